From an optimization exercise on the open Yosys and OpenROAD flow, aimed at small area and a short achievable clock period; shortcuts taken in it are not production practice.
At most, simulation tests tie the RTL to the original design; equivalence was not proved.
Runs are listed by start time; runs that overlapped did not see each other's results, and the first one shown may already differ from the original design.
Not every run is shown, and edits may drop behaviour that the tests do not exercise.
For runs 2 and 3, only the layout was checked, not whether the RTL still works.
Power and IR drop assume default switching activity.

`design/flow/run.sh`:
```
#!/bin/bash
# synth_recipe.tcl (not shown) runs the flow's synth.tcl, then flattens the netlist and writes it again
# the make line also repeats each setting of config.mk as NAME=value (left out here)
make -C /OpenROAD-flow-scripts/flow DESIGN_CONFIG=/design/flow/config.mk WORK_HOME=/design/flow/orfs CLKGATE_MAP_FILE= SYNTH_SCRIPT=/design/flow/synth_recipe.tcl finish
```
`design/flow/config.mk`:
```
export PLATFORM = sky130hd
export DESIGN_NAME = mini_core
export DESIGN_NICKNAME = mini_core
export VERILOG_FILES = /design/flow/design.v
export SDC_FILE = /design/flow/constraint.sdc
export NUM_CORES = 4
export LEC_CHECK = 0
export CAP_MARGIN = 20
export CORE_MARGIN = 2
export CORE_UTILIZATION = 20
export PLACE_DENSITY = 0.35
export SLEW_MARGIN = 20
```
`design/flow/constraint.sdc`:
```
create_clock -name core_clock -period 7.5 [get_ports {clk}]
set_input_delay 1.5000 -clock core_clock [delete_from_list [all_inputs] [get_ports {clk}]]
set_output_delay 1.5000 -clock core_clock [all_outputs]
set_load 0.01 [all_outputs]
```
`design/flow/design.v`:
```
`default_nettype none
package core_pkg;
    parameter int XLEN = 32;
    typedef union packed {
        struct packed {
            logic [6:0] funct7;
            logic [4:0] rs2;
            logic [4:0] rs1;
            logic [2:0] funct3;
            logic [4:0] rd;
            logic [6:0] opcode;
        } r;
        struct packed {
            logic [11:0] imm;
            logic [4:0]  rs1;
            logic [2:0]  funct3;
            logic [4:0]  rd;
            logic [6:0]  opcode;
        } i;
    } instr_t;
    parameter logic [6:0] OPC_OP     = 7'b0110011;
    parameter logic [6:0] OPC_OP_IMM = 7'b0010011;
    parameter logic [6:0] OPC_LUI    = 7'b0110111;
    parameter logic [2:0] F3_ADD_SUB = 3'b000;
    parameter logic [2:0] F3_SLL     = 3'b001;
    parameter logic [2:0] F3_SLT     = 3'b010;
    parameter logic [2:0] F3_SLTU    = 3'b011;
    parameter logic [2:0] F3_XOR     = 3'b100;
    parameter logic [2:0] F3_SRL_SRA = 3'b101;
    parameter logic [2:0] F3_OR      = 3'b110;
    parameter logic [2:0] F3_AND     = 3'b111;
    parameter logic [6:0] F7_BASE = 7'b0000000;
    parameter logic [6:0] F7_ALT  = 7'b0100000;
    parameter logic [3:0] ALU_ADD    = 4'd0;
    parameter logic [3:0] ALU_SUB    = 4'd1;
    parameter logic [3:0] ALU_AND    = 4'd2;
    parameter logic [3:0] ALU_OR     = 4'd3;
    parameter logic [3:0] ALU_XOR    = 4'd4;
    parameter logic [3:0] ALU_SLL    = 4'd5;
    parameter logic [3:0] ALU_SRL    = 4'd6;
    parameter logic [3:0] ALU_SRA    = 4'd7;
    parameter logic [3:0] ALU_SLT    = 4'd8;
    parameter logic [3:0] ALU_SLTU   = 4'd9;
    parameter logic [3:0] ALU_PASS_B = 4'd10;
endpackage
`default_nettype wire
`timescale 1ns/1ns
`default_nettype none
import core_pkg::*;
module reg_file #(
    parameter int NUM_REGS = 32
) (
    input  wire logic            clk,
    input  wire logic            rst,
    input  wire logic [4:0]      rs1_addr,
    input  wire logic [4:0]      rs2_addr,
    input  wire logic [4:0]      debug_addr,
    input  wire logic            wr_en,
    input  wire logic [4:0]      wr_addr,
    input  wire logic [XLEN-1:0] wr_data,
    output logic      [XLEN-1:0] rs1_data,
    output logic      [XLEN-1:0] rs2_data,
    output logic      [XLEN-1:0] debug_data
);
    localparam int IDX_SPAN = 32;
    logic [XLEN-1:0] regs [1:NUM_REGS-1];
    logic [XLEN-1:0] view [IDX_SPAN];
    always_ff @(posedge clk) begin
        if (rst) begin
            for (int i = 1; i < NUM_REGS; i++) begin
                regs[i] <= '0;
            end
        end else if (wr_en && wr_addr != 5'd0 && int'(wr_addr) < NUM_REGS) begin
            regs[wr_addr] <= wr_data;
        end
    end
    for (genvar g = 0; g < IDX_SPAN; g++) begin : g_view
        if (g == 0 || g >= NUM_REGS) begin : g_zero
            assign view[g] = '0;
        end else begin : g_reg
            assign view[g] = regs[g];
        end
    end
    assign rs1_data   = view[rs1_addr];
    assign rs2_data   = view[rs2_addr];
    assign debug_data = view[debug_addr];
endmodule
`default_nettype wire
`timescale 1ns/1ns
`default_nettype none
import core_pkg::*;
module instr_decode #(
    parameter int NUM_REGS = 32
) (
    input  wire logic            clk,
    input  wire logic            rst,
    input  wire logic            instr_valid,
    input  wire logic [31:0]     instr,
    input  wire logic [XLEN-1:0] rs1_data,
    input  wire logic [XLEN-1:0] rs2_data,
    output logic      [4:0]      rs1_addr,
    output logic      [4:0]      rs2_addr,
    output logic                 dec_valid,
    output logic      [4:0]      dec_rd,
    output logic      [4:0]      dec_rs1,
    output logic      [4:0]      dec_rs2,
    output logic      [XLEN-1:0] dec_op_a,
    output logic      [XLEN-1:0] dec_op_b,
    output logic                 dec_use_imm,
    output logic      [XLEN-1:0] dec_imm,
    output logic      [3:0]      dec_alu_op,
    output logic                 dec_illegal
);
    logic            is_op;
    logic            is_op_imm;
    logic            is_lui;
    logic            alt;
    logic            enc_ok;
    logic            idx_ok;
    logic [4:0]      src1;
    logic [4:0]      src2;
    logic [XLEN-1:0] imm;
    logic [3:0]      alu_op;
    assign is_op     = instr[6:0] == OPC_OP;
    assign is_op_imm = instr[6:0] == OPC_OP_IMM;
    assign is_lui    = instr[6:0] == OPC_LUI;
    assign alt       = instr[31:25] == F7_ALT;
    always_comb begin
        enc_ok = 1'b0;
        if (is_op) begin
            enc_ok = instr[31:25] == F7_BASE ||
                     (alt && (instr[14:12] == F3_ADD_SUB ||
                              instr[14:12] == F3_SRL_SRA));
        end else if (is_op_imm) begin
            if (instr[14:12] == F3_SLL) begin
                enc_ok = instr[31:25] == F7_BASE;
            end else if (instr[14:12] == F3_SRL_SRA) begin
                enc_ok = instr[31:25] == F7_BASE || alt;
            end else begin
                enc_ok = 1'b1;
            end
        end else if (is_lui) begin
            enc_ok = 1'b1;
        end
    end
    assign src1 = is_lui ? 5'd0 : instr[19:15];
    assign src2 = is_op ? instr[24:20] : 5'd0;
    assign rs1_addr = src1;
    assign rs2_addr = src2;
    assign idx_ok = int'(instr[11:7]) < NUM_REGS && int'(src1) < NUM_REGS &&
                    int'(src2) < NUM_REGS;
    assign imm = is_lui ? {instr[31:12], 12'h000} :
                          {{(XLEN-12){instr[31]}}, instr[31:20]};
    always_comb begin
        case (instr[14:12])
            F3_ADD_SUB: alu_op = (is_op && alt) ? ALU_SUB : ALU_ADD;
            F3_SLL:     alu_op = ALU_SLL;
            F3_SLT:     alu_op = ALU_SLT;
            F3_SLTU:    alu_op = ALU_SLTU;
            F3_XOR:     alu_op = ALU_XOR;
            F3_SRL_SRA: alu_op = alt ? ALU_SRA : ALU_SRL;
            F3_OR:      alu_op = ALU_OR;
            default:    alu_op = ALU_AND;
        endcase
        if (is_lui) begin
            alu_op = ALU_PASS_B;
        end
    end
    always_ff @(posedge clk) begin
        if (rst) begin
            dec_valid   <= 1'b0;
            dec_illegal <= 1'b0;
            dec_rd      <= '0;
            dec_rs1     <= '0;
            dec_rs2     <= '0;
            dec_op_a    <= '0;
            dec_op_b    <= '0;
            dec_use_imm <= 1'b0;
            dec_imm     <= '0;
            dec_alu_op  <= ALU_ADD;
        end else begin
            dec_valid   <= instr_valid;
            dec_illegal <= instr_valid && !(enc_ok && idx_ok);
            if (instr_valid) begin
                dec_rd      <= instr[11:7];
                dec_rs1     <= src1;
                dec_rs2     <= src2;
                dec_op_a    <= rs1_data;
                dec_op_b    <= rs2_data;
                dec_use_imm <= is_op_imm || is_lui;
                dec_imm     <= imm;
                dec_alu_op  <= alu_op;
            end
        end
    end
endmodule
`default_nettype wire
`timescale 1ns/1ns
`default_nettype none
import core_pkg::*;
module alu_execute (
    input  wire logic            clk,
    input  wire logic            rst,
    input  wire logic            dec_valid,
    input  wire logic [4:0]      dec_rd,
    input  wire logic [4:0]      dec_rs1,
    input  wire logic [4:0]      dec_rs2,
    input  wire logic [XLEN-1:0] dec_op_a,
    input  wire logic [XLEN-1:0] dec_op_b,
    input  wire logic            dec_use_imm,
    input  wire logic [XLEN-1:0] dec_imm,
    input  wire logic [3:0]      dec_alu_op,
    input  wire logic            dec_illegal,
    input  wire logic            retire_valid,
    input  wire logic [4:0]      retire_rd,
    input  wire logic [XLEN-1:0] retire_data,
    output logic                 ex_valid,
    output logic      [4:0]      ex_rd,
    output logic      [XLEN-1:0] ex_result,
    output logic                 ex_illegal
);
    logic            ex_fwd_ok;
    logic            rt_fwd_ok;
    logic            rt_legal;
    logic            hit_ex_a;
    logic            hit_rt_a;
    logic            hit_ex_b;
    logic            hit_rt_b;
    logic [XLEN-1:0] op_a;
    logic [XLEN-1:0] op_b;
    logic [XLEN-1:0] src_b;
    logic [4:0]      shamt;
    logic [XLEN-1:0] alu_out;
    assign ex_fwd_ok = ex_valid && !ex_illegal;
    assign rt_fwd_ok = retire_valid && rt_legal;
    assign hit_ex_a = ex_fwd_ok && dec_rs1 != 5'd0 && ex_rd == dec_rs1;
    assign hit_rt_a = rt_fwd_ok && dec_rs1 != 5'd0 && retire_rd == dec_rs1;
    assign hit_ex_b = ex_fwd_ok && dec_rs2 != 5'd0 && ex_rd == dec_rs2;
    assign hit_rt_b = rt_fwd_ok && dec_rs2 != 5'd0 && retire_rd == dec_rs2;
    assign op_a = hit_ex_a ? ex_result : hit_rt_a ? retire_data : dec_op_a;
    assign op_b = hit_ex_b ? ex_result : hit_rt_b ? retire_data : dec_op_b;
    assign src_b = dec_use_imm ? dec_imm : op_b;
    assign shamt = src_b[4:0];
    always_comb begin
        case (dec_alu_op)
            ALU_ADD:    alu_out = op_a + src_b;
            ALU_SUB:    alu_out = op_a - src_b;
            ALU_AND:    alu_out = op_a & src_b;
            ALU_OR:     alu_out = op_a | src_b;
            ALU_XOR:    alu_out = op_a ^ src_b;
            ALU_SLL:    alu_out = op_a << shamt;
            ALU_SRL:    alu_out = op_a >> shamt;
            ALU_SRA:    alu_out = $signed(op_a) >>> shamt;
            ALU_SLT:    alu_out = {{(XLEN-1){1'b0}}, $signed(op_a) < $signed(src_b)};
            ALU_SLTU:   alu_out = {{(XLEN-1){1'b0}}, op_a < src_b};
            ALU_PASS_B: alu_out = src_b;
            default:    alu_out = '0;
        endcase
    end
    always_ff @(posedge clk) begin
        if (rst) begin
            ex_valid   <= 1'b0;
            ex_illegal <= 1'b0;
            ex_rd      <= '0;
            ex_result  <= '0;
            rt_legal   <= 1'b0;
        end else begin
            ex_valid   <= dec_valid;
            ex_illegal <= dec_valid && dec_illegal;
            rt_legal   <= ex_valid && !ex_illegal;
            if (dec_valid) begin
                ex_rd     <= dec_rd;
                ex_result <= alu_out;
            end
        end
    end
endmodule
`default_nettype wire
`timescale 1ns/1ns
`default_nettype none
import core_pkg::*;
module result_writeback (
    input  wire logic            clk,
    input  wire logic            rst,
    input  wire logic            ex_valid,
    input  wire logic [4:0]      ex_rd,
    input  wire logic [XLEN-1:0] ex_result,
    input  wire logic            ex_illegal,
    output logic                 wr_en,
    output logic      [4:0]      wr_addr,
    output logic      [XLEN-1:0] wr_data,
    output logic                 retire_valid,
    output logic      [4:0]      retire_rd,
    output logic      [XLEN-1:0] retire_data,
    output logic                 retire_illegal
);
    assign wr_en   = ex_valid && !ex_illegal && ex_rd != 5'd0;
    assign wr_addr = ex_rd;
    assign wr_data = ex_result;
    always_ff @(posedge clk) begin
        if (rst) begin
            retire_valid   <= 1'b0;
            retire_illegal <= 1'b0;
            retire_rd      <= '0;
            retire_data    <= '0;
        end else begin
            retire_valid   <= ex_valid;
            retire_illegal <= ex_valid && ex_illegal;
            if (ex_valid) begin
                retire_rd <= ex_rd;
                retire_data <= ex_illegal ? '0 : ex_result;
            end
        end
    end
endmodule
`default_nettype wire
`timescale 1ns/1ns
`default_nettype none
import core_pkg::*;
module mini_core #(
    parameter int NUM_REGS = 32
) (
    input  wire logic            clk,
    input  wire logic            rst,
    input  wire logic            instr_valid,
    input  wire logic [31:0]     instr,
    input  wire logic [4:0]      debug_addr,
    output logic                 retire_valid,
    output logic      [4:0]      retire_rd,
    output logic      [XLEN-1:0] retire_data,
    output logic                 retire_illegal,
    output logic      [XLEN-1:0] debug_data
);
    logic [4:0]      rs1_addr;
    logic [4:0]      rs2_addr;
    logic [XLEN-1:0] rs1_data;
    logic [XLEN-1:0] rs2_data;
    logic            dec_valid;
    logic [4:0]      dec_rd;
    logic [4:0]      dec_rs1;
    logic [4:0]      dec_rs2;
    logic [XLEN-1:0] dec_op_a;
    logic [XLEN-1:0] dec_op_b;
    logic            dec_use_imm;
    logic [XLEN-1:0] dec_imm;
    logic [3:0]      dec_alu_op;
    logic            dec_illegal;
    logic            ex_valid;
    logic [4:0]      ex_rd;
    logic [XLEN-1:0] ex_result;
    logic            ex_illegal;
    logic            wr_en;
    logic [4:0]      wr_addr;
    logic [XLEN-1:0] wr_data;
    reg_file #(.NUM_REGS(NUM_REGS)) u_reg_file (.*);
    instr_decode #(.NUM_REGS(NUM_REGS)) u_decode (.*);
    alu_execute u_execute (.*);
    result_writeback u_result (.*);
endmodule
`default_nettype wire
```
==> results of run 1 <==
-- routing by layer --
| layer | vias up | share of wire [%] | GRT usage, % |
|---|---|---|---|
| met5 | - | 0.034 | 0.132 |
| met2 | 8093 | 40 | 46.7 |
| met3 | 1995 | 13 | 11.8 |
| met1 | 41100 | 40 | 44.6 |
| met4 | 26 | 7.0 | 19.4 |
| li1 | 28800 | - | - |
-- cells by family after synthesis --
family / count (synthesis) / synth area share [%]
flip-flops: 1189 / 46.9
buffers and inverters: 854 / 4.58
AND/OR/NAND/NOR: 2425 / 18.6
adder cells (fa/ha/maj): 99 / 1.74
XOR/XNOR: 32 / 0.390
AO/OA/AOI/OAI: 2506 / 26.5
multiplexers: 72 / 1.18
-- area by class of cell --
cell class	instances	area, µm²	share of cell area, %
Multi-Input combinational cell	5134	36000	41.2
Sequential cell	1189	33700	38.6
Timing Repair Buffer	669	6120	6.99
Tap cell	4773	5970	6.83
Clock buffer	191	4210	4.82
Clock inverter	87	820	0.937
Inverter	97	364	0.416
Antenna cell	91	228	0.260
-- through the flow --
step           power (µW)  hold slack, ns
6_report            17800           0.469
4_1_cts             17700           0.473
3_3_place_gp         9970           0.455
5_1_grt             18000           0.486
2_1_floorplan        8540           0.406
3_5_place_dp         9930           0.463
-- report_power, final --
group	internal [µW]	total (µW)	switching, µW
Combinational	567	2220	1660
Sequential	7370	7720	352
Clock	4410	7840	3420
Total	12300	17800	5430
-- state kept, by name, indices dropped and copies added, names as in the netlist, 4 cells and up --
signal,count
u_reg_file.regs,992
u_decode.dec_imm,32
u_decode.dec_op_a,32
u_decode.dec_op_b,32
u_execute.ex_result,32
u_result.retire_data,32
u_decode.dec_rd,5
u_decode.dec_rs1,5
u_decode.dec_rs2,5
u_execute.ex_rd,5
u_result.retire_rd,5
u_decode.dec_alu_op,4
-- Yosys cell counts, types with 85 or more instances --
cell type,n
nand2_1,270
a222oi_1,139
a21oi_1,267
nand2b_1,94
clkbuf_1,620
nor3_1,170
nor2_1,305
nand4_1,218
a221oi_1,357
and2_1,896
inv_1,90
edfxtp_1,992
ha_1,97
buf_1,85
dfxtp_1,197
a22oi_1,622
a22o_1,364
o21ai_0,182
nand3_1,221
-- tightest hold or removal path: stages (launching register included) --
cell and delay (ns):
dfxtp_1 0.30, nand2b_1 0.06, a21oi_1 0.05
-- final timing paths --
kind / startpoint / to / cells past startpoint
worst max register to register: u_execute.ex_rd[1] / u_execute.ex_result[20] / 21
worst max-delay path: debug_addr[4] / debug_data[1] / 11
worst min register to register: u_decode.dec_op_a[5] / u_decode.dec_op_a[5] / 2
worst min-delay path: u_decode.dec_op_a[5] / u_decode.dec_op_a[5] / 2
==> reports/qor.yml, run 1 <==
antenna_found_initial: 82
grt_remaining_overflow: 0
max_freq_ghz: 0.140
ant_nets: 0
p_per_area_nw_per_um2: 203
cts-root-buf: "clkbuf_16"
slew_viol_final: 0
finalCriticalPeriod_ns: 7.16
crit_fanout: 13
critical_path_required_ns: 6.00
nNetsFinal: 7385
die_area_um2: 364000
synth_area_leaders: "edfxtp_1 (41%), and2_1 (7.8%), a22oi_1 (6.5%), dfxtp_1 (5.5%), a22o_1 (4.4%)"
drt_iter0_markers: 18000
die_x_um: 603
cts_tree: "built"
cts.path.max_buffers: 4
slew_headroom_pct: 6.72
worst_slack_ns: 0.341
min_path_type: "register to register"
syn2layout_area_growth_pct: 21.7
synth_top_area_share_pct: 41.4
leakagePower_uw: 0.0290
finalHoldViolCount: 0
wire_per_inst_um: 52.0
final_cell_mix: "edfxtp_1 (992), and2_1 (896), a22oi_1 (622)"
finalSetupViolations: 0
ys_async_sr_fraction_pct: 0
r2r_slack_ns: 0.90
dp_cells: 11900
maxCapViolations: 0
synthesis.area_um2: 71900
drive_gt1_share_pct: 14.3
cp.arrival_ns: 5.66
drc: 0
clkLatencyLatePin_ns: 0.92
final_cell_area_um2: 87400
yosysSeqAreaShare_pct: 46.9
ir_drop_mv: 0.155
num_vias: 80000
end_kind: "primary output"
routed_wl_mm: 636
dr.pass1.iters: 11
numCtsBuffers: 155
crit_buf_inv: 4
pre_cts_ws_ns: 0.550
syn-instance-count: 7177
io_pins: 111
gp_congestion: 1.00
htreeDepth: 4
postCtsSetupBuffers: 0
synth_edf_count: 992
yosys.area.top_type: "edfxtp_1"
die_h_um: 603
synthDistinctLibCells: 97
n_fill_cell: 38200
path_clk_slew_ns: 0.06
critical_path.slowest_cell: "nor2_4"
worst_slew_pin_slew_ns: 1.40
cts_resized: 0
start_util_pct: 20.1
post-route-period-util_pct: 95.5
grtUsageTotal_pct: 33.6
avgSynthCellArea_um2: 10.0
critPathLaunchType: "input pin"
coreArea_um2: 358000
status: "complete, no violations"
portBuffers: 110
cts.sinks: 1189
viasPerCell: 6.54
slowest_delay_ns: 0.93
placedInstanceArea_um2: 82100
rsz0062_at_grt: "false"
grt_pass1_vias: 71900
ys.flop_type: "edfxtp_1"
crit_family: "buffers and inverters"
tns_ns: 0
fin_cells: 12200
ys_warn_count: 5
holdBufCountCts: 0
dp_hpwl_mm: 413
post-route-util_pct: 24.4
grt_max_degree: 119
skew_ns: 0.0999
final_common_cell: "edfxtp_1"
grt_pass1_wl_mm: 804
crit_type: "input pin to primary output"
yosys_register_bits: 1189
core.rowCount: 220
crit_chain: "clkdlybuf4s50_1 > nand2_1 > buf_4 > nor2_4 > buf_4 > a22o_1 > a221oi_1 > nand3_1 > nor3_1 > nand2_1 > clkdlybuf4s50_1"
==> inputs of run 2 (changes only) <==
==> design/flow/design.v (replaced) <==
`default_nettype none
package core_pkg;
    parameter int XLEN = 32;
    parameter logic [6:0] OPC_OP     = 7'b0110011;
    parameter logic [6:0] OPC_OP_IMM = 7'b0010011;
    parameter logic [6:0] OPC_LUI    = 7'b0110111;
    parameter logic [2:0] F3_ADD_SUB = 3'b000;
    parameter logic [2:0] F3_SLL     = 3'b001;
    parameter logic [2:0] F3_SLT     = 3'b010;
    parameter logic [2:0] F3_SLTU    = 3'b011;
    parameter logic [2:0] F3_XOR     = 3'b100;
    parameter logic [2:0] F3_SRL_SRA = 3'b101;
    parameter logic [2:0] F3_OR      = 3'b110;
    parameter logic [2:0] F3_AND     = 3'b111;
    parameter logic [6:0] F7_BASE = 7'b0000000;
    parameter logic [6:0] F7_ALT  = 7'b0100000;
    parameter int C_SUB   = 0;   
    parameter int C_UNS   = 1;   
    parameter int C_ADD   = 2;   
    parameter int C_LT    = 3;   
    parameter int C_AND   = 4;   
    parameter int C_XOR   = 5;   
    parameter int C_SR    = 6;   
    parameter int C_SL    = 7;   
    parameter int C_SRA   = 8;   
    parameter int CTL_W   = 9;
endpackage
`default_nettype wire
`timescale 1ns/1ns
`default_nettype none
import core_pkg::*;
module reg_file (
    input  wire logic            clk,
    input  wire logic            rst,
    input  wire logic [4:0]      rs1_addr,
    input  wire logic [4:0]      rs2_addr,
    input  wire logic [4:0]      debug_addr,
    input  wire logic            wr_en,
    input  wire logic [4:0]      wr_addr,
    input  wire logic [XLEN-1:0] wr_data,
    output logic      [XLEN-1:0] rs1_data,
    output logic      [XLEN-1:0] rs2_data,
    output logic      [XLEN-1:0] debug_data
);
    logic [31:1][XLEN-1:0] regs;
    logic [XLEN-1:0]       wd;
    assign wd = rst ? '0 : wr_data;
    for (genvar g = 1; g < 32; g++) begin : g_reg
        always_ff @(posedge clk) begin
            if (rst || (wr_en && wr_addr == 5'(g))) begin
                regs[g] <= wd;
            end
        end
    end
    always_comb begin
        rs1_data   = '0;
        rs2_data   = '0;
        debug_data = '0;
        for (int i = 1; i < 32; i++) begin
            rs1_data   = rs1_data   | (regs[i] & {XLEN{rs1_addr   == 5'(i)}});
            rs2_data   = rs2_data   | (regs[i] & {XLEN{rs2_addr   == 5'(i)}});
            debug_data = debug_data | (regs[i] & {XLEN{debug_addr == 5'(i)}});
        end
    end
endmodule
`default_nettype wire
`timescale 1ns/1ns
`default_nettype none
import core_pkg::*;
module instr_decode (
    input  wire logic            clk,
    input  wire logic            rst,
    input  wire logic            instr_valid,
    input  wire logic [31:0]     instr,
    output logic                 dec_valid,
    output logic                 dec_wen,
    output logic                 dec_illegal,
    output logic      [4:0]      dec_rd,
    output logic      [4:0]      dec_rs1,
    output logic      [4:0]      dec_rs2,
    output logic      [19:0]     dec_imm_raw,
    output logic                 dec_op_imm,
    output logic                 dec_lui,
    output logic      [CTL_W-1:0] dec_ctl
);
    logic     is_op;
    logic     is_op_imm;
    logic     is_lui;
    logic     f7_base;
    logic     f7_alt;
    logic     legal;
    logic [2:0] f3;
    logic [CTL_W-1:0] ctl;
    assign is_op     = instr[6:0] == OPC_OP;
    assign is_op_imm = instr[6:0] == OPC_OP_IMM;
    assign is_lui    = instr[6:0] == OPC_LUI;
    assign f7_base   = instr[31:25] == F7_BASE;
    assign f7_alt    = instr[31:25] == F7_ALT;
    assign f3        = instr[14:12];
    always_comb begin
        legal = 1'b0;
        if (is_op) begin
            legal = f7_base || (f7_alt && (f3 == F3_ADD_SUB || f3 == F3_SRL_SRA));
        end else if (is_op_imm) begin
            if (f3 == F3_SLL) begin
                legal = f7_base;
            end else if (f3 == F3_SRL_SRA) begin
                legal = f7_base || f7_alt;
            end else begin
                legal = 1'b1;
            end
        end else if (is_lui) begin
            legal = 1'b1;
        end
    end
    always_comb begin
        ctl = '0;
        if (is_lui) begin
            ctl[C_ADD] = 1'b1;
        end else begin
            case (f3)
                F3_ADD_SUB: begin
                    ctl[C_ADD] = 1'b1;
                    ctl[C_SUB]   = is_op && instr[30];
                end
                F3_SLL:     ctl[C_SL] = 1'b1;
                F3_SLT:     begin ctl[C_LT] = 1'b1; ctl[C_SUB] = 1'b1; end
                F3_SLTU:    begin ctl[C_LT] = 1'b1; ctl[C_SUB] = 1'b1; ctl[C_UNS] = 1'b1; end
                F3_XOR:     ctl[C_XOR] = 1'b1;
                F3_SRL_SRA: begin ctl[C_SR] = 1'b1; ctl[C_SRA] = instr[30]; end
                F3_OR:      begin ctl[C_AND] = 1'b1; ctl[C_XOR] = 1'b1; end
                default:    ctl[C_AND] = 1'b1;
            endcase
        end
        if (!legal) begin
            ctl = '0;
        end
    end
    always_ff @(posedge clk) begin
        if (rst) begin
            dec_valid <= 1'b0;
            dec_wen   <= 1'b0;
        end else begin
            dec_valid <= instr_valid;
            dec_wen   <= instr_valid && legal && instr[11:7] != 5'd0;
        end
    end
    always_ff @(posedge clk) begin
        dec_illegal <= !legal;
        dec_rd      <= instr[11:7];
        dec_rs1     <= is_lui ? 5'd0 : instr[19:15];
        dec_rs2     <= is_op ? instr[24:20] : 5'd0;
        dec_imm_raw <= instr[31:12];
        dec_op_imm  <= is_op_imm;
        dec_lui     <= is_lui;
        dec_ctl     <= ctl;
    end
endmodule
`default_nettype wire
`timescale 1ns/1ns
`default_nettype none
import core_pkg::*;
module alu_execute (
    input  wire logic            clk,
    input  wire logic            rst,
    input  wire logic            dec_valid,
    input  wire logic            dec_wen,
    input  wire logic            dec_illegal,
    input  wire logic [4:0]      dec_rd,
    input  wire logic [4:0]      dec_rs1,
    input  wire logic [4:0]      dec_rs2,
    input  wire logic [19:0]     dec_imm_raw,
    input  wire logic            dec_op_imm,
    input  wire logic            dec_lui,
    input  wire logic [CTL_W-1:0] dec_ctl,
    input  wire logic [XLEN-1:0] rs1_data,
    input  wire logic [XLEN-1:0] rs2_data,
    output logic                 ex_valid,
    output logic                 ex_wen,
    output logic                 ex_illegal,
    output logic      [4:0]      ex_rd,
    output logic      [XLEN-1:0] ex_result
);
    logic [XLEN-1:0] imm;
    logic [XLEN-1:0] op_a;
    logic [XLEN-1:0] op_b;
    logic [XLEN-1:0] b_in;
    logic [XLEN+1:0] sum_w;
    logic [XLEN-1:0] sum;
    logic            carry;
    logic            lt;
    logic [XLEN-1:0] sh_in;
    logic [XLEN:0]   sh_w;
    logic [XLEN-1:0] sr;
    logic [XLEN-1:0] sl;
    logic [XLEN-1:0] alu_out;
    assign imm[11:0]  = dec_op_imm ? dec_imm_raw[19:8] : 12'd0;
    assign imm[31:12] = dec_lui ? dec_imm_raw :
                        dec_op_imm ? {20{dec_imm_raw[19]}} : 20'd0;
    assign op_a = (ex_wen && ex_rd == dec_rs1) ? ex_result : rs1_data;
    assign op_b = ((ex_wen && ex_rd == dec_rs2) ? ex_result : rs2_data) | imm;
    assign b_in  = op_b ^ {XLEN{dec_ctl[C_SUB]}};
    assign sum_w = {1'b0, op_a, 1'b1} + {1'b0, b_in, dec_ctl[C_SUB]};
    assign sum   = sum_w[XLEN:1];
    assign carry = sum_w[XLEN+1];
    assign lt    = dec_ctl[C_UNS] ? !carry :
                   (op_a[XLEN-1] ^ op_b[XLEN-1]) ? op_a[XLEN-1] : sum[XLEN-1];
    always_comb begin
        for (int i = 0; i < XLEN; i++) begin
            sh_in[i] = dec_ctl[C_SL] ? op_a[XLEN-1-i] : op_a[i];
        end
    end
    assign sh_w = $signed({dec_ctl[C_SRA] && op_a[XLEN-1], sh_in}) >>> op_b[4:0];
    assign sr   = sh_w[XLEN-1:0];
    always_comb begin
        for (int i = 0; i < XLEN; i++) begin
            sl[i] = sr[XLEN-1-i];
        end
    end
    assign alu_out = ({XLEN{dec_ctl[C_ADD]}} & sum) |
                     ({XLEN{dec_ctl[C_AND]}} & (op_a & op_b)) |
                     ({XLEN{dec_ctl[C_XOR]}} & (op_a ^ op_b)) |
                     ({XLEN{dec_ctl[C_SR]}}  & sr) |
                     ({XLEN{dec_ctl[C_SL]}}  & sl) |
                     {{(XLEN-1){1'b0}}, dec_ctl[C_LT] && lt};
    always_ff @(posedge clk) begin
        if (rst) begin
            ex_valid <= 1'b0;
            ex_wen   <= 1'b0;
        end else begin
            ex_valid <= dec_valid;
            ex_wen   <= dec_valid && dec_wen;
        end
    end
    always_ff @(posedge clk) begin
        ex_illegal <= dec_illegal;
        ex_rd      <= dec_rd;
        ex_result  <= alu_out;
    end
endmodule
`default_nettype wire
`timescale 1ns/1ns
`default_nettype none
import core_pkg::*;
module result_writeback (
    input  wire logic            clk,
    input  wire logic            rst,
    input  wire logic            ex_valid,
    input  wire logic            ex_wen,
    input  wire logic [4:0]      ex_rd,
    input  wire logic [XLEN-1:0] ex_result,
    input  wire logic            ex_illegal,
    output logic                 wr_en,
    output logic      [4:0]      wr_addr,
    output logic      [XLEN-1:0] wr_data,
    output logic                 retire_valid,
    output logic      [4:0]      retire_rd,
    output logic      [XLEN-1:0] retire_data,
    output logic                 retire_illegal
);
    assign wr_en   = ex_wen;
    assign wr_addr = ex_rd;
    assign wr_data = ex_result;
    always_ff @(posedge clk) begin
        if (rst) begin
            retire_valid <= 1'b0;
        end else begin
            retire_valid <= ex_valid;
        end
    end
    always_ff @(posedge clk) begin
        retire_illegal <= ex_illegal;
        retire_rd      <= ex_rd;
        retire_data    <= ex_result;
    end
endmodule
`default_nettype wire
`timescale 1ns/1ns
`default_nettype none
import core_pkg::*;
module mini_core (
    input  wire logic            clk,
    input  wire logic            rst,
    input  wire logic            instr_valid,
    input  wire logic [31:0]     instr,
    input  wire logic [4:0]      debug_addr,
    output logic                 retire_valid,
    output logic      [4:0]      retire_rd,
    output logic      [XLEN-1:0] retire_data,
    output logic                 retire_illegal,
    output logic      [XLEN-1:0] debug_data
);
    logic [4:0]      rs1_addr;
    logic [4:0]      rs2_addr;
    logic [XLEN-1:0] rs1_data;
    logic [XLEN-1:0] rs2_data;
    logic            dec_valid;
    logic            dec_wen;
    logic            dec_illegal;
    logic [4:0]      dec_rd;
    logic [4:0]      dec_rs1;
    logic [4:0]      dec_rs2;
    logic [19:0]     dec_imm_raw;
    logic            dec_op_imm;
    logic            dec_lui;
    logic [CTL_W-1:0] dec_ctl;
    logic            ex_valid;
    logic            ex_wen;
    logic            ex_illegal;
    logic [4:0]      ex_rd;
    logic [XLEN-1:0] ex_result;
    logic            wr_en;
    logic [4:0]      wr_addr;
    logic [XLEN-1:0] wr_data;
    assign rs1_addr = dec_rs1;
    assign rs2_addr = dec_rs2;
    reg_file u_reg_file (.*);
    instr_decode u_decode (.*);
    alu_execute u_execute (.*);
    result_writeback u_result (.*);
endmodule
`default_nettype wire
==> run 2 against run 1 <==
Still clean on timing, DRC and antenna. Power decreased by 7.6%. Flip-flop and latch count decreased by 69. Area after synthesis decreased by 18%. Clock-buffer cell count decreased by 20. Critical path depth decreased by 2. Highest routed layer unchanged.
==> reports/qor.yml, run 2 <==
status: "complete, no violations"
top_regs: "u_reg_file.regs (992), u_execute.ex_result (32), u_result.retire_data (32)"
r2r_end: "u_execute.ex_result[0]"
syn-instance-count: 5144
ant_nets: 0
largest-register: "u_reg_file.regs"
cts.path.max_buffers: 3
grt_pass1_vias: 56200
p_per_area_nw_per_um2: 223
rsz0062_at_grt: "false"
power_uw: 16400
final_common_cell: "edfxtp_1"
skew_ns: 0.0835
cts-root-buf: "clkbuf_16"
drive_gt1_share_pct: 17.0
reg2reg_depth: 25
die_area_um2: 300000
htreeDepth: 4
nNetsFinal: 5489
grt_pass1_wl_mm: 594
postCtsSetupBuffers: 0
path_clk_slew_ns: 0.06
yosys.area.top_type: "edfxtp_1"
synthesis.area_um2: 59200
cts.sinks: 1120
post-route-period-util_pct: 94.2
core.rowCount: 199
grt_remaining_overflow: 0
finalCriticalPeriod_ns: 7.07
ir_drop_mv: 0.182
fin_cells: 9456
critPathLaunchType: "input pin"
gp_congestion: 0.974
viasPerCell: 6.46
dr.pass1.iters: 8
numCtsBuffers: 142
worst_slew_pin_slew_ns: 1.33
ys_async_sr_fraction_pct: 0
ys_warn_count: 4
antenna_found_initial: 50
critical_path.slowest_cell: "nor2_4"
holdBufCountCts: 0
dp_hpwl_mm: 301
avgSynthCellArea_um2: 11.5
crit_type: "input pin to primary output"
maxCapViolations: 0
die_x_um: 548
cp.arrival_ns: 5.57
num_vias: 61100
min_from: "u_execute.ex_illegal"
worstHoldPathCells: 0
coreArea_um2: 294000
synth_most_common_cell: "edfxtp_1"
r2r_start: "u_decode.dec_rs2[0]"
drc: 0
portBuffers: 110
start_util_pct: 20.1
r2r_slack_ns: 0.58
cts_tree: "built"
leakagePower_uw: 0.0267
finalSetupViolations: 0
ys.flop_type: "edfxtp_1"
dp_cells: 9160
drt_iter0_markers: 13500
synth_area_leaders: "edfxtp_1 (50%), a22oi_1 (10%), dfxtp_1 (4.3%), and3_1 (3.7%), nand3_1 (3.0%)"
grt_max_degree: 62
synth_top_area_share_pct: 50.3
largest_reg_flops: 992
synthDistinctLibCells: 97
wire_per_inst_um: 49.2
io_pins: 111
grtUsageTotal_pct: 29.8
tns_ns: 0
crit_fanout: 13
synth_edf_count: 992
crit_chain: "clkdlybuf4s50_1 > nand2b_1 > nor2_4 > buf_4 > a22o_1 > a221oi_1 > nand3_1 > or3_1 > clkdlybuf4s50_1"
syn2layout_area_growth_pct: 24.2
die_h_um: 548
routed_wl_mm: 465
min_path_type: "register to register"
slew_headroom_pct: 10.9
slew_viol_final: 0
yosysSeqAreaShare_pct: 54.7
n_fill_cell: 30800
clkLatencyLatePin_ns: 0.86
cpMostUsedCell: "clkdlybuf4s50_1"
max_freq_ghz: 0.141
hold_end: "u_result.retire_illegal"
synthTopCellsByCount: "edfxtp_1 (992), a22oi_1 (799), nand3_1 (350)"
finalHoldViolCount: 0
cts_resized: 0
yosys_register_bits: 1120
slowest_delay_ns: 1.17
final_cell_mix: "edfxtp_1 (992), a22oi_1 (799), buf_4 (371)"
critical_path_required_ns: 6.00
end_kind: "primary output"
==> run 2: changes by cell type after synthesis, moves of 129 or more <==
cell / previous run / this run
and3_1: 27 / 347
a22o_1: 364 / 124
a221oi_1: 357 / 117
nand3_1: 221 / 350
a22oi_1: 622 / 799
clkbuf_1: 620 / 329
and2_1: 896 / 34
a21oi_1: 267 / 91
==> run 2: stage by stage <==
step | hold slack, ns | utilization (%) | cell area, µm² | setup WS, ns
2_1_floorplan | 0.310 | - | 59200 | 1.91
3_3_place_gp | 0.312 | 23.2 | 68200 | 0.597
3_5_place_dp | 0.312 | 23.3 | 68400 | 0.594
4_1_cts | 0.327 | 24.9 | 73300 | 0.592
5_1_grt | 0.335 | 25.0 | 73400 | 0.444
6_report | 0.326 | 25.0 | 73500 | 0.432
==> run 2: power breakdown <==
group	internal (µW)	leakage (µW)	total [µW]	switching, µW
clock network	4240	0.00236	7370	3130
logic	458	0.0131	1770	1310
registers	6990	0.0113	7280	296
==> run 2: worst max-delay path by stage <==
stage / from / end / slack [ns] / cells after the start
floorplan: u_decode.dec_rs2[3] / u_execute.ex_result[28] / 1.91 / 23
global placement: debug_addr[0] / debug_data[25] / 0.60 / 8
detailed placement: debug_addr[0] / debug_data[17] / 0.59 / 9
CTS: debug_addr[0] / debug_data[17] / 0.59 / 9
global route: u_decode.dec_rs2[0] / u_execute.ex_result[0] / 0.44 / 26
finish: debug_addr[0] / debug_data[8] / 0.43 / 9
==> run 2: layer usage <==
metal	up-vias	share of wire [%]	GRT usage, %
met5	-	0.031	0
li1	21900	-	-
met1	31100	39	38.0
met3	1726	14	12.3
met2	6357	40	42.0
met4	22	7.0	17.1
==> run 2: area by class of cell <==
| class | instances | area, µm² | share of cell area, % |
|---|---|---|---|
| Antenna cell | 38 | 95.1 | 0.129 |
| Clock buffer | 171 | 3720 | 5.07 |
| Clock inverter | 87 | 1140 | 1.55 |
| Inverter | 36 | 138 | 0.187 |
| Multi-Input combinational cell | 3550 | 26100 | 35.6 |
| Sequential cell | 1120 | 32400 | 44.0 |
| Tap cell | 3919 | 4900 | 6.67 |
| Timing Repair Buffer | 535 | 4990 | 6.79 |
==> run 2: worst max-delay path, delay by kind of cell <==
family | cells | cell delay [ns]
buffers and inverters | 3 | 1.68
and+or+nand+nor | 4 | 2.10
AOI/OAI and AO/OA | 2 | 0.25
==> run 2: kinds of logic after synthesis <==
kind of cell / after synthesis / synth area share (%)
flops: 1120 / 54.7
mux: 123 / 2.77
simple gates: 1681 / 15.6
buf+inv: 474 / 3.37
compound gates: 1608 / 21.1
fa+ha+maj: 64 / 1.35
xor+xnor: 74 / 1.10
==> inputs of run 3 (changes only) <==
--- a/design/flow/design.v
+++ b/design/flow/design.v
@@ -29,11 +29,97 @@
 `timescale 1ns/1ns
 `default_nettype none
 import core_pkg::*;
+module rf_decode (
+    input  wire logic [4:0]  addr,
+    input  wire logic        kill,
+    output logic      [31:1] sel
+);
+    for (genvar g = 1; g < 32; g++) begin : g_sel
+        assign sel[g] = !kill && addr == 5'(g);
+    end
+endmodule
+module rf_ao3 (
+    input  wire logic a0,
+    input  wire logic s0,
+    input  wire logic a1,
+    input  wire logic s1,
+    input  wire logic a2,
+    input  wire logic s2,
+    output logic      y_n
+);
+    assign y_n = !((a0 && s0) || (a1 && s1) || (a2 && s2));
+endmodule
+module rf_ao2 (
+    input  wire logic a0,
+    input  wire logic s0,
+    input  wire logic a1,
+    input  wire logic s1,
+    output logic      y_n
+);
+    assign y_n = !((a0 && s0) || (a1 && s1));
+endmodule
+module rf_ao1 (
+    input  wire logic a0,
+    input  wire logic s0,
+    output logic      y_n
+);
+    assign y_n = !(a0 && s0);
+endmodule
+module rf_or11 (
+    input  wire logic [10:0] t_n,
+    output logic             y
+);
+    assign y = !(&t_n);
+endmodule
+module rf_or12 (
+    input  wire logic [10:0] t_n,
+    input  wire logic        t,
+    output logic             y
+);
+    assign y = !(&t_n) || t;
+endmodule
+module rf_read_bit #(
+    parameter bit EXTRA = 1'b1,
+    parameter bit OR_IN = 1'b0
+) (
+    input  wire logic [31:1] d,
+    input  wire logic [31:1] sel,
+    input  wire logic        x,
+    input  wire logic        x_sel,
+    input  wire logic        o,
+    output logic             y
+);
+    logic [10:0] t_n;
+    for (genvar g = 0; g < 10; g++) begin : g_ao
+        rf_ao3 u_ao (
+            .a0(d[3*g+1]), .s0(sel[3*g+1]),
+            .a1(d[3*g+2]), .s1(sel[3*g+2]),
+            .a2(d[3*g+3]), .s2(sel[3*g+3]),
+            .y_n(t_n[g])
+        );
+    end
+    if (EXTRA) begin : g_x
+        rf_ao2 u_ao (.a0(d[31]), .s0(sel[31]), .a1(x), .s1(x_sel), .y_n(t_n[10]));
+    end else begin : g_nx
+        rf_ao1 u_ao (.a0(d[31]), .s0(sel[31]), .y_n(t_n[10]));
+    end
+    if (OR_IN) begin : g_o
+        rf_or12 u_or (.t_n(t_n), .t(o), .y(y));
+    end else begin : g_no
+        rf_or11 u_or (.t_n(t_n), .y(y));
+    end
+endmodule
 module reg_file (
     input  wire logic            clk,
     input  wire logic            rst,
     input  wire logic [4:0]      rs1_addr,
     input  wire logic [4:0]      rs2_addr,
+    input  wire logic            rs1_kill,
+    input  wire logic            rs2_kill,
+    input  wire logic            rs1_fwd,
+    input  wire logic            rs2_fwd,
+    input  wire logic [XLEN-1:0] fwd_data,
+    input  wire logic [XLEN-1:0] imm,
     input  wire logic [4:0]      debug_addr,
     input  wire logic            wr_en,
     input  wire logic [4:0]      wr_addr,
@@ -44,23 +130,43 @@
 );
     logic [31:1][XLEN-1:0] regs;
     logic [XLEN-1:0]       wd;
+    logic [31:1]           we;
+    logic [31:1]           sel1;
+    logic [31:1]           sel2;
+    logic [31:1]           seld;
     assign wd = rst ? '0 : wr_data;
+    always_comb begin
+        for (int i = 1; i < 32; i++) begin
+            we[i] = rst || (wr_en && wr_addr == 5'(i));
+        end
+    end
     for (genvar g = 1; g < 32; g++) begin : g_reg
         always_ff @(posedge clk) begin
-            if (rst || (wr_en && wr_addr == 5'(g))) begin
+            if (we[g]) begin
                 regs[g] <= wd;
             end
         end
     end
-    always_comb begin
-        rs1_data   = '0;
-        rs2_data   = '0;
-        debug_data = '0;
-        for (int i = 1; i < 32; i++) begin
-            rs1_data   = rs1_data   | (regs[i] & {XLEN{rs1_addr   == 5'(i)}});
-            rs2_data   = rs2_data   | (regs[i] & {XLEN{rs2_addr   == 5'(i)}});
-            debug_data = debug_data | (regs[i] & {XLEN{debug_addr == 5'(i)}});
+    rf_decode u_dec1 (.addr(rs1_addr),   .kill(rs1_kill), .sel(sel1));
+    rf_decode u_dec2 (.addr(rs2_addr),   .kill(rs2_kill), .sel(sel2));
+    rf_decode u_decd (.addr(debug_addr), .kill(1'b0),    .sel(seld));
+    for (genvar b = 0; b < XLEN; b++) begin : g_bit
+        logic [31:1] col;
+        for (genvar g = 1; g < 32; g++) begin : g_col
+            assign col[g] = regs[g][b];
         end
+        rf_read_bit #(.EXTRA(1'b1), .OR_IN(1'b0)) u_rd1 (
+            .d(col), .sel(sel1), .x(fwd_data[b]), .x_sel(rs1_fwd), .o(1'b0),
+            .y(rs1_data[b])
+        );
+        rf_read_bit #(.EXTRA(1'b1), .OR_IN(1'b1)) u_rd2 (
+            .d(col), .sel(sel2), .x(fwd_data[b]), .x_sel(rs2_fwd), .o(imm[b]),
+            .y(rs2_data[b])
+        );
+        rf_read_bit #(.EXTRA(1'b0), .OR_IN(1'b0)) u_rdd (
+            .d(col), .sel(seld), .x(1'b0), .x_sel(1'b0), .o(1'b0),
+            .y(debug_data[b])
+        );
     end
 endmodule
 `default_nettype wire
@@ -72,15 +178,21 @@
     input  wire logic            rst,
     input  wire logic            instr_valid,
     input  wire logic [31:0]     instr,
+    output logic      [4:0]      rs1_addr,
+    output logic      [4:0]      rs2_addr,
+    output logic                 rs1_off,
+    output logic                 rs2_off,
+    input  wire logic [XLEN-1:0] rs1_data,
+    input  wire logic [XLEN-1:0] rs2_data,
+    output logic      [XLEN-1:0] imm,
     output logic                 dec_valid,
     output logic                 dec_wen,
     output logic                 dec_illegal,
     output logic      [4:0]      dec_rd,
-    output logic      [4:0]      dec_rs1,
-    output logic      [4:0]      dec_rs2,
-    output logic      [19:0]     dec_imm_raw,
-    output logic                 dec_op_imm,
-    output logic                 dec_lui,
+    output logic                 dec_fwd1,
+    output logic                 dec_fwd2,
+    output logic      [XLEN-1:0] dec_op_a,
+    output logic      [XLEN-1:0] dec_op_b,
     output logic      [CTL_W-1:0] dec_ctl
 );
     logic     is_op;
@@ -90,6 +202,8 @@
     logic     f7_alt;
     logic     legal;
     logic [2:0] f3;
+    logic [4:0] src1;
+    logic [4:0] src2;
     logic [CTL_W-1:0] ctl;
     assign is_op     = instr[6:0] == OPC_OP;
     assign is_op_imm = instr[6:0] == OPC_OP_IMM;
@@ -121,7 +235,7 @@
             case (f3)
                 F3_ADD_SUB: begin
                     ctl[C_ADD] = 1'b1;
-                    ctl[C_SUB]   = is_op && instr[30];
+                    ctl[C_SUB] = is_op && instr[30];
                 end
                 F3_SLL:     ctl[C_SL] = 1'b1;
                 F3_SLT:     begin ctl[C_LT] = 1'b1; ctl[C_SUB] = 1'b1; end
@@ -136,6 +250,15 @@
             ctl = '0;
         end
     end
+    assign src1 = is_lui ? 5'd0 : instr[19:15];
+    assign src2 = is_op ? instr[24:20] : 5'd0;
+    assign rs1_addr = instr[19:15];
+    assign rs2_addr = instr[24:20];
+    assign rs1_off  = is_lui;
+    assign rs2_off  = !is_op;
+    assign imm[11:0]  = is_op_imm ? instr[31:20] : 12'd0;
+    assign imm[31:12] = is_lui ? instr[31:12] :
+                        is_op_imm ? {20{instr[31]}} : 20'd0;
     always_ff @(posedge clk) begin
         if (rst) begin
             dec_valid <= 1'b0;
@@ -148,11 +271,10 @@
     always_ff @(posedge clk) begin
         dec_illegal <= !legal;
         dec_rd      <= instr[11:7];
-        dec_rs1     <= is_lui ? 5'd0 : instr[19:15];
-        dec_rs2     <= is_op ? instr[24:20] : 5'd0;
-        dec_imm_raw <= instr[31:12];
-        dec_op_imm  <= is_op_imm;
-        dec_lui     <= is_lui;
+        dec_fwd1    <= dec_wen && dec_rd == src1;
+        dec_fwd2    <= dec_wen && dec_rd == src2;
+        dec_op_a    <= rs1_data;
+        dec_op_b    <= rs2_data;
         dec_ctl     <= ctl;
     end
 endmodule
@@ -160,6 +282,42 @@
 `timescale 1ns/1ns
 `default_nettype none
 import core_pkg::*;
+module alu_add (
+    input  wire logic [XLEN-1:0] a,
+    input  wire logic [XLEN-1:0] b,
+    input  wire logic            cin,
+    output logic      [XLEN-1:0] sum,
+    output logic                 cout
+);
+    logic [XLEN-1:0] p;
+    logic [XLEN-1:0] g;
+    logic [XLEN-1:0] pg;
+    logic [XLEN-1:0] gg;
+    always_comb begin
+        p  = a ^ b;
+        g  = a & b;
+        gg = g;
+        pg = p;
+        gg[0] = g[0] | (p[0] & cin);
+        for (int l = 0; l < 5; l++) begin
+            for (int i = (2 << l) - 1; i < XLEN; i += (2 << l)) begin
+                gg[i] = gg[i] | (pg[i] & gg[i - (1 << l)]);
+                pg[i] = pg[i] & pg[i - (1 << l)];
+            end
+        end
+        for (int l = 3; l >= 0; l--) begin
+            for (int i = 3 * (1 << l) - 1; i < XLEN; i += (2 << l)) begin
+                gg[i] = gg[i] | (pg[i] & gg[i - (1 << l)]);
+                pg[i] = pg[i] & pg[i - (1 << l)];
+            end
+        end
+        sum[0] = p[0] ^ cin;
+        for (int i = 1; i < XLEN; i++) begin
+            sum[i] = p[i] ^ gg[i - 1];
+        end
+        cout = gg[XLEN-1];
+    end
+endmodule
 module alu_execute (
     input  wire logic            clk,
     input  wire logic            rst,
@@ -167,25 +325,20 @@
     input  wire logic            dec_wen,
     input  wire logic            dec_illegal,
     input  wire logic [4:0]      dec_rd,
-    input  wire logic [4:0]      dec_rs1,
-    input  wire logic [4:0]      dec_rs2,
-    input  wire logic [19:0]     dec_imm_raw,
-    input  wire logic            dec_op_imm,
-    input  wire logic            dec_lui,
+    input  wire logic            dec_fwd1,
+    input  wire logic            dec_fwd2,
+    input  wire logic [XLEN-1:0] dec_op_a,
+    input  wire logic [XLEN-1:0] dec_op_b,
     input  wire logic [CTL_W-1:0] dec_ctl,
-    input  wire logic [XLEN-1:0] rs1_data,
-    input  wire logic [XLEN-1:0] rs2_data,
     output logic                 ex_valid,
     output logic                 ex_wen,
     output logic                 ex_illegal,
     output logic      [4:0]      ex_rd,
     output logic      [XLEN-1:0] ex_result
 );
-    logic [XLEN-1:0] imm;
     logic [XLEN-1:0] op_a;
     logic [XLEN-1:0] op_b;
     logic [XLEN-1:0] b_in;
-    logic [XLEN+1:0] sum_w;
     logic [XLEN-1:0] sum;
     logic            carry;
     logic            lt;
@@ -194,15 +347,10 @@
     logic [XLEN-1:0] sr;
     logic [XLEN-1:0] sl;
     logic [XLEN-1:0] alu_out;
-    assign imm[11:0]  = dec_op_imm ? dec_imm_raw[19:8] : 12'd0;
-    assign imm[31:12] = dec_lui ? dec_imm_raw :
-                        dec_op_imm ? {20{dec_imm_raw[19]}} : 20'd0;
-    assign op_a = (ex_wen && ex_rd == dec_rs1) ? ex_result : rs1_data;
-    assign op_b = ((ex_wen && ex_rd == dec_rs2) ? ex_result : rs2_data) | imm;
+    assign op_a = dec_fwd1 ? ex_result : dec_op_a;
+    assign op_b = dec_fwd2 ? ex_result : dec_op_b;
     assign b_in  = op_b ^ {XLEN{dec_ctl[C_SUB]}};
-    assign sum_w = {1'b0, op_a, 1'b1} + {1'b0, b_in, dec_ctl[C_SUB]};
-    assign sum   = sum_w[XLEN:1];
-    assign carry = sum_w[XLEN+1];
+    alu_add u_add (.a(op_a), .b(b_in), .cin(dec_ctl[C_SUB]), .sum(sum), .cout(carry));
     assign lt    = dec_ctl[C_UNS] ? !carry :
                    (op_a[XLEN-1] ^ op_b[XLEN-1]) ? op_a[XLEN-1] : sum[XLEN-1];
     always_comb begin
@@ -294,15 +442,24 @@
     logic [4:0]      rs2_addr;
     logic [XLEN-1:0] rs1_data;
     logic [XLEN-1:0] rs2_data;
+    logic            rs1_off;
+    logic            rs2_off;
+    logic            rs1_hit;
+    logic            rs2_hit;
+    logic            rs1_kill;
+    logic            rs2_kill;
+    logic            rs1_fwd;
+    logic            rs2_fwd;
+    logic [XLEN-1:0] fwd_data;
+    logic [XLEN-1:0] imm;
     logic            dec_valid;
     logic            dec_wen;
     logic            dec_illegal;
     logic [4:0]      dec_rd;
-    logic [4:0]      dec_rs1;
-    logic [4:0]      dec_rs2;
-    logic [19:0]     dec_imm_raw;
-    logic            dec_op_imm;
-    logic            dec_lui;
+    logic            dec_fwd1;
+    logic            dec_fwd2;
+    logic [XLEN-1:0] dec_op_a;
+    logic [XLEN-1:0] dec_op_b;
     logic [CTL_W-1:0] dec_ctl;
     logic            ex_valid;
     logic            ex_wen;
@@ -312,8 +469,13 @@
     logic            wr_en;
     logic [4:0]      wr_addr;
     logic [XLEN-1:0] wr_data;
-    assign rs1_addr = dec_rs1;
-    assign rs2_addr = dec_rs2;
+    assign rs1_hit  = ex_wen && ex_rd == rs1_addr;
+    assign rs2_hit  = ex_wen && ex_rd == rs2_addr;
+    assign rs1_kill = rs1_off || rs1_hit;
+    assign rs2_kill = rs2_off || rs2_hit;
+    assign rs1_fwd  = !rs1_off && rs1_hit;
+    assign rs2_fwd  = !rs2_off && rs2_hit;
+    assign fwd_data = ex_result;
     reg_file u_reg_file (.*);
     instr_decode u_decode (.*);
     alu_execute u_execute (.*);
--- a/design/flow/config.mk
+++ b/design/flow/config.mk
@@ -7,6 +7,8 @@
 export LEC_CHECK = 0
 export CAP_MARGIN = 20
 export CORE_MARGIN = 2
-export CORE_UTILIZATION = 20
-export PLACE_DENSITY = 0.35
+export CORE_UTILIZATION = 35
+export PLACE_DENSITY = 0.5
+export SETUP_SLACK_MARGIN = 2.5
 export SLEW_MARGIN = 20
+export SYNTH_HIERARCHICAL = 1
==> run 3 against run 2 <==
Hold slack gained 0.0086 ns. Combinational power fell by 34%. Clock-buffer cell count shrank 1. Maximum frequency up 37%. Final cell count is 32% lower. Area after synthesis decreased by 6.6%. Die area fell by 46%. Sequential share of layout area is 4.7 points higher. Power fell by 7.9%. Via count down 18%. Utilization rose by 18 points. Final area shrank 7.8%. Largest power group is now registers. Highest routed layer unchanged.
==> reports/qor.yml, run 3 <==
die_h_um: 401
leakagePower_uw: 0.0237
clkLatencyLatePin_ns: 0.80
coreArea_um2: 157000
r2r_end: "u_execute.ex_result[14]"
synth_most_common_cell: "a222oi_1"
post-route-period-util_pct: 68.9
end_kind: "register"
maxCapViolations: 0
holdBufCountCts: 0
synth_area_leaders: "edfxtp_1 (54%), a222oi_1 (18%), dfxtp_1 (5.9%), nand4_1 (2.3%), mux2_2 (1.5%)"
start_util_pct: 35.3
n_fill_cell: 14100
syn2layout_area_growth_pct: 22.7
core.rowCount: 145
rsz0062_at_grt: "true"
yosys_register_bits: 1154
die_x_um: 401
power_frac_clock_pct: 43.4
grt_remaining_overflow: 0
cts-root-buf: "clkbuf_16"
dr.pass1.iters: 17
synthDistinctLibCells: 97
endpoint: "u_decode.dec_op_b[24]"
synth_top_area_share_pct: 53.9
cts.sinks: 1154
htreeDepth: 4
critPathLaunchType: "input pin"
ys_async_sr_fraction_pct: 0
dp_hpwl_mm: 178
die_area_um2: 161000
grt_pass1_wl_mm: 388
ys_warn_count: 11
ir_drop_mv: 0.252
wire_per_inst_um: 45.8
p_per_area_nw_per_um2: 223
largest_reg_flops: 992
syn-instance-count: 3777
cts_tree: "built"
final_common_cell: "a222oi_1"
grt_pass1_vias: 46000
viasPerCell: 7.85
p_sw_uw: 3860
cp.arrival_ns: 5.88
dp_cells: 6038
pre_cts_ws_ns: 0.977
synthesis.area_um2: 55200
crit_fanout: 10
max_freq_ghz: 0.193
worst_slew_pin_slew_ns: 1.33
grt_max_degree: 40
startpoint: "instr[5]"
worst_slack_ns: 2.33
yosys.area.top_type: "edfxtp_1"
portBuffers: 110
finalCriticalPeriod_ns: 5.17
finalHoldViolCount: 0
p_int_uw: 11300
r2r_slack_ns: 2.64
skew_ns: 0.0535
io_pins: 111
ant_nets: 0
synth_edf_count: 992
final-seq-area_um2: 33000
crit_buf_inv: 2
synthTopCellsByCount: "a222oi_1 (994), edfxtp_1 (992), nand4_1 (199)"
crit_family: "simple AND/OR/NAND/NOR gates"
status: "complete, no violations"
grtUsageTotal_pct: 34.6
routed_wl_mm: 294
crit_chain: "clkdlybuf4s50_1 > buf_4 > nand2b_1 > or4_1 > o21bai_4 > or4b_4 > nor2_2 > a222oi_1 > nand4_1 > or3_1"
pwr-share-seq_pct: 48.9
slew_headroom_pct: 11.4
r2r_start: "u_decode.dec_fwd2"
drc: 0
crit_type: "input pin to register"
antenna_found_initial: 35
slew_viol_final: 0
multi_input_comb_area_um2: 22700
min_path_type: "register to register"
critical_path_depth: 10
critical_path.slowest_cell: "nor2_2"
largest-register: "u_reg_file.regs"
critical_path_required_ns: 8.22
slowest_delay_ns: 1.04
gp_congestion: 0.966
numCtsBuffers: 132
yosysSeqAreaShare_pct: 59.8
ys.flop_type: "edfxtp_1"
netSwitchingFraction_pct: 25.5
fin_cells: 6410
drive_gt1_share_pct: 22.8
cts.path.max_buffers: 3
avgSynthCellArea_um2: 14.6
reg2reg_depth: 14
combPwrFrac_pct: 7.7
num_vias: 50300
final_cell_mix: "a222oi_1 (994), edfxtp_1 (992), buf_4 (221)"
finalSetupViolations: 0
drt_iter0_markers: 17000
tns_ns: 0
nNetsFinal: 4352
path_clk_slew_ns: 0.06
## run 3: cell types whose count changed in the layout (fill, tap and decap cells not counted), sizes merged, moves of 55 or more
| cell | before | now |
|---|---|---|
| a2111oi | 90 | 1 |
| a221oi | 117 | 8 |
| a222oi | 82 | 994 |
| a22o | 124 | 0 |
| a22oi | 799 | 67 |
| and3 | 349 | 11 |
| buf | 426 | 368 |
| mux2 | 18 | 73 |
| nand2 | 253 | 133 |
| nand3 | 350 | 73 |
| nor2 | 198 | 128 |
| or3 | 23 | 98 |
## run 3: per-stage QoR
stage | cell area (µm²) | utilization (%) | power (µW) | hold WS [ns]
floorplan | 55400 | - | 7990 | 0.310
global placement | 61000 | 39.0 | 8570 | 0.318
detailed placement | 61100 | 39.0 | 8570 | 0.320
CTS | 67200 | 42.9 | 15100 | 0.338
global route | 67800 | 43.3 | 15400 | 0.345
finish | 67800 | 43.3 | 15100 | 0.334
## run 3: power by group through the flow
stage	Sequential (µW)	Combinational, µW	Clock (µW)
5_1_grt	7420	1190	6850
3_3_place_gp	7510	1050	0
6_report	7400	1170	6570
4_1_cts	7390	1110	6600
3_5_place_dp	7520	1060	0
2_1_floorplan	7450	532	0
## run 3: worst min-delay path by stage
stage                               from                       to  slack (ns)  cells after the start
finish              u_execute.ex_illegal  u_result.retire_illegal        0.33                      0
floorplan           u_decode.dec_illegal     u_execute.ex_illegal        0.31                      0
CTS                 u_decode.dec_illegal     u_execute.ex_illegal        0.34                      0
detailed placement  u_decode.dec_illegal     u_execute.ex_illegal        0.32                      0
global placement    u_decode.dec_illegal     u_execute.ex_illegal        0.32                      0
global route        u_execute.ex_illegal  u_result.retire_illegal        0.35                      0
## run 3: logic make-up after synthesis
family | count (synthesis) | share of synthesized area [%]
AO/OA/AOI/OAI | 1303 | 22.6
flip-flops | 1154 | 59.8
AND/OR/NAND/NOR | 836 | 8.68
buffers and inverters | 176 | 1.83
multiplexers | 166 | 4.12
adder cells (fa/ha/maj) | 79 | 2.02
XOR/XNOR | 62 | 0.983
other | 1 | 0.00679
## run 3: layer usage
layer	GRT usage (%)	vias to the layer above	part of all wire, %	wire length (µm)
met3	14.7	1190	16	46600
li1	-	18900	-	-
met1	42.3	25000	34	101000
met4	20.7	32	7.5	22100
met2	50.6	5210	42	124000
met5	0.595	-	0.12	356
## run 3: timing repair
action                                  in CTS  in global routing
pin swaps                                  118                105
gates cloned                                13                  6
resized for setup                          329                 41
endpoints found under the setup margin      99                 66
setup buffers                               74                 26
## run 3: area by class of cell
class / instances / share of cell area (%)
Timing Repair Buffer: 445 / 7.31
Clock buffer: 170 / 5.22
Clock inverter: 72 / 1.15
Sequential cell: 1154 / 48.7
Multi-Input combinational cell: 2457 / 33.5
Antenna cell: 11 / 0.0406
Inverter: 43 / 0.238
Tap cell: 2058 / 3.80
## run 3: worst register-to-register path, cell delays in order, from the launching register on
cell and delay [ns]:
dfxtp_4 0.44, buf_4 0.41, mux2_2 0.51, xor2_1 0.17, ha_1 0.40, o211ai_1 0.33
o211ai_2 0.29, a21boi_1 0.12, o21a_1 0.25, o21ai_1 0.18, fa_1 0.43, a222oi_1 0.46
nand2_1 0.21, a221oi_1 0.26, o221ai_1 0.24
## run 3: Yosys stat by module, one instance, submodules excluded, excerpt
| module | cells inside | flip-flops and latches |
|---|---|---|
| alu_add | 168 | 0 |
| rf_decode | 49 | 0 |
| alu_execute | 638 | 40 |
| reg_file | 1087 | 992 |
| instr_decode | 201 | 83 |
| rf_ao1 | 1 | 0 |
| result_writeback | 78 | 39 |
| rf_ao3 | 1 | 0 |
| mini_core | 18 | 0 |
==> inputs of run 4 (changes only) <==
--- a/design/flow/design.v
+++ b/design/flow/design.v
@@ -29,13 +29,71 @@
 `timescale 1ns/1ns
 `default_nettype none
 import core_pkg::*;
-module rf_decode (
-    input  wire logic [4:0]  addr,
-    input  wire logic        kill,
-    output logic      [31:1] sel
+module rf_pre2 (
+    input  wire logic [1:0] a,
+    output logic      [3:0] y_n
 );
-    for (genvar g = 1; g < 32; g++) begin : g_sel
-        assign sel[g] = !kill && addr == 5'(g);
+    for (genvar k = 0; k < 4; k++) begin : g_k
+        assign y_n[k] = a != 2'(k);
+    end
+endmodule
+module rf_inv (
+    input  wire logic a,
+    output logic      y
+);
+    assign y = !a;
+endmodule
+module rf_pre3 (
+    input  wire logic [2:0] a,
+    output logic      [7:0] y_n
+);
+    logic [2:0] a_n;
+    for (genvar j = 0; j < 3; j++) begin : g_inv
+        rf_inv u_inv (.a(a[j]), .y(a_n[j]));
+    end
+    for (genvar k = 0; k < 8; k++) begin : g_k
+        rf_nand3 u_n (
+            .u_n({k[2] ? a[2] : a_n[2], k[1] ? a[1] : a_n[1], k[0] ? a[0] : a_n[0]}),
+            .y(y_n[k])
+        );
+    end
+endmodule
+module rf_pre3k (
+    input  wire logic [2:0] a,
+    input  wire logic       kill,
+    output logic      [7:0] y_n
+);
+    for (genvar k = 0; k < 8; k++) begin : g_k
+        assign y_n[k] = kill || a != 3'(k);
+    end
+endmodule
+module rf_sel (
+    input  wire logic lo_n,
+    input  wire logic hi_n,
+    output logic      sel
+);
+    assign sel = !(lo_n || hi_n);
+endmodule
+module rf_decode #(
+    parameter bit KILL   = 1'b1,
+    parameter int COPIES = 1
+) (
+    input  wire logic [4:0]               addr,
+    input  wire logic                     kill,
+    output logic      [COPIES-1:0][31:1]  sel
+);
+    logic [3:0] lo_n;
+    logic [7:0] hi_n;
+    rf_pre2 u_lo (.a(addr[1:0]), .y_n(lo_n));
+    if (KILL) begin : g_k
+        rf_pre3k u_hi (.a(addr[4:2]), .kill(kill), .y_n(hi_n));
+    end else begin : g_nk
+        rf_pre3 u_hi (.a(addr[4:2]), .y_n(hi_n));
+    end
+    for (genvar c = 0; c < COPIES; c++) begin : g_copy
+        for (genvar g = 1; g < 32; g++) begin : g_sel
+            rf_sel u_sel (.lo_n(lo_n[g % 4]), .hi_n(hi_n[g / 4]), .sel(sel[c][g]));
+        end
     end
 endmodule
 module rf_ao3 (
@@ -65,27 +123,57 @@
 );
     assign y_n = !(a0 && s0);
 endmodule
+module rf_and4 (
+    input  wire logic [3:0] t_n,
+    output logic            u_n
+);
+    assign u_n = &t_n;
+endmodule
+module rf_and3 (
+    input  wire logic [2:0] t_n,
+    output logic            u_n
+);
+    assign u_n = &t_n;
+endmodule
+module rf_nand3 (
+    input  wire logic [2:0] u_n,
+    output logic            y
+);
+    assign y = !(&u_n);
+endmodule
 module rf_or11 (
     input  wire logic [10:0] t_n,
     output logic             y
 );
-    assign y = !(&t_n);
+    logic [2:0] u_n;
+    rf_and4 u_a0 (.t_n(t_n[3:0]),  .u_n(u_n[0]));
+    rf_and4 u_a1 (.t_n(t_n[7:4]),  .u_n(u_n[1]));
+    rf_and3 u_a2 (.t_n(t_n[10:8]), .u_n(u_n[2]));
+    rf_nand3 u_o (.u_n(u_n), .y(y));
 endmodule
-module rf_or12 (
+module rf_or11e (
     input  wire logic [10:0] t_n,
+    input  wire logic        en,
+    output logic             y
+);
+    assign y = en && !(&t_n);
+endmodule
+module rf_or12e (
+    input  wire logic [10:0] t_n,
+    input  wire logic        en,
     input  wire logic        t,
     output logic             y
 );
-    assign y = !(&t_n) || t;
+    assign y = (en && !(&t_n)) || t;
 endmodule
 module rf_read_bit #(
-    parameter bit EXTRA = 1'b1,
-    parameter bit OR_IN = 1'b0
+    parameter int MODE = 0   
 ) (
     input  wire logic [31:1] d,
     input  wire logic [31:1] sel,
     input  wire logic        x,
     input  wire logic        x_sel,
+    input  wire logic        en,
     input  wire logic        o,
     output logic             y
 );
@@ -98,15 +186,16 @@
             .y_n(t_n[g])
         );
     end
-    if (EXTRA) begin : g_x
-        rf_ao2 u_ao (.a0(d[31]), .s0(sel[31]), .a1(x), .s1(x_sel), .y_n(t_n[10]));
-    end else begin : g_nx
+    if (MODE == 0) begin : g_dbg
         rf_ao1 u_ao (.a0(d[31]), .s0(sel[31]), .y_n(t_n[10]));
-    end
-    if (OR_IN) begin : g_o
-        rf_or12 u_or (.t_n(t_n), .t(o), .y(y));
-    end else begin : g_no
         rf_or11 u_or (.t_n(t_n), .y(y));
+    end else begin : g_src
+        rf_ao2 u_ao (.a0(d[31]), .s0(sel[31]), .a1(x), .s1(x_sel), .y_n(t_n[10]));
+        if (MODE == 1) begin : g_rs1
+            rf_or11e u_or (.t_n(t_n), .en(en), .y(y));
+        end else begin : g_rs2
+            rf_or12e u_or (.t_n(t_n), .en(en), .t(o), .y(y));
+        end
     end
 endmodule
 module reg_file (
@@ -114,10 +203,10 @@
     input  wire logic            rst,
     input  wire logic [4:0]      rs1_addr,
     input  wire logic [4:0]      rs2_addr,
-    input  wire logic            rs1_kill,
-    input  wire logic            rs2_kill,
     input  wire logic            rs1_fwd,
     input  wire logic            rs2_fwd,
+    input  wire logic            rs1_en,
+    input  wire logic            rs2_en,
     input  wire logic [XLEN-1:0] fwd_data,
     input  wire logic [XLEN-1:0] imm,
     input  wire logic [4:0]      debug_addr,
@@ -131,9 +220,9 @@
     logic [31:1][XLEN-1:0] regs;
     logic [XLEN-1:0]       wd;
     logic [31:1]           we;
-    logic [31:1]           sel1;
-    logic [31:1]           sel2;
-    logic [31:1]           seld;
+    logic [1:0][31:1]      sel1;
+    logic [1:0][31:1]      sel2;
+    logic [3:0][31:1]      seld;
     assign wd = rst ? '0 : wr_data;
     always_comb begin
         for (int i = 1; i < 32; i++) begin
@@ -147,24 +236,24 @@
             end
         end
     end
-    rf_decode u_dec1 (.addr(rs1_addr),   .kill(rs1_kill), .sel(sel1));
-    rf_decode u_dec2 (.addr(rs2_addr),   .kill(rs2_kill), .sel(sel2));
-    rf_decode u_decd (.addr(debug_addr), .kill(1'b0),    .sel(seld));
+    rf_decode #(.KILL(1'b1), .COPIES(2)) u_dec1 (.addr(rs1_addr), .kill(rs1_fwd), .sel(sel1));
+    rf_decode #(.KILL(1'b1), .COPIES(2)) u_dec2 (.addr(rs2_addr), .kill(rs2_fwd), .sel(sel2));
+    rf_decode #(.KILL(1'b0), .COPIES(4)) u_decd (.addr(debug_addr), .kill(1'b0), .sel(seld));
     for (genvar b = 0; b < XLEN; b++) begin : g_bit
         logic [31:1] col;
         for (genvar g = 1; g < 32; g++) begin : g_col
             assign col[g] = regs[g][b];
         end
-        rf_read_bit #(.EXTRA(1'b1), .OR_IN(1'b0)) u_rd1 (
-            .d(col), .sel(sel1), .x(fwd_data[b]), .x_sel(rs1_fwd), .o(1'b0),
-            .y(rs1_data[b])
+        rf_read_bit #(.MODE(1)) u_rd1 (
+            .d(col), .sel(sel1[b / 16]), .x(fwd_data[b]), .x_sel(rs1_fwd), .en(rs1_en),
+            .o(1'b0), .y(rs1_data[b])
         );
-        rf_read_bit #(.EXTRA(1'b1), .OR_IN(1'b1)) u_rd2 (
-            .d(col), .sel(sel2), .x(fwd_data[b]), .x_sel(rs2_fwd), .o(imm[b]),
-            .y(rs2_data[b])
+        rf_read_bit #(.MODE(2)) u_rd2 (
+            .d(col), .sel(sel2[b / 16]), .x(fwd_data[b]), .x_sel(rs2_fwd), .en(rs2_en),
+            .o(imm[b]), .y(rs2_data[b])
         );
-        rf_read_bit #(.EXTRA(1'b0), .OR_IN(1'b0)) u_rdd (
-            .d(col), .sel(seld), .x(1'b0), .x_sel(1'b0), .o(1'b0),
+        rf_read_bit #(.MODE(0)) u_rdd (
+            .d(col), .sel(seld[b / 8]), .x(1'b0), .x_sel(1'b0), .en(1'b1), .o(1'b0),
             .y(debug_data[b])
         );
     end
@@ -282,6 +371,33 @@
 `timescale 1ns/1ns
 `default_nettype none
 import core_pkg::*;
+module alu_gp (
+    input  wire logic gh,
+    input  wire logic ph,
+    input  wire logic gl,
+    input  wire logic pl,
+    output logic      g,
+    output logic      p
+);
+    assign g = gh || (ph && gl);
+    assign p = ph && pl;
+endmodule
+module alu_g (
+    input  wire logic gh,
+    input  wire logic ph,
+    input  wire logic gl,
+    output logic      g
+);
+    assign g = gh || (ph && gl);
+endmodule
+module alu_pick (
+    input  wire logic s,
+    input  wire logic d,
+    input  wire logic o,
+    output logic      y
+);
+    assign y = (s && d) || o;
+endmodule
 module alu_add (
     input  wire logic [XLEN-1:0] a,
     input  wire logic [XLEN-1:0] b,
@@ -289,34 +405,37 @@
     output logic      [XLEN-1:0] sum,
     output logic                 cout
 );
-    logic [XLEN-1:0] p;
-    logic [XLEN-1:0] g;
-    logic [XLEN-1:0] pg;
-    logic [XLEN-1:0] gg;
-    always_comb begin
-        p  = a ^ b;
-        g  = a & b;
-        gg = g;
-        pg = p;
-        gg[0] = g[0] | (p[0] & cin);
-        for (int l = 0; l < 5; l++) begin
-            for (int i = (2 << l) - 1; i < XLEN; i += (2 << l)) begin
-                gg[i] = gg[i] | (pg[i] & gg[i - (1 << l)]);
-                pg[i] = pg[i] & pg[i - (1 << l)];
+    logic [5:0][XLEN-1:0] g;
+    logic [5:0][XLEN-1:0] p;
+    logic [XLEN-1:0]      hp;
+    assign hp      = a ^ b;
+    assign g[0][0] = (a[0] && b[0]) || (hp[0] && cin);
+    assign p[0][0] = 1'b0;
+    assign g[0][XLEN-1:1] = a[XLEN-1:1] & b[XLEN-1:1];
+    assign p[0][XLEN-1:1] = hp[XLEN-1:1];
+    for (genvar l = 0; l < 5; l++) begin : g_lvl
+        for (genvar i = 0; i < XLEN; i++) begin : g_bit
+            if (i < (1 << l)) begin : g_pass
+                assign g[l+1][i] = g[l][i];
+                assign p[l+1][i] = p[l][i];
+            end else if (i - (1 << l) < (1 << l)) begin : g_full
+                alu_g u_n (
+                    .gh(g[l][i]), .ph(p[l][i]), .gl(g[l][i - (1 << l)]),
+                    .g(g[l+1][i])
+                );
+                assign p[l+1][i] = 1'b0;
+            end else begin : g_part
+                alu_gp u_n (
+                    .gh(g[l][i]), .ph(p[l][i]),
+                    .gl(g[l][i - (1 << l)]), .pl(p[l][i - (1 << l)]),
+                    .g(g[l+1][i]), .p(p[l+1][i])
+                );
             end
         end
-        for (int l = 3; l >= 0; l--) begin
-            for (int i = 3 * (1 << l) - 1; i < XLEN; i += (2 << l)) begin
-                gg[i] = gg[i] | (pg[i] & gg[i - (1 << l)]);
-                pg[i] = pg[i] & pg[i - (1 << l)];
-            end
-        end
-        sum[0] = p[0] ^ cin;
-        for (int i = 1; i < XLEN; i++) begin
-            sum[i] = p[i] ^ gg[i - 1];
-        end
-        cout = gg[XLEN-1];
     end
+    assign sum[0]          = hp[0] ^ cin;
+    assign sum[XLEN-1:1]   = hp[XLEN-1:1] ^ g[5][XLEN-2:0];
+    assign cout            = g[5][XLEN-1];
 endmodule
 module alu_execute (
     input  wire logic            clk,
@@ -342,6 +461,9 @@
     logic [XLEN-1:0] sum;
     logic            carry;
     logic            lt;
+    logic            lt_k;
+    logic [XLEN-1:0] rest;
+    logic            rest0;
     logic [XLEN-1:0] sh_in;
     logic [XLEN:0]   sh_w;
     logic [XLEN-1:0] sr;
@@ -351,8 +473,8 @@
     assign op_b = dec_fwd2 ? ex_result : dec_op_b;
     assign b_in  = op_b ^ {XLEN{dec_ctl[C_SUB]}};
     alu_add u_add (.a(op_a), .b(b_in), .cin(dec_ctl[C_SUB]), .sum(sum), .cout(carry));
-    assign lt    = dec_ctl[C_UNS] ? !carry :
-                   (op_a[XLEN-1] ^ op_b[XLEN-1]) ? op_a[XLEN-1] : sum[XLEN-1];
+    assign lt_k = dec_ctl[C_UNS] || (op_a[XLEN-1] ^ b_in[XLEN-1]);
+    assign lt   = carry ^ lt_k;
     always_comb begin
         for (int i = 0; i < XLEN; i++) begin
             sh_in[i] = dec_ctl[C_SL] ? op_a[XLEN-1-i] : op_a[i];
@@ -365,12 +487,15 @@
             sl[i] = sr[XLEN-1-i];
         end
     end
-    assign alu_out = ({XLEN{dec_ctl[C_ADD]}} & sum) |
-                     ({XLEN{dec_ctl[C_AND]}} & (op_a & op_b)) |
-                     ({XLEN{dec_ctl[C_XOR]}} & (op_a ^ op_b)) |
-                     ({XLEN{dec_ctl[C_SR]}}  & sr) |
-                     ({XLEN{dec_ctl[C_SL]}}  & sl) |
-                     {{(XLEN-1){1'b0}}, dec_ctl[C_LT] && lt};
+    assign rest = ({XLEN{dec_ctl[C_AND]}} & (op_a & op_b)) |
+                  ({XLEN{dec_ctl[C_XOR]}} & (op_a ^ op_b)) |
+                  ({XLEN{dec_ctl[C_SR]}}  & sr) |
+                  ({XLEN{dec_ctl[C_SL]}}  & sl);
+    assign rest0 = rest[0] || (dec_ctl[C_ADD] && sum[0]);
+    alu_pick u_pick0 (.s(dec_ctl[C_LT]), .d(lt), .o(rest0), .y(alu_out[0]));
+    for (genvar i = 1; i < XLEN; i++) begin : g_pick
+        alu_pick u_pick (.s(dec_ctl[C_ADD]), .d(sum[i]), .o(rest[i]), .y(alu_out[i]));
+    end
     always_ff @(posedge clk) begin
         if (rst) begin
             ex_valid <= 1'b0;
@@ -444,10 +569,8 @@
     logic [XLEN-1:0] rs2_data;
     logic            rs1_off;
     logic            rs2_off;
-    logic            rs1_hit;
-    logic            rs2_hit;
-    logic            rs1_kill;
-    logic            rs2_kill;
+    logic            rs1_en;
+    logic            rs2_en;
     logic            rs1_fwd;
     logic            rs2_fwd;
     logic [XLEN-1:0] fwd_data;
@@ -469,12 +592,10 @@
     logic            wr_en;
     logic [4:0]      wr_addr;
     logic [XLEN-1:0] wr_data;
-    assign rs1_hit  = ex_wen && ex_rd == rs1_addr;
-    assign rs2_hit  = ex_wen && ex_rd == rs2_addr;
-    assign rs1_kill = rs1_off || rs1_hit;
-    assign rs2_kill = rs2_off || rs2_hit;
-    assign rs1_fwd  = !rs1_off && rs1_hit;
-    assign rs2_fwd  = !rs2_off && rs2_hit;
+    assign rs1_fwd  = ex_wen && ex_rd == rs1_addr;
+    assign rs2_fwd  = ex_wen && ex_rd == rs2_addr;
+    assign rs1_en   = !rs1_off;
+    assign rs2_en   = !rs2_off;
     assign fwd_data = ex_result;
     reg_file u_reg_file (.*);
     instr_decode u_decode (.*);
--- a/design/flow/config.mk
+++ b/design/flow/config.mk
@@ -8,7 +8,10 @@
 export CAP_MARGIN = 20
 export CORE_MARGIN = 2
 export CORE_UTILIZATION = 35
+export CTS_BUF_LIST = sky130_fd_sc_hd__clkbuf_8
+export CTS_CLUSTER_DIAMETER = 50
+export CTS_CLUSTER_SIZE = 12
 export PLACE_DENSITY = 0.5
-export SETUP_SLACK_MARGIN = 2.5
+export SETUP_SLACK_MARGIN = 2.8
 export SLEW_MARGIN = 20
 export SYNTH_HIERARCHICAL = 1
==> run 4 against run 3 <==
Utilization shrank 1.7 points. Combinational power is 26% higher. Critical endpoint is now debug_data[2]. Final cell count rose by 4.6%. Non-clock buffer count shrank 68. Worst setup slack improved by 0.13 ns.
==> reports/qor.yml, run 4 <==
pre_cts_ws_ns: 1.03
grt_remaining_overflow: 0
grt_pass1_vias: 45000
grt_max_degree: 64
skew_ns: 0.0627
cts.path.max_buffers: 3
synthesis.area_um2: 56700
start_util_pct: 35.3
coreArea_um2: 161000
worstHoldPathCells: 0
p_sw_uw: 3890
crit_fanout: 6
max_freq_ghz: 0.198
power_frac_clock_pct: 36.2
cts-root-buf: "clkbuf_8"
maxCapViolations: 0
num_vias: 49000
tns_ns: 0
crit_buf_inv: 6
final_cell_mix: "edfxtp_1 (992), a222oi_1 (967), buf_4 (217)"
slew_viol_final: 0
htreeDepth: 4
critical_path.slowest_cell: "a222oi_1"
cp.arrival_ns: 3.54
min_path_type: "register to register"
p_per_area_nw_per_um2: 208
core.rowCount: 147
reg2reg_depth: 10
io_pins: 111
dp_hpwl_mm: 199
syn-instance-count: 4027
netSwitchingFraction_pct: 27.9
critical_path_required_ns: 6.00
numCtsBuffers: 147
power_uw: 13900
routed_wl_mm: 269
post-route-period-util_pct: 67.2
drt_iter0_markers: 12400
finalSetupViolations: 0
leakagePower_uw: 0.0239
final_common_cell: "edfxtp_1"
end_kind: "primary output"
die_h_um: 407
finalHoldViolCount: 0
ant_nets: 0
crit_chain: "buf_12 > nand2b_4 > buf_12 > buf_16 > buf_12 > buf_12 > nor2_4 > a222oi_1 > and4_1 > nand3_2 > buf_6"
pwr-share-seq_pct: 53.3
grt_pass1_wl_mm: 365
ir_drop_mv: 0.144
die_area_um2: 165000
cpMostUsedCell: "buf_12"
nNetsFinal: 4543
critPathLaunchType: "input pin"
grtUsageTotal_pct: 31.4
drc: 0
die_x_um: 407
antenna_found_initial: 19
clkLatencyLatePin_ns: 0.96
combPwrFrac_pct: 10.5
wire_per_inst_um: 40.1
rsz0062_at_grt: "true"
fin_cells: 6705
cts_tree: "built"
p_int_uw: 10000
ys_warn_count: 10
status: "complete, no violations"
worst_slew_pin_slew_ns: 1.16
largest-register: "u_reg_file.regs"
largest_reg_flops: 992
drive_gt1_share_pct: 21.7
dr.pass1.iters: 15
worst_slack_ns: 2.46
crit_type: "input pin to primary output"
post-route-util_pct: 41.6
avgSynthCellArea_um2: 14.1
critical_path_depth: 11
gp_congestion: 0.986
viasPerCell: 7.31
dp_cells: 6382
slowest_delay_ns: 0.74
slew_headroom_pct: 22.6
cts.sinks: 1154
path_clk_slew_ns: 0.07
crit_family: "compound AO/OA/AOI/OAI gates"
syn2layout_area_growth_pct: 18.0
portBuffers: 110
finalCriticalPeriod_ns: 5.04
run 4: metrics by stage:
stage / cell area (µm²) / hold slack (ns)
6_report: 66900 / 0.329
3_3_place_gp: 61700 / 0.312
2_1_floorplan: 56700 / 0.310
5_1_grt: 66900 / 0.342
4_1_cts: 66500 / 0.331
3_5_place_dp: 61800 / 0.313
run 4: layer usage:
| layer | vias to the layer above | wire (µm) | global-route usage, % |
|---|---|---|---|
| met5 | - | 100 | 0 |
| met4 | 12 | 11000 | 11.7 |
| met3 | 499 | 41100 | 12.5 |
| met2 | 4071 | 111000 | 44.4 |
| met1 | 24800 | 106000 | 43.0 |
| li1 | 19600 | - | - |
run 4: layout make-up:
cell class	count	area (µm²)
fill	14900	93800
tap	2160	2700
sequential	1154	33000
timing repair buffer	377	3690
clock inverter	97	945
multi-input combinational	2738	24400
inverter	21	98.8
clock buffer	151	2080
antenna	7	17.5
run 4: final timing paths:
path | startpoint | end | slack, ns
max | debug_addr[0] | debug_data[2] | 2.46
min | u_execute.ex_illegal | u_result.retire_illegal | 0.33
max reg2reg | u_execute.ex_rd[4] | u_decode.dec_op_b[0] | 2.89
min reg2reg | u_execute.ex_illegal | u_result.retire_illegal | 0.33
run 4: power groups by stage:
stage / logic (µW) / clock network (µW) / registers (µW)
2_1_floorplan: 638 / 0 / 7450
3_3_place_gp: 1280 / 0 / 7550
3_5_place_dp: 1280 / 0 / 7550
4_1_cts: 1380 / 5130 / 7410
5_1_grt: 1490 / 5350 / 7440
6_report: 1470 / 5040 / 7420
run 4: worst reg2reg max path: stages (launching register included):
cell,delay (ns)
dfxtp_1,1.02
xor2_1,0.15
nor4_1,0.28
and3_2,0.42
buf_4,0.39
nand4bb_4,0.36
nor2_1,0.09
buf_4,0.22
a222oi_1,0.41
nand4_1,0.57
o32a_1,0.57
run 4: timing repair:
item                       CTS  global route
pin swaps                  129            69
setup endpoints to repair   32            95
hold buffers                 0             0
gates cloned                 5             0
resized for setup          466            34
setup buffers               46            17
==> inputs of run 5 (changes only) <==
--- a/design/flow/design.v
+++ b/design/flow/design.v
@@ -166,6 +166,35 @@
 );
     assign y = (en && !(&t_n)) || t;
 endmodule
+module rf_ao8 (
+    input  wire logic [7:0] a,
+    input  wire logic [7:0] s,
+    output logic            u_n
+);
+    logic [3:0] t_n;
+    for (genvar k = 0; k < 4; k++) begin : g_pair
+        assign t_n[k] = !((a[2*k] && s[2*k]) || (a[2*k+1] && s[2*k+1]));
+    end
+    assign u_n = &t_n;
+endmodule
+module rf_ao7 (
+    input  wire logic [6:0] a,
+    input  wire logic [6:0] s,
+    output logic            u_n
+);
+    logic [3:0] t_n;
+    for (genvar k = 0; k < 3; k++) begin : g_pair
+        assign t_n[k] = !((a[2*k] && s[2*k]) || (a[2*k+1] && s[2*k+1]));
+    end
+    assign t_n[3] = !(a[6] && s[6]);
+    assign u_n = &t_n;
+endmodule
+module rf_nand4 (
+    input  wire logic [3:0] u_n,
+    output logic            y
+);
+    assign y = !(&u_n);
+endmodule
 module rf_read_bit #(
     parameter int MODE = 0   
 ) (
@@ -178,7 +207,7 @@
     output logic             y
 );
     logic [10:0] t_n;
-    for (genvar g = 0; g < 10; g++) begin : g_ao
+    for (genvar g = 0; g < 10 && MODE != 0; g++) begin : g_ao
         rf_ao3 u_ao (
             .a0(d[3*g+1]), .s0(sel[3*g+1]),
             .a1(d[3*g+2]), .s1(sel[3*g+2]),
@@ -187,8 +216,12 @@
         );
     end
     if (MODE == 0) begin : g_dbg
-        rf_ao1 u_ao (.a0(d[31]), .s0(sel[31]), .y_n(t_n[10]));
-        rf_or11 u_or (.t_n(t_n), .y(y));
+        logic [3:0] u_n;
+        rf_ao8 u_g0 (.a(d[8:1]),   .s(sel[8:1]),   .u_n(u_n[0]));
+        rf_ao8 u_g1 (.a(d[16:9]),  .s(sel[16:9]),  .u_n(u_n[1]));
+        rf_ao8 u_g2 (.a(d[24:17]), .s(sel[24:17]), .u_n(u_n[2]));
+        rf_ao7 u_g3 (.a(d[31:25]), .s(sel[31:25]), .u_n(u_n[3]));
+        rf_nand4 u_or (.u_n(u_n), .y(y));
     end else begin : g_src
         rf_ao2 u_ao (.a0(d[31]), .s0(sel[31]), .a1(x), .s1(x_sel), .y_n(t_n[10]));
         if (MODE == 1) begin : g_rs1
==> run 5 against run 4 <==
Die area up 1.2%. Largest cell class unchanged. Clock skew down 0.027 ns. Power up 2.2%. Global-route usage up 1.3 points. Non-clock buffer count up 105. Critical path type unchanged. Clock-buffer cell count up 12. First-iteration DRC count down 7.6%. Clock power up 5.2%. Via count up 2.8%. Maximum frequency down 0.97%. Wire length up 5.8%. Utilization up 0.54 points.
==> reports/qor.yml, run 5 <==
post-route-period-util_pct: 67.9
crit_buf_inv: 3
htreeDepth: 4
routed_wl_mm: 285
reg2reg_depth: 9
r2r_start: "u_execute.ex_rd[4]"
crit_chain: "buf_12 > nand2b_4 > buf_12 > nor2_4 > a222oi_1 > and3_4 > nand4_1 > buf_2"
drc: 0
critical_path_depth: 8
ir_drop_mv: 0.135
r2r_slack_ns: 3.08
worst_slack_ns: 2.41
busiest_layer: "met1"
drt_iter0_markers: 11400
cts.path.max_buffers: 3
startpoint: "debug_addr[1]"
portBuffers: 110
slowest_delay_ns: 0.60
crit_type: "input pin to primary output"
grt_max_degree: 58
ant_nets: 0
core.rowCount: 148
gp_congestion: 0.997
syn2layout_area_growth_pct: 19.6
critical_path_required_ns: 6.00
critPathLaunchType: "input pin"
holdBufCountCts: 0
max_freq_ghz: 0.196
coreArea_um2: 163000
cts_tree: "built"
crit_fanout: 8
grt_pass1_vias: 46500
rsz0062_at_grt: "true"
skew_ns: 0.0361
min_path_type: "register to register"
finalCriticalPeriod_ns: 5.09
critical_path.slowest_cell: "a222oi_1"
grt_pass1_wl_mm: 386
nNetsFinal: 4812
wire_per_inst_um: 40.6
r2r_end: "u_decode.dec_op_a[12]"
io_pins: 111
start_util_pct: 35.3
syn-instance-count: 4187
cpMostUsedCell: "buf_12"
met1_usage_pct: 46.4
pre_cts_ws_ns: 1.05
grtUsageTotal_pct: 32.7
status: "complete, no violations"
cp.arrival_ns: 3.59
finalHoldViolCount: 0
antenna_found_initial: 14
grt_remaining_overflow: 0
die_area_um2: 167000
hold-worst-slack_ns: 0.329
end_kind: "primary output"
use_met3_pct: 11.9
dp_hpwl_mm: 211
tns_ns: 0
path_clk_slew_ns: 0.07
finalSetupViolations: 0
slew_headroom_pct: 23.1
p_per_area_nw_per_um2: 207
numCtsBuffers: 151
final_common_cell: "edfxtp_1"
worst_slew_pin_slew_ns: 1.15
cts.sinks: 1154
dr.pass1.iters: 14
avgSynthCellArea_um2: 13.7
slew_viol_final: 0
drive_gt1_share_pct: 23.3
cts-root-buf: "clkbuf_8"
endpoint: "debug_data[14]"
die_h_um: 409
ys_warn_count: 10
clkLatencyLatePin_ns: 0.93
die_x_um: 409
num_vias: 50400
crit_family: "simple AND/OR/NAND/NOR gates"
final_cell_mix: "edfxtp_1 (992), a222oi_1 (679), a22oi_1 (416)"
maxCapViolations: 0
largest_reg_flops: 992
grt_use_met2_pct: 44.9
synthesis.area_um2: 57400
viasPerCell: 7.19
leakagePower_uw: 0.0244
largest-register: "u_reg_file.regs"
## run 5: timing repair
item,CTS,global route
gates cloned,7,0
setup buffers,74,33
resized for setup,442,72
endpoints found under the setup margin,32,39
pin swaps,114,75
## run 5: through the flow
stage	instances	power [µW]	util (%)	area, µm²
finish	7008	14200	42.2	68700
global route	7003	14600	42.2	68700
detailed placement	6616	8900	38.7	63000
floorplan	4187	8090	-	57400
global placement	6611	8900	38.6	62900
CTS	6965	14200	41.8	68100
## run 5: layout make-up
type                    instances  area (µm²)
fillers                     14900       94100
flip-flops and latches       1154       33000
multi-input cells            2898       25200
repair buffers                482        4360
well taps                    2175        2720
clock buffers                 163        2240
clock inverters               105        1010
inverters                      21        91.3
diodes                         10        25.0
## run 5: worst reg2reg max path, cell delays in order, from the launching register on
cell	delay [ns]
dfxtp_2	0.73
xor2_1	0.16
nor4_1	0.29
and3_2	0.44
buf_4	0.46
or4b_1	0.61
nor2_2	0.34
a222oi_1	0.51
nand4_1	0.30
o31a_1	0.44
## run 5: how the worst min path moves through the flow
| stage | cells after the start | slack, ns | startpoint | to |
|---|---|---|---|---|
| 3_5_place_dp | 0 | 0.32 | u_decode.dec_illegal | u_execute.ex_illegal |
| 5_1_grt | 0 | 0.34 | u_execute.ex_illegal | u_result.retire_illegal |
| 4_1_cts | 0 | 0.33 | u_decode.dec_illegal | u_execute.ex_illegal |
| 6_report | 0 | 0.33 | u_decode.dec_illegal | u_execute.ex_illegal |
| 2_1_floorplan | 0 | 0.31 | u_decode.dec_illegal | u_execute.ex_illegal |
| 3_3_place_gp | 0 | 0.32 | u_decode.dec_illegal | u_execute.ex_illegal |
## run 5: metal layers
layer / wire (µm) / part of all wire, % / vias to the layer above
met1: 116000 / 41 / 25500
met5: 11 / 0.0039 / -
met3: 41900 / 15 / 456
met4: 11800 / 4.1 / 2
li1: - / - / 20200
met2: 115000 / 40 / 4244
## run 5: where the power goes
part           leakage [µW]  internal [µW]  switching, µW
clock network       0.00169           2570           2730
registers            0.0116           7180            285
logic                0.0111            466           1010
==> inputs of run 6 (changes only) <==
--- a/design/flow/design.v
+++ b/design/flow/design.v
@@ -166,35 +166,6 @@
 );
     assign y = (en && !(&t_n)) || t;
 endmodule
-module rf_ao8 (
-    input  wire logic [7:0] a,
-    input  wire logic [7:0] s,
-    output logic            u_n
-);
-    logic [3:0] t_n;
-    for (genvar k = 0; k < 4; k++) begin : g_pair
-        assign t_n[k] = !((a[2*k] && s[2*k]) || (a[2*k+1] && s[2*k+1]));
-    end
-    assign u_n = &t_n;
-endmodule
-module rf_ao7 (
-    input  wire logic [6:0] a,
-    input  wire logic [6:0] s,
-    output logic            u_n
-);
-    logic [3:0] t_n;
-    for (genvar k = 0; k < 3; k++) begin : g_pair
-        assign t_n[k] = !((a[2*k] && s[2*k]) || (a[2*k+1] && s[2*k+1]));
-    end
-    assign t_n[3] = !(a[6] && s[6]);
-    assign u_n = &t_n;
-endmodule
-module rf_nand4 (
-    input  wire logic [3:0] u_n,
-    output logic            y
-);
-    assign y = !(&u_n);
-endmodule
 module rf_read_bit #(
     parameter int MODE = 0   
 ) (
@@ -207,7 +178,7 @@
     output logic             y
 );
     logic [10:0] t_n;
-    for (genvar g = 0; g < 10 && MODE != 0; g++) begin : g_ao
+    for (genvar g = 0; g < 10; g++) begin : g_ao
         rf_ao3 u_ao (
             .a0(d[3*g+1]), .s0(sel[3*g+1]),
             .a1(d[3*g+2]), .s1(sel[3*g+2]),
@@ -216,12 +187,8 @@
         );
     end
     if (MODE == 0) begin : g_dbg
-        logic [3:0] u_n;
-        rf_ao8 u_g0 (.a(d[8:1]),   .s(sel[8:1]),   .u_n(u_n[0]));
-        rf_ao8 u_g1 (.a(d[16:9]),  .s(sel[16:9]),  .u_n(u_n[1]));
-        rf_ao8 u_g2 (.a(d[24:17]), .s(sel[24:17]), .u_n(u_n[2]));
-        rf_ao7 u_g3 (.a(d[31:25]), .s(sel[31:25]), .u_n(u_n[3]));
-        rf_nand4 u_or (.u_n(u_n), .y(y));
+        rf_ao1 u_ao (.a0(d[31]), .s0(sel[31]), .y_n(t_n[10]));
+        rf_or11 u_or (.t_n(t_n), .y(y));
     end else begin : g_src
         rf_ao2 u_ao (.a0(d[31]), .s0(sel[31]), .a1(x), .s1(x_sel), .y_n(t_n[10]));
         if (MODE == 1) begin : g_rs1
==> design/flow/flow/run.sh (new file) <==
#!/bin/bash
set -euo pipefail
cd "$(dirname "$0")/.."
export CTS_ARGS="-sink_clustering_enable -repair_clock_nets -sink_clustering_size 12 -sink_clustering_max_diameter 50 -buf_list sky130_fd_sc_hd__clkbuf_8 -dont_use_dummy_load"
bash standard.sh > standard.log 2>&1
==> design/flow/standard.sh (new file) <==
#!/bin/bash
# synth_recipe.tcl (not shown) runs the flow's synth.tcl, then flattens the netlist and writes it again
# the make line also repeats each setting of config.mk as NAME=value (left out here)
make -C /OpenROAD-flow-scripts/flow DESIGN_CONFIG=/design/flow/config.mk WORK_HOME=/design/flow/orfs CLKGATE_MAP_FILE= SYNTH_SCRIPT=/design/flow/synth_recipe.tcl "${@:-finish}"
removed: design/flow/run.sh
==> run 6 against run 5 <==
Final cell count shrank 5.8%. Highest routed layer unchanged. Die area shrank 1.2%. Clock power shrank 24%. Still clean. Critical path depth grew 1. Area after synthesis shrank 1.2%. Critical endpoint is now debug_data[31].
==> reports/qor.yml, run 6 <==
cts.path.max_buffers: 3
grt_max_degree: 64
grtUsageTotal_pct: 31.3
crit_fanout: 8
leakagePower_uw: 0.0233
core.rowCount: 147
num_vias: 48700
portBuffers: 110
drc: 0
routed_wl_mm: 268
rsz0062_at_grt: "true"
die_h_um: 407
numCtsBuffers: 147
start_util_pct: 35.3
slew_viol_final: 0
ys_warn_count: 10
skew_ns: 0.0810
final_common_cell: "edfxtp_1"
path_clk_slew_ns: 0.07
max_freq_ghz: 0.198
grt_pass1_vias: 44900
viasPerCell: 7.38
cp.arrival_ns: 3.54
cts_tree: "built"
largest_reg_flops: 992
syn2layout_area_growth_pct: 16.2
end_kind: "primary output"
ant_nets: 0
finalCriticalPeriod_ns: 5.04
endpoint: "debug_data[31]"
r2r_start: "u_execute.ex_rd[1]"
coreArea_um2: 161000
io_pins: 111
crit_type: "input pin to primary output"
syn-instance-count: 4027
post-route-util_pct: 41.0
worst_slew_pin_slew_ns: 1.19
r2r_slack_ns: 2.89
largest-register: "u_reg_file.regs"
die_area_um2: 165000
startpoint: "debug_addr[1]"
fin_cells: 6605
post-route-period-util_pct: 67.3
ir_drop_mv: 0.140
reg2reg_depth: 11
grt_remaining_overflow: 0
critical_path_required_ns: 6.00
grt_pass1_wl_mm: 364
p_per_area_nw_per_um2: 196
r2r_end: "u_decode.dec_op_a[0]"
final_cell_mix: "edfxtp_1 (992), a222oi_1 (967), buf_4 (215)"
drive_gt1_share_pct: 20.6
worst_slack_ns: 2.46
antenna_found_initial: 14
dp_cells: 6382
holdBufCountCts: 0
pre_cts_ws_ns: 1.03
avgSynthCellArea_um2: 14.1
tns_ns: 0
gp_congestion: 0.986
slew_headroom_pct: 20.9
cts.sinks: 1154
maxCapViolations: 0
cts-root-buf: "clkbuf_8"
die_x_um: 407
dp_hpwl_mm: 199
finalSetupViolations: 0
synthesis.area_um2: 56700
min_path_type: "register to register"
finalHoldViolCount: 0
nNetsFinal: 4543
htreeDepth: 4
drt_iter0_markers: 12200
hold-worst-slack_ns: 0.325
clkLatencyLatePin_ns: 0.95
critPathLaunchType: "input pin"
wire_per_inst_um: 40.6
dr.pass1.iters: 17
status: "complete, no violations"
## run 6: area by class of cell
cell class	count	area [µm²]
antenna	8	20.0
clock buffer	147	2020
fill	14900	94800
inverter	21	98.8
multi-input combinational	2738	24400
sequential	1154	33000
tap	2160	2700
timing repair buffer	377	3690
## run 6: how the worst min path moves through the flow
stage	from	end	cells after the start
final	u_decode.dec_illegal	u_execute.ex_illegal	0
after detailed placement	u_execute.ex_illegal	u_result.retire_illegal	0
after CTS	u_execute.ex_illegal	u_result.retire_illegal	0
after floorplan	u_decode.dec_illegal	u_execute.ex_illegal	0
after global placement	u_decode.dec_illegal	u_execute.ex_illegal	0
after global routing	u_execute.ex_illegal	u_result.retire_illegal	0
## run 6: per-stage QoR
stage | area, µm² | total power, µW
after detailed placement | 61800 | 8830
final | 65900 | 12900
after global placement | 61700 | 8840
after global routing | 65900 | 13200
after floorplan | 56700 | 8090
after CTS | 65500 | 12900
## run 6: layer usage
layer  share of wire, %  global-route usage (%)  wire length [µm]
met2                 41                    44.4            111000
met3                 15                    12.3             40300
met1                 40                    42.9            106000
met5             0.0041                       0                11
met4                4.0                    11.6             10700
## run 6: timing repair
| item | 4_1_cts | 5_1_grt |
|---|---|---|
| setup buffers | 46 | 17 |
| endpoints found under the setup margin | 34 | 81 |
| pin swaps | 129 | 81 |
| gates resized for setup | 467 | 38 |
| cloned | 5 | 0 |
## run 6: where the power goes
part           leakage [µW]  switching (µW)  internal [µW]
Combinational        0.0107             990            472
Clock               0.00106            2280           1730
Sequential           0.0116             246           7180
## run 6: critical path: stages
cell	delay (ns)
buf_12	0.10
or2_4	0.17
buf_12	0.17
buf_12	0.13
nor2_4	0.06
a222oi_1	0.74
and4_1	0.37
nand3_4	0.13
buf_6	0.16
==> inputs of run 7 (changes only) <==
==> design/flow/flow/run.sh (replaced) <==
#!/bin/bash
set -euo pipefail
cd "$(dirname "$0")/.."
export CTS_ARGS="-sink_clustering_enable -repair_clock_nets -sink_clustering_size 16 -sink_clustering_max_diameter 60 -buf_list sky130_fd_sc_hd__clkbuf_8 -dont_use_dummy_load"
bash standard.sh > standard.log 2>&1
--- a/design/flow/config.mk
+++ b/design/flow/config.mk
@@ -9,8 +9,8 @@
 export CORE_MARGIN = 2
 export CORE_UTILIZATION = 35
 export CTS_BUF_LIST = sky130_fd_sc_hd__clkbuf_8
-export CTS_CLUSTER_DIAMETER = 50
-export CTS_CLUSTER_SIZE = 12
+export CTS_CLUSTER_DIAMETER = 60
+export CTS_CLUSTER_SIZE = 16
 export PLACE_DENSITY = 0.5
 export SETUP_SLACK_MARGIN = 2.8
 export SLEW_MARGIN = 20
==> run 7 against run 6 <==
Sequential power is essentially flat. First-iteration DRC count is essentially flat. Synthesized cell count is the same. Hold slack gained 0.0036 ns. Non-clock buffer count shrank 6. Final area shrank 0.83%. Critical path depth is the same. Utilization shrank 0.34 points. Via count shrank 0.59%. Clock power shrank 11%. Register-to-register slack gained 0.07 ns. Combinational power is essentially flat. Highest routed layer unchanged.
==> reports/qor.yml, run 7 <==
grt_pass1_vias: 44600
leakagePower_uw: 0.0231
critical_path_required_ns: 6.00
cts.sinks: 1154
finalCriticalPeriod_ns: 5.10
drt_iter0_markers: 12200
largest_reg_flops: 992
worst_slew_pin_slew_ns: 1.18
portBuffers: 110
worst_slack_ns: 2.40
grt_max_degree: 64
slew_viol_final: 0
skew_ns: 0.0990
ant_nets: 0
post-route-period-util_pct: 68.1
final_common_cell: "edfxtp_1"
numCtsBuffers: 118
start_util_pct: 35.3
cts.path.max_buffers: 3
avgSynthCellArea_um2: 14.1
grt_pass1_wl_mm: 363
pwr-share-seq_pct: 59.7
coreArea_um2: 161000
finalSetupViolations: 0
tns_ns: 0
gp_congestion: 0.986
p_int_uw: 9030
syn-instance-count: 4027
viasPerCell: 7.38
crit_fanout: 8
num_vias: 48500
syn2layout_area_growth_pct: 15.3
rsz0062_at_grt: "true"
finalHoldViolCount: 0
synthesis.area_um2: 56700
drive_gt1_share_pct: 19.8
min_path_type: "register to register"
final_cell_mix: "edfxtp_1 (992), a222oi_1 (967), buf_4 (216)"
path_clk_slew_ns: 0.07
io_pins: 111
clkLatencyLatePin_ns: 0.88
cts_tree: "built"
cts-root-buf: "clkbuf_8"
drc: 0
max_freq_ghz: 0.196
slew_headroom_pct: 21.1
combPwrFrac_pct: 11.7
pre_cts_ws_ns: 1.03
status: "complete, no violations"
critPathLaunchType: "input pin"
dp_hpwl_mm: 199
grtUsageTotal_pct: 31.1
power_frac_clock_pct: 28.6
netSwitchingFraction_pct: 27.4
die_h_um: 407
core.rowCount: 147
cp.arrival_ns: 3.60
end_kind: "primary output"
dr.pass1.iters: 15
nNetsFinal: 4508
p_per_area_nw_per_um2: 190
wire_per_inst_um: 40.8
holdBufCountCts: 0
crit_type: "input pin to primary output"
p_sw_uw: 3410
ir_drop_mv: 0.146
htreeDepth: 3
ys_warn_count: 10
routed_wl_mm: 268
die_area_um2: 165000
antenna_found_initial: 17
grt_remaining_overflow: 0
largest-register: "u_reg_file.regs"
maxCapViolations: 0
die_x_um: 407
## run 7: repair_timing
action,in CTS,in global routing
pin swaps,131,61
gates cloned,3,0
resized for setup,450,45
setup endpoints to repair,57,94
setup buffers,42,17
## run 7: stage by stage
| stage | util, % | cells | power [µW] | hold WS, ns | cell area, µm² |
|---|---|---|---|---|---|
| after floorplan | - | 4027 | 8090 | 0.310 | 56700 |
| after global placement | 38.4 | 6377 | 8840 | 0.312 | 61700 |
| after detailed placement | 38.4 | 6382 | 8830 | 0.313 | 61800 |
| after CTS | 40.4 | 6545 | 12400 | 0.330 | 65000 |
| after global routing | 40.7 | 6565 | 12800 | 0.343 | 65400 |
| final | 40.7 | 6569 | 12400 | 0.329 | 65400 |
## run 7: power groups by stage
stage	combinational, µW	sequential (µW)	clock (µW)
2_1_floorplan	638	7450	0
3_3_place_gp	1280	7550	0
3_5_place_dp	1280	7550	0
4_1_cts	1380	7410	3630
5_1_grt	1480	7440	3840
6_report	1460	7420	3560
## run 7: area by class of cell
class	count	area, µm²
antenna	7	17.5
clock buffer	118	1620
fill	15000	95400
inverter	21	96.3
multi-input combinational	2738	24300
sequential	1154	33000
tap	2160	2700
timing repair buffer	371	3590
## run 7: final timing paths
check	start	end	slack [ns]	cells after the start
max reg2reg	u_decode.dec_fwd2	u_execute.ex_result[22]	2.96	9
min reg2reg	u_execute.ex_illegal	u_result.retire_illegal	0.33	0
max	debug_addr[1]	debug_data[29]	2.40	9
min	u_execute.ex_illegal	u_result.retire_illegal	0.33	0
## run 7: routing by layer
metal / global-route usage [%] / routed length (µm) / up-vias
met2: 44.4 / 111000 / 3945
met5: 0 / 27 / -
met3: 12.1 / 40200 / 437
met1: 42.6 / 106000 / 24600
li1: - / - / 19400
met4: 11.0 / 10400 / 4
## run 7: worst max-delay path, cell delays in order
cell and delay (ns):
buf_12 0.10, or2_4 0.17, buf_12 0.14, buf_12 0.17, nor2_4 0.08, a222oi_1 0.76
and4_1 0.34, nand3_2 0.16, buf_6 0.18
==> inputs of run 8 (changes only) <==
==> design/flow/flow/run.sh (replaced) <==
#!/bin/bash
set -euo pipefail
cd "$(dirname "$0")/.."
export CTS_ARGS="-sink_clustering_enable -repair_clock_nets -sink_clustering_size 12 -sink_clustering_max_diameter 50 -buf_list sky130_fd_sc_hd__clkbuf_8 -dont_use_dummy_load"
bash standard.sh > standard.log 2>&1
==> design/flow/config.mk (replaced) <==
export PLATFORM = sky130hd
export DESIGN_NAME = mini_core
export DESIGN_NICKNAME = mini_core
export VERILOG_FILES = /design/flow/design.v
export SDC_FILE = /design/flow/constraint.sdc
export NUM_CORES = 4
export LEC_CHECK = 0
export CAP_MARGIN = 20
export CORE_MARGIN = 2
export CORE_UTILIZATION = 50
export CTS_BUF_LIST = sky130_fd_sc_hd__clkbuf_8
export CTS_CLUSTER_DIAMETER = 50
export CTS_CLUSTER_SIZE = 12
export PLACE_DENSITY = 0.65
export SETUP_SLACK_MARGIN = 2.8
export SLEW_MARGIN = 20
export SYNTH_HIERARCHICAL = 1
==> run 8 against run 7 <==
Combinational power about the same. Die area decreased by 30%. Maximum frequency down 2.7%. Non-clock buffer count grew 69. Final cell count decreased by 8.7%. Via count rose by 2.0%. Utilization is 18 points higher. Clock-buffer cell count is 21 higher. Synthesized cell count unchanged. Critical endpoint is now debug_data[1]. Largest power group unchanged.
==> reports/qor.yml, run 8 <==
status: "complete, no violations"
largest_reg_flops: 992
numCtsBuffers: 139
cts.sinks: 1154
drt_iter0_markers: 14500
num_vias: 49400
coreArea_um2: 112000
p_per_area_nw_per_um2: 194
worst_slew_pin_slew_ns: 1.33
syn-instance-count: 4027
critical_path_required_ns: 6.00
drc: 0
finalSetupViolations: 0
gp_congestion: 1.03
n_fill_cell: 9003
maxCapViolations: 0
post-route-util_pct: 58.3
io_pins: 111
critPathLaunchType: "input pin"
combPwrFrac_pct: 11.6
die_x_um: 341
pwr-share-seq_pct: 58.3
grt_pass1_wl_mm: 340
ir_drop_mv: 0.158
ant_nets: 0
post-route-period-util_pct: 69.9
holdBufCountCts: 0
leakagePower_uw: 0.0236
synthesis.area_um2: 56700
skew_ns: 0.0944
drive_gt1_share_pct: 21.7
start_util_pct: 50.4
netSwitchingFraction_pct: 26.7
die_h_um: 341
avgSynthCellArea_um2: 14.1
slew_viol_final: 0
cts_tree: "built"
power_frac_clock_pct: 30.1
finalHoldViolCount: 0
placedInstanceArea_um2: 61000
routed_wl_mm: 249
final_cell_mix: "edfxtp_1 (992), a222oi_1 (967), buf_4 (256)"
grt_remaining_overflow: 0
final_common_cell: "edfxtp_1"
viasPerCell: 8.24
max_freq_ghz: 0.191
ys_warn_count: 10
portBuffers: 110
antenna_found_initial: 14
min_path_type: "register to register"
tns_ns: 0
cp.arrival_ns: 3.75
die_area_um2: 116000
largest-register: "u_reg_file.regs"
grt_pass1_vias: 45000
crit_type: "input pin to primary output"
wire_per_inst_um: 41.5
dp_hpwl_mm: 183
slew_headroom_pct: 11.5
finalCriticalPeriod_ns: 5.25
clkLatencyLatePin_ns: 0.87
nNetsFinal: 4599
htreeDepth: 4
end_kind: "primary output"
dr.pass1.iters: 22
grtUsageTotal_pct: 40.9
core.rowCount: 123
grt_max_degree: 64
cts.path.max_buffers: 3
final_cell_area_um2: 65600
p_sw_uw: 3390
syn2layout_area_growth_pct: 15.6
p_int_uw: 9310
crit_fanout: 7
rsz0062_at_grt: "true"
cts-root-buf: "clkbuf_8"
path_clk_slew_ns: 0.07
## run 8: what timing repair did
item | CTS | global route
pin swaps | 129 | 70
gates resized for setup | 490 | 57
endpoints found under the setup margin | 96 | 96
setup buffers | 82 | 26
gates cloned | 3 | 2
## run 8: metrics by stage
| stage | instances | setup WS [ns] | power [µW] | hold WS [ns] |
|---|---|---|---|---|
| global route | 5996 | 2.47 | 13000 | 0.352 |
| global placement | 5731 | 1.07 | 8770 | 0.312 |
| finish | 5999 | 2.25 | 12700 | 0.338 |
| CTS | 5961 | 2.45 | 12600 | 0.341 |
| floorplan | 4027 | 2.83 | 8090 | 0.310 |
| detailed placement | 5737 | 1.04 | 8770 | 0.323 |
## run 8: metal layers
| metal | vias to the layer above | GRT usage [%] | share of wire, % |
|---|---|---|---|
| li1 | 19600 | - | - |
| met1 | 24500 | 58.0 | 38 |
| met5 | - | 2.74 | 0.21 |
| met4 | 18 | 14.6 | 4.1 |
| met2 | 4748 | 54.3 | 39 |
| met3 | 511 | 19.0 | 19 |
## run 8: critical path, cell delays in order
cell	delay (ns)
buf_12	0.10
nand2b_4	0.15
buf_12	0.16
nor2_4	0.09
a222oi_1	1.13
and4_1	0.35
nand3_2	0.10
buf_6	0.14
## run 8: worst paths after layout
| path | end | slack [ns] | startpoint | cells past startpoint |
|---|---|---|---|---|
| max | debug_data[1] | 2.25 | debug_addr[0] | 8 |
| min | u_result.retire_illegal | 0.34 | u_execute.ex_illegal | 0 |
| max reg2reg | u_decode.dec_op_b[5] | 2.73 | u_execute.ex_rd[2] | 11 |
| min reg2reg | u_result.retire_illegal | 0.34 | u_execute.ex_illegal | 0 |
## run 8: cell type report
class                      instances  area [µm²]  area share (%)
antenna                            6        15.0          0.0229
inverter                          21        97.6           0.149
multi-input combinational       2739       24400            37.2
sequential                      1154       33000            50.4
timing repair buffer             440        4280            6.52
clock buffer                     139        1910            2.92
tap                             1500        1880            2.86
## run 8: power groups by stage
stage / Clock (µW) / Sequential (µW) / Combinational (µW)
2_1_floorplan: 0 / 7450 / 638
3_3_place_gp: 0 / 7520 / 1240
3_5_place_dp: 0 / 7530 / 1240
4_1_cts: 3860 / 7390 / 1360
5_1_grt: 4090 / 7420 / 1480
6_report: 3820 / 7410 / 1470
==> inputs of run 9 (changes only) <==
--- a/design/flow/design.v
+++ b/design/flow/design.v
@@ -220,8 +220,8 @@
     logic [31:1][XLEN-1:0] regs;
     logic [XLEN-1:0]       wd;
     logic [31:1]           we;
-    logic [1:0][31:1]      sel1;
-    logic [1:0][31:1]      sel2;
+    logic [0:0][31:1]      sel1;
+    logic [0:0][31:1]      sel2;
     logic [3:0][31:1]      seld;
     assign wd = rst ? '0 : wr_data;
     always_comb begin
@@ -236,8 +236,8 @@
             end
         end
     end
-    rf_decode #(.KILL(1'b1), .COPIES(2)) u_dec1 (.addr(rs1_addr), .kill(rs1_fwd), .sel(sel1));
-    rf_decode #(.KILL(1'b1), .COPIES(2)) u_dec2 (.addr(rs2_addr), .kill(rs2_fwd), .sel(sel2));
+    rf_decode #(.KILL(1'b1), .COPIES(1)) u_dec1 (.addr(rs1_addr), .kill(rs1_fwd), .sel(sel1));
+    rf_decode #(.KILL(1'b1), .COPIES(1)) u_dec2 (.addr(rs2_addr), .kill(rs2_fwd), .sel(sel2));
     rf_decode #(.KILL(1'b0), .COPIES(4)) u_decd (.addr(debug_addr), .kill(1'b0), .sel(seld));
     for (genvar b = 0; b < XLEN; b++) begin : g_bit
         logic [31:1] col;
@@ -245,11 +245,11 @@
             assign col[g] = regs[g][b];
         end
         rf_read_bit #(.MODE(1)) u_rd1 (
-            .d(col), .sel(sel1[b / 16]), .x(fwd_data[b]), .x_sel(rs1_fwd), .en(rs1_en),
+            .d(col), .sel(sel1[0]), .x(fwd_data[b]), .x_sel(rs1_fwd), .en(rs1_en),
             .o(1'b0), .y(rs1_data[b])
         );
         rf_read_bit #(.MODE(2)) u_rd2 (
-            .d(col), .sel(sel2[b / 16]), .x(fwd_data[b]), .x_sel(rs2_fwd), .en(rs2_en),
+            .d(col), .sel(sel2[0]), .x(fwd_data[b]), .x_sel(rs2_fwd), .en(rs2_en),
             .o(imm[b]), .y(rs2_data[b])
         );
         rf_read_bit #(.MODE(0)) u_rdd (
--- a/design/flow/config.mk
+++ b/design/flow/config.mk
@@ -7,11 +7,11 @@
 export LEC_CHECK = 0
 export CAP_MARGIN = 20
 export CORE_MARGIN = 2
-export CORE_UTILIZATION = 50
+export CORE_UTILIZATION = 35
 export CTS_BUF_LIST = sky130_fd_sc_hd__clkbuf_8
 export CTS_CLUSTER_DIAMETER = 50
 export CTS_CLUSTER_SIZE = 12
-export PLACE_DENSITY = 0.65
+export PLACE_DENSITY = 0.5
 export SETUP_SLACK_MARGIN = 2.8
 export SLEW_MARGIN = 20
 export SYNTH_HIERARCHICAL = 1
==> run 9 against run 8 <==
Via count decreased by 1.9%. Synthesized cell count fell by 1.5%. Flip-flop and latch count stayed put. Register-to-register slack gained 0.37 ns. Critical path depth grew 2. Die area grew 42%. Worst setup slack better by 0.043 ns. Utilization shrank 17 points. Clock-buffer cell count rose by 6. Still clean.
==> reports/qor.yml, run 9 <==
status: "complete, no violations"
crit_family: "compound AO/OA/AOI/OAI gates"
critical_path.slowest_cell: "a222oi_1"
max_freq_ghz: 0.192
final_cell_mix: "edfxtp_1 (992), a222oi_1 (967), buf_4 (257)"
crit_chain: "buf_12 > nand2b_4 > buf_8 > nor2_4 > buf_6 > buf_4 > a222oi_1 > and4_1 > nand3_2 > buf_6"
dp_hpwl_mm: 193
finalCriticalPeriod_ns: 5.20
grtUsageTotal_pct: 31.5
syn-instance-count: 3965
pre_cts_ws_ns: 1.02
final_common_cell: "edfxtp_1"
cts.sinks: 1154
cts_tree: "built"
drc: 0
grt_pass1_vias: 44600
portBuffers: 110
slew_headroom_pct: 16.0
dr.pass1.iters: 15
fin_cells: 6597
largest-register: "u_reg_file.regs"
viasPerCell: 7.35
largest_reg_flops: 992
dp_cells: 6351
worst_slack_ns: 2.30
post-route-period-util_pct: 69.4
io_pins: 111
worst_slew_pin_slew_ns: 1.26
grt_max_degree: 46
routed_wl_mm: 269
gp_congestion: 0.983
numCtsBuffers: 145
rsz0062_at_grt: "true"
crit_buf_inv: 5
cpMostUsedCell: "buf_6"
holdBufCountCts: 0
die_x_um: 406
coreArea_um2: 160000
critPathLaunchType: "input pin"
grt_pass1_wl_mm: 366
cp.arrival_ns: 3.70
slowest_delay_ns: 0.85
min_path_type: "register to register"
path_clk_slew_ns: 0.05
slew_viol_final: 0
maxCapViolations: 0
crit_fanout: 6
end_kind: "primary output"
ant_nets: 0
core.rowCount: 147
nNetsFinal: 4535
cts-root-buf: "clkbuf_8"
ir_drop_mv: 0.145
skew_ns: 0.0775
start_util_pct: 35.2
synthesis.area_um2: 56500
finalSetupViolations: 0
power_uw: 12800
drt_iter0_markers: 13600
drive_gt1_share_pct: 21.7
htreeDepth: 4
finalHoldViolCount: 0
grt_remaining_overflow: 0
tns_ns: 0
leakagePower_uw: 0.0235
placedInstanceArea_um2: 61900
avgSynthCellArea_um2: 14.3
cts.path.max_buffers: 3
crit_type: "input pin to primary output"
num_vias: 48500
die_h_um: 406
die_area_um2: 165000
ys_warn_count: 10
antenna_found_initial: 20
critical_path_required_ns: 6.00
final_cell_area_um2: 66100
syn2layout_area_growth_pct: 17.0
clkLatencyLatePin_ns: 0.93
wire_per_inst_um: 40.7
p_per_area_nw_per_um2: 194
-- run 9: report_power, final --
| part | switching (µW) | total (µW) | leakage (µW) | internal (µW) |
|---|---|---|---|---|
| clock | 2250 | 3960 | 0.00104 | 1710 |
| combinational | 960 | 1440 | 0.0109 | 477 |
| sequential | 256 | 7440 | 0.0116 | 7180 |
-- run 9: repair_timing --
action | in CTS | in global routing
hold endpoints to repair | 0 | 0
pin swaps | 107 | 87
cloned | 5 | 0
endpoints found under the setup margin | 47 | 69
setup buffers | 54 | 34
gates resized for setup | 417 | 48
-- run 9: routing by layer --
layer / GRT usage, % / vias up / routed length (µm) / share of wire (%)
li1: - / 19500 / - / -
met1: 42.6 / 24500 / 104000 / 39
met2: 45.3 / 4101 / 112000 / 42
met3: 13.2 / 462 / 42900 / 16
met4: 10.4 / 12 / 10100 / 3.8
met5: 0.178 / - / 76 / 0.028
-- run 9: final timing paths --
kind	endpoint	slack (ns)	cells past startpoint	from
hold reg to reg	u_execute.ex_illegal	0.33	0	u_decode.dec_illegal
setup / recovery	debug_data[1]	2.30	10	debug_addr[0]
hold / removal	u_execute.ex_illegal	0.33	0	u_decode.dec_illegal
setup reg to reg	u_decode.dec_op_b[28]	3.10	9	u_execute.ex_rd[3]
-- run 9: worst register-to-register path: stages, from the launching register on --
cell and delay, ns:
dfxtp_1 0.92, xor2_1 0.15, nor4_1 0.30, and3_4 0.36
or4b_4 0.23, nor2_2 0.05, buf_4 0.29, a222oi_1 0.70
nand4_1 0.68, o32a_1 0.60
-- run 9: cell type report --
type | instances | area (µm²)
diodes | 8 | 20.0
flip-flops and latches | 1154 | 33000
inverters | 21 | 90.1
multi-input cells | 2676 | 24100
clock buffers | 145 | 2000
well taps | 2160 | 2700
fillers | 14900 | 94300
repair buffers | 433 | 4190
-- run 9: per-stage QoR --
stage          util [%]  hold WS (ns)
6_report           41.2         0.326
5_1_grt            41.2         0.344
4_1_cts            40.8         0.331
3_5_place_dp       38.6         0.319
3_3_place_gp       38.6         0.316
2_1_floorplan         -         0.310

==> afterwards: timing with drivers on the ports <==
Ports are ideal in the flow. The routed layouts listed here were re-timed in OpenROAD.
Step 1 assumes that a clkbuf_16 drives the clock port and a buf_2 every other input.
Step 2 times the ports against the registers' clock, not the clock port: input delays grow and output delays shrink by t, the midpoint of the rising clock arrivals with the driver on.
Slacks: ideal ports / drivers / drivers and shift; pairs: ideal ports / drivers.
| run | shift t [ns] | setup slack, ns | slew at the worst register clock pin (ns) |
|---|---|---|---|
| run 1 | 0.990 | 0.341 / 0.317 / 0.317 | 0.07 / 0.07 |
| run 2 | 0.927 | 0.432 / 0.380 / 0.380 | 0.07 / 0.07 |
| run 3 | 0.875 | 2.331 / 2.277 / 1.504 | 0.07 / 0.07 |
| run 4 | 1.006 | 2.457 / 2.351 / 1.787 | 0.09 / 0.09 |
| run 5 | 0.992 | 2.407 / 2.319 / 1.765 | 0.09 / 0.09 |
| run 6 | 0.980 | 2.455 / 2.349 / 1.834 | 0.09 / 0.09 |
| run 7 | 0.913 | 2.395 / 2.293 / 1.905 | 0.11 / 0.11 |
| run 8 | 0.889 | 2.254 / 2.191 / 1.745 | 0.09 / 0.09 |
| run 9 | 0.957 | 2.298 / 2.237 / 1.823 | 0.09 / 0.09 |
After both steps every run listed still meets setup and hold. For run 3, which loses most, drivers alone change the setup slack by -0.054 ns; drivers and shift together by -0.827 ns.
